What follows belongs to an exercise in optimizing a design on an open flow for small area; a production flow would make more cautious choices. RTL that was checked went through simulation tests only; none was proved equivalent to the original. Order is by start time. A run may have started before the one above it ended, and the first run may already hold edits. Not every run is shown, and edits may drop behaviour that the tests do not exercise. No functional check of the RTL was part of runs 1, 2, 7 and 11. Power and IR drop assume default switching activity.

==> design.v <==
package ref_subst_pkg;
	localparam int BANK_ADR_W = 3;
	localparam int POS4_W = 5;
	localparam int BP_POS_W = POS4_W + 1;
	localparam int AWK_CNT_W = 3;
	localparam int ORDER_W = 3;
	localparam int Y_IN_CU_W = 7;
	localparam int N_BANKS = 8;
	localparam int SAMPLES_PER_BANK = 4;
	localparam int LINE_SAMPLES = N_BANKS * SAMPLES_PER_BANK;  
	typedef logic [BANK_ADR_W-1:0] bank_adr_t;
	typedef logic [POS4_W-1:0] pos4_t;
	typedef logic [BP_POS_W-1:0] bp_pos_t;
	typedef logic [AWK_CNT_W-1:0] awk_cnt_t;
	typedef logic [ORDER_W-1:0] order_t;
	typedef logic [Y_IN_CU_W-1:0] y_in_cu_t;
	localparam int BP_SIDE_BIT = POS4_W;
	localparam bank_adr_t ADR_INVALID = '1;
	localparam awk_cnt_t BP2_MIN_AWK = 3'd2;
	localparam awk_cnt_t BP3_MIN_AWK = 3'd2;
endpackage
`timescale 1ns/1ps
import ref_subst_pkg::*;
module ref_subst_lane #(
	parameter int bit_depth = 8
) (
	input logic clk,
	input logic arst_n,
	input logic stall,
	input logic [ref_subst_pkg::SAMPLES_PER_BANK*bit_depth-1:0] bank_data,
	input ref_subst_pkg::bank_adr_t bank_adr,
	input ref_subst_pkg::pos4_t bank_pos,
	input logic is_above,
	input logic is_left,
	input logic is_top_left,
	input logic is_bt_border,
	input logic is_rt_border,
	input ref_subst_pkg::pos4_t bt_border_pos,
	input ref_subst_pkg::pos4_t rt_border_pos,
	input ref_subst_pkg::y_in_cu_t y_in_cu,
	input logic [bit_depth-1:0] fill_l,
	input logic [bit_depth-1:0] fill_t,
	input logic [bit_depth-1:0] fill_b,
	input logic [bit_depth-1:0] fill_rt,
	input logic [ref_subst_pkg::SAMPLES_PER_BANK*bit_depth-1:0] bp2_samples,
	input ref_subst_pkg::bp_pos_t bp2_pos,
	input logic [ref_subst_pkg::SAMPLES_PER_BANK*bit_depth-1:0] bp3_samples,
	input ref_subst_pkg::bp_pos_t bp3_pos,
	input ref_subst_pkg::awk_cnt_t awk_cnt,
	output logic [ref_subst_pkg::SAMPLES_PER_BANK*bit_depth-1:0] sub_bank
);
	localparam int BANK_W = SAMPLES_PER_BANK * bit_depth;
	localparam logic [bit_depth-1:0] HALF_VAL = {1'b1, {(bit_depth-1){1'b0}}};
	logic adr_invalid;
	logic is_top_bank;
	logic is_left_bank;
	logic none_avail;
	logic top_veto;
	logic bp3_hit;
	logic bp2_hit;
	logic sel_half;
	logic sel_bp3;
	logic sel_bp2;
	logic sel_fill_t;
	logic sel_fill_l;
	logic sel_fill_b;
	logic sel_fill_rt;
	logic [BANK_W-1:0] sub_next;
	function automatic logic bp_match(
		input logic [BP_POS_W-1:0] pos,
		input logic [AWK_CNT_W-1:0] min_awk,
		input logic side,
		input logic [POS4_W-1:0] at,
		input logic [AWK_CNT_W-1:0] cnt,
		input logic veto
	);
		logic side_ok;
		logic pos_ok;
		logic awake_ok;
		side_ok = (pos[BP_SIDE_BIT] == side);
		pos_ok = (pos[POS4_W-1:0] == at);
		awake_ok = (cnt > min_awk);  
		bp_match = side_ok && pos_ok && awake_ok && !veto;
	endfunction
	assign adr_invalid = (bank_adr == ADR_INVALID);
	assign is_top_bank = ~bank_adr[0];
	assign is_left_bank = bank_adr[0] && !adr_invalid;
	assign none_avail = !is_above && !is_left && !is_top_left;
	assign top_veto = is_top_bank && (y_in_cu == '0);
	assign bp3_hit = bp_match(bp3_pos, BP3_MIN_AWK, bank_adr[0], bank_pos, awk_cnt, top_veto);
	assign bp2_hit = bp_match(bp2_pos, BP2_MIN_AWK, bank_adr[0], bank_pos, awk_cnt, top_veto);
	assign sel_half = adr_invalid || none_avail;
	assign sel_bp3 = bp3_hit;
	assign sel_bp2 = bp2_hit;
	assign sel_fill_t = is_top_bank && !is_above && !is_top_left && is_left;  
	assign sel_fill_l = is_left_bank && !is_left && !is_top_left;
	assign sel_fill_b = is_left_bank && is_bt_border && is_left && (bank_pos >= bt_border_pos);
	assign sel_fill_rt = is_top_bank && is_rt_border && is_above && (bank_pos >= rt_border_pos);
	always_comb begin
		if (sel_half)
			sub_next = {SAMPLES_PER_BANK{HALF_VAL}};  
		else if (sel_bp3)
			sub_next = bp3_samples;
		else if (sel_bp2)
			sub_next = bp2_samples;
		else if (sel_fill_t)
			sub_next = {SAMPLES_PER_BANK{fill_t}};
		else if (sel_fill_l)
			sub_next = {SAMPLES_PER_BANK{fill_l}};
		else if (sel_fill_b)
			sub_next = {SAMPLES_PER_BANK{fill_b}};
		else if (sel_fill_rt)
			sub_next = {SAMPLES_PER_BANK{fill_rt}};
		else
			sub_next = bank_data;  
	end
	always_ff @(posedge clk or negedge arst_n) begin
		if (!arst_n)
			sub_bank <= '0;
		else if (!stall)
			sub_bank <= sub_next;
	end
endmodule
`timescale 1ns/1ps
module ref_tl_select #(
	parameter int bit_depth = 8
) (
	input logic clk,
	input logic arst_n,
	input logic stall,
	input logic is_above,
	input logic is_left,
	input logic is_top_left,
	input ref_subst_pkg::order_t order,
	input logic [bit_depth-1:0] data_tl,
	input logic [bit_depth-1:0] fill_l,
	input logic [bit_depth-1:0] fill_t,
	output logic [bit_depth-1:0] sub_tl
);
	localparam logic [bit_depth-1:0] HALF_VAL = {1'b1, {(bit_depth-1){1'b0}}};
	logic order_first;
	logic [bit_depth-1:0] tl_store;  
	logic [bit_depth-1:0] tl_next;
	assign order_first = (order == '0);
	always_comb begin
		if (!is_above && !is_left && !is_top_left)
			tl_next = HALF_VAL;
		else if (!is_above && !is_top_left)
			tl_next = fill_t;
		else if (!is_left && !is_top_left)
			tl_next = fill_l;
		else if (!is_top_left)
			tl_next = fill_t;
		else if (order_first)
			tl_next = data_tl;  
		else
			tl_next = tl_store;
	end
	always_ff @(posedge clk or negedge arst_n) begin
		if (!arst_n) begin
			tl_store <= '0;
			sub_tl <= '0;
		end else if (!stall) begin
			sub_tl <= tl_next;
			if (order_first)
				tl_store <= data_tl;
		end
	end
endmodule
`timescale 1ns/1ps
import ref_subst_pkg::*;
module ref_subst_top #(
	parameter int bit_depth = 8
) (
	input logic clk,
	input logic arst_n,
	input logic stall,
	input logic [ref_subst_pkg::LINE_SAMPLES*bit_depth-1:0] data,
	input logic [ref_subst_pkg::N_BANKS*ref_subst_pkg::BANK_ADR_W-1:0] bank_adr,
	input logic [ref_subst_pkg::N_BANKS*ref_subst_pkg::POS4_W-1:0] bank_pos,
	input logic is_above,
	input logic is_left,
	input logic is_top_left,
	input logic is_bt_border,
	input logic is_rt_border,
	input ref_subst_pkg::pos4_t bt_border_pos,
	input ref_subst_pkg::pos4_t rt_border_pos,
	input ref_subst_pkg::y_in_cu_t y_in_cu,
	input ref_subst_pkg::order_t order,
	input logic [bit_depth-1:0] fill_l,
	input logic [bit_depth-1:0] fill_t,
	input logic [bit_depth-1:0] fill_b,
	input logic [bit_depth-1:0] fill_rt,
	input logic [bit_depth-1:0] data_tl,
	input logic [ref_subst_pkg::SAMPLES_PER_BANK*bit_depth-1:0] bp2_samples,
	input ref_subst_pkg::bp_pos_t bp2_pos,
	input logic [ref_subst_pkg::SAMPLES_PER_BANK*bit_depth-1:0] bp3_samples,
	input ref_subst_pkg::bp_pos_t bp3_pos,
	input ref_subst_pkg::awk_cnt_t awk_cnt,
	output logic [ref_subst_pkg::LINE_SAMPLES*bit_depth-1:0] sub_data,
	output logic [bit_depth-1:0] sub_tl
);
	localparam int BANK_W = SAMPLES_PER_BANK * bit_depth;
	for (genvar i = 0; i < N_BANKS; i++) begin : g_lane
		ref_subst_lane #(
			.bit_depth(bit_depth)
		) i_lane (
			.clk(clk),
			.arst_n(arst_n),
			.stall(stall),
			.bank_data(data[(N_BANKS-1-i)*BANK_W +: BANK_W]),
			.bank_adr(bank_adr[(N_BANKS-1-i)*BANK_ADR_W +: BANK_ADR_W]),
			.bank_pos(bank_pos[(N_BANKS-1-i)*POS4_W +: POS4_W]),
			.is_above(is_above),
			.is_left(is_left),
			.is_top_left(is_top_left),
			.is_bt_border(is_bt_border),
			.is_rt_border(is_rt_border),
			.bt_border_pos(bt_border_pos),
			.rt_border_pos(rt_border_pos),
			.y_in_cu(y_in_cu),
			.fill_l(fill_l),
			.fill_t(fill_t),
			.fill_b(fill_b),
			.fill_rt(fill_rt),
			.bp2_samples(bp2_samples),
			.bp2_pos(bp2_pos),
			.bp3_samples(bp3_samples),
			.bp3_pos(bp3_pos),
			.awk_cnt(awk_cnt),
			.sub_bank(sub_data[(N_BANKS-1-i)*BANK_W +: BANK_W])
		);
	end
	ref_tl_select #(
		.bit_depth(bit_depth)
	) i_tl_select (
		.clk(clk),
		.arst_n(arst_n),
		.stall(stall),
		.is_above(is_above),
		.is_left(is_left),
		.is_top_left(is_top_left),
		.order(order),
		.data_tl(data_tl),
		.fill_l(fill_l),
		.fill_t(fill_t),
		.sub_tl(sub_tl)
	);
endmodule
==> run.sh <==
#!/bin/bash
# synth_recipe.tcl (not shown) runs the flow's synth.tcl, then flattens the netlist and writes it again
# the make line also repeats each setting of config.mk as NAME=value (left out here)
make -C /OpenROAD-flow-scripts/flow DESIGN_CONFIG=/design/flow/config.mk WORK_HOME=/design/flow/orfs CLKGATE_MAP_FILE= SYNTH_SCRIPT=/design/flow/synth_recipe.tcl finish
==> config.mk <==
export PLATFORM = sky130hd
export DESIGN_NAME = ref_subst_top
export DESIGN_NICKNAME = ref_subst_top
export VERILOG_FILES = /design/flow/design.v
export SDC_FILE = /design/flow/constraint.sdc
export NUM_CORES = 4
export LEC_CHECK = 0
export CAP_MARGIN = 20
export CORE_AREA = 5 5 355 355
export DIE_AREA = 0 0 360 360
export SLEW_MARGIN = 20
==> constraint.sdc <==
create_clock -name core_clock -period 4.0 [get_ports {clk}]
set_input_delay 0.8000 -clock core_clock [delete_from_list [all_inputs] [get_ports {clk}]]
set_output_delay 0.8000 -clock core_clock [all_outputs]
set_load 0.01 [all_outputs]
==> results of run 1 <==
## through the flow
stage          std cells  total power (W)  TNS (ps)  setup WS (ps)  hold slack (ps)
6_report            5489           0.0119         0            548              141
4_1_cts             5461           0.0118         0            653              190
5_1_grt             5466           0.0122         0            411              198
3_3_place_gp        5392          0.00815         0           25.9              464
3_5_place_dp        5392          0.00817     -2.51          -2.51              473
2_1_floorplan       3122          0.00522         0           1030              480
## cells in the final DEF (no fill, tap or decap), types with 34 or more instances in the layout
cell type and instances:
dfrtp_1 272, clkbuf_16 39, o221ai_1 59, nand2_1 320, inv_1 78, and2_1 41, xor2_1 46, o31ai_1 132
a21boi_0 39, buf_4 221, a211oi_1 113, xnor2_1 45, a21oi_1 148, clkdlybuf4s50_1 712, a22oi_1 164, nor2_1 225
a22o_1 92, a21o_1 54, ha_1 80, o21ai_0 211, o211ai_1 34, nand3_1 52, a2111oi_0 38, a2bb2oi_1 62
## flip-flops by register name, summed over array words and instances (netlist names)
| register | flops |
|---|---|
| i_tl_select.tl_store | 8 |
| i_tl_select.sub_tl | 8 |
| g_lane.i_lane.sub_bank | 256 |
## power breakdown
| group | total [W] | internal, W | switching (W) |
|---|---|---|---|
| Clock | 0.00368 | 0.00207 | 0.00161 |
| Sequential | 0.00351 | 0.00316 | 0.000349 |
| Combinational | 0.00472 | 0.00200 | 0.00272 |
| Total | 0.0119 | 0.00723 | 0.00468 |
## Yosys cell counts, types with 18 or more instances
cell and count:
nand3_1 52, dfrtp_1 272, a2bb2oi_1 62, a31oi_1 20
nor3b_1 29, a31o_2 32, a211o_1 31, nand2b_1 18
clkbuf_1 253, xor2_1 46, nor3_1 28, o22ai_1 33
a22oi_1 164, a2111oi_0 39, xnor2_1 45, o221ai_1 59
o31ai_1 132, a21boi_0 39, ha_1 80, a21oi_1 149
o211ai_1 34, o21a_1 20, a21o_1 55, inv_1 78
o21ai_0 211, o221a_2 33, buf_1 18, and2_1 41
a211oi_1 116, nor2_1 226, nand2_1 320, a22o_1 92
buf_2 52
## cell type report
class	instances	area [um^2]	area share (%)
multi-input combinational	2440	16500	45.4
timing repair buffer	976	9400	25.8
sequential	272	6810	18.7
tap	1625	2030	5.59
clock buffer	51	1090	3.00
inverter	79	297	0.815
clock inverter	18	186	0.512
antenna	28	70.1	0.193
## metal layers
metal / track usage [%] / up-vias
li1: - / 13402
met1: 35.4 / 16030
met2: 46.4 / 2568
met3: 13.0 / 646
met4: 20.3 / 28
met5: 0.472 / -
## kinds of logic after synthesis
| group | synth area share, % |
|---|---|
| adders and majority gates | 4.04 |
| muxes | 0.399 |
| xor gates and xnor gates | 3.22 |
| DFF | 27.5 |
| and+or+nand+nor | 14.8 |
| AOI/OAI and AO/OA | 43.5 |
| buffers and inverters | 6.59 |
## path summary, 6_finish.rpt
path / from / to / slack [ps] / cells past startpoint
setup / recovery: rt_border_pos[2] / g_lane[7].i_lane.sub_bank[10] / 550 / 10
hold / removal: arst_n / g_lane[2].i_lane.sub_bank[7] / 140 / 1
setup reg to reg: g_lane[1].i_lane.sub_bank[8] / g_lane[1].i_lane.sub_bank[8] / 2820 / 2
hold reg to reg: i_tl_select.sub_tl[3] / i_tl_select.sub_tl[3] / 480 / 1
max in group asynchronous: arst_n / g_lane[1].i_lane.sub_bank[27] / 2850 / 2
min in group core_clock: i_tl_select.sub_tl[3] / i_tl_select.sub_tl[3] / 480 / 1
==> qor.yml, run 1 <==
synth_top_area_cell: "dfrtp_1"
met2_length_mm: 90.4
cp.buffers_inverters: 3
routed_wl_mm: 211
cp_top_family: "compound AO/OA/AOI/OAI gates"
worst_pin_slew_ps: 1330
yosys_warnings: 2
ys.flop_type: "dfrtp_1"
final_nets: 4355
max_slew_margin_pct: 11.2
dpl_cell_area_um2: 35000
die_area_um2: 130000
synth_cells: 3122
rsz0062_at_grt: "false"
seq_area_frac_synth_pct: 27.5
clockRootBuffer: "clkbuf_16"
post-cts-setup-buffers: 0
htreeDepth: 2
hpwl_mm: 160
synthTopCellsByArea: "dfrtp_1, a22oi_1, nand2_1"
fin_area_um2: 36400
synth_top_area_share_pct: 27.5
grt_util_all_layers_pct: 30.7
drt-initial-drc-count: 4145
worst_skew_pair.late_latency_ps: 600
maxCapViolCount: 0
synth_nets: 3669
synth_edf_count: 0
crit_type: "primary input to register"
syn-cell-area_um2: 24800
fp-row-count: 128
p_per_area_nw_per_um2: 327
drcViolationCount: 0
drive_above_1_share_pct: 12.4
grt_overflow_total: 0
route.met3.wl_mm: 26.6
drtPass1Iterations: 6
fp.dieW_um: 360
die-height_um: 360
fillerInstances: 13004
crit_fanout: 8
wl_met1_mm: 77.3
gp_congestion: 0.963
syn_area_per_cell_um2: 7.94
fin_util_pct: 29.9
period_needed_ps: 3450
io_buffers: 730
critPathSlowestCell: "a221oi_1"
fmax_mhz: 290
status: "timing/DRC/antenna clean"
crit_required_ps: 4500
grt_pass1_wl_mm: 277
ir_drop_uv: 279
ant_nets: 0
synth.distinct_cells: 88
maxSlewViolCount: 0
maxUsedRoutingLayer: "met5"
coreArea_um2: 122000
initial_utilization_pct: 20.4
critical_path_arrival_ps: 3950
cts_resized: 0
grt_pass1_vias: 31367
async_flop_share_pct: 100
final-setup-viol-count: 0
cp-start-kind: "primary input"
postCtsHoldBufs: 0
vias: 32674
grt_max_degree: 103
leakagePower_nw: 14.2
path_clk_slew_ps: 60
io_pins: 731
grt_antenna_before_repair: 49
end_kind: "register"
fin_skew_ps: 8.94
critPathMaxStageDelay_ps: 810
cts_buffers: 39
crit_chain: "clkdlybuf4s50_1, inv_1, ha_1, a21oi_1, o21ai_0, a21o_1, a221oi_1, buf_4, a211oi_1, a211o_1"
hp-class: "primary input to asynchronous set/reset pin"
via_per_inst: 5.95
synth_seq_cells: 272
cts_tree: "built"
detail_route.wl_per_cell_um: 38.4
hold_viol: 0
cts_num_sinks: 272
period_share_pct: 86.3
clockBufferDepth: 3
syn_to_final_growth_pct: 46.8
==> inputs of run 2 (changes only) <==
--- a/design.v
+++ b/design.v
@@ -30,94 +30,82 @@
 	input logic [ref_subst_pkg::SAMPLES_PER_BANK*bit_depth-1:0] bank_data,
 	input ref_subst_pkg::bank_adr_t bank_adr,
 	input ref_subst_pkg::pos4_t bank_pos,
-	input logic is_above,
-	input logic is_left,
-	input logic is_top_left,
-	input logic is_bt_border,
-	input logic is_rt_border,
+	input logic none_avail,
+	input logic fill_t_all,
+	input logic fill_l_all,
+	input logic rt_ok,
+	input logic bt_ok,
 	input ref_subst_pkg::pos4_t bt_border_pos,
 	input ref_subst_pkg::pos4_t rt_border_pos,
-	input ref_subst_pkg::y_in_cu_t y_in_cu,
-	input logic [bit_depth-1:0] fill_l,
-	input logic [bit_depth-1:0] fill_t,
-	input logic [bit_depth-1:0] fill_b,
-	input logic [bit_depth-1:0] fill_rt,
+	input logic y_zero,
+	input logic awake,
+	input logic [bit_depth-1:0] fill_top,
+	input logic [bit_depth-1:0] fill_lft,
 	input logic [ref_subst_pkg::SAMPLES_PER_BANK*bit_depth-1:0] bp2_samples,
 	input ref_subst_pkg::bp_pos_t bp2_pos,
 	input logic [ref_subst_pkg::SAMPLES_PER_BANK*bit_depth-1:0] bp3_samples,
 	input ref_subst_pkg::bp_pos_t bp3_pos,
-	input ref_subst_pkg::awk_cnt_t awk_cnt,
 	output logic [ref_subst_pkg::SAMPLES_PER_BANK*bit_depth-1:0] sub_bank
 );
 	localparam int BANK_W = SAMPLES_PER_BANK * bit_depth;
-	localparam logic [bit_depth-1:0] HALF_VAL = {1'b1, {(bit_depth-1){1'b0}}};
 	logic adr_invalid;
-	logic is_top_bank;
-	logic is_left_bank;
-	logic none_avail;
-	logic top_veto;
+	logic is_left_side;
+	logic sel_half;
+	logic bp_ok;
 	logic bp3_hit;
 	logic bp2_hit;
-	logic sel_half;
-	logic sel_bp3;
-	logic sel_bp2;
-	logic sel_fill_t;
-	logic sel_fill_l;
-	logic sel_fill_b;
-	logic sel_fill_rt;
+	logic past_border;
+	logic fill_hit;
+	logic s_bp3;
+	logic s_bp2;
+	logic s_fill;
+	logic s_fill_msb;
+	logic s_data;
+	logic [bit_depth-1:0] fill_val;
+	logic [bit_depth-1:0] fill_word;
 	logic [BANK_W-1:0] sub_next;
-	function automatic logic bp_match(
-		input logic [BP_POS_W-1:0] pos,
-		input logic [AWK_CNT_W-1:0] min_awk,
-		input logic side,
-		input logic [POS4_W-1:0] at,
-		input logic [AWK_CNT_W-1:0] cnt,
-		input logic veto
+	function automatic logic pos_ge(
+		input logic [POS4_W-1:0] a,
+		input logic [POS4_W-1:0] b
 	);
-		logic side_ok;
-		logic pos_ok;
-		logic awake_ok;
-		side_ok = (pos[BP_SIDE_BIT] == side);
-		pos_ok = (pos[POS4_W-1:0] == at);
-		awake_ok = (cnt > min_awk);  
-		bp_match = side_ok && pos_ok && awake_ok && !veto;
+		logic ge;
+		ge = 1'b1;
+		for (int k = 0; k < POS4_W; k++)
+			ge = (a[k] && !b[k]) || (!(a[k] ^ b[k]) && ge);
+		pos_ge = ge;
 	endfunction
 	assign adr_invalid = (bank_adr == ADR_INVALID);
-	assign is_top_bank = ~bank_adr[0];
-	assign is_left_bank = bank_adr[0] && !adr_invalid;
-	assign none_avail = !is_above && !is_left && !is_top_left;
-	assign top_veto = is_top_bank && (y_in_cu == '0);
-	assign bp3_hit = bp_match(bp3_pos, BP3_MIN_AWK, bank_adr[0], bank_pos, awk_cnt, top_veto);
-	assign bp2_hit = bp_match(bp2_pos, BP2_MIN_AWK, bank_adr[0], bank_pos, awk_cnt, top_veto);
+	assign is_left_side = bank_adr[0];
 	assign sel_half = adr_invalid || none_avail;
-	assign sel_bp3 = bp3_hit;
-	assign sel_bp2 = bp2_hit;
-	assign sel_fill_t = is_top_bank && !is_above && !is_top_left && is_left;  
-	assign sel_fill_l = is_left_bank && !is_left && !is_top_left;
-	assign sel_fill_b = is_left_bank && is_bt_border && is_left && (bank_pos >= bt_border_pos);
-	assign sel_fill_rt = is_top_bank && is_rt_border && is_above && (bank_pos >= rt_border_pos);
-	always_comb begin
-		if (sel_half)
-			sub_next = {SAMPLES_PER_BANK{HALF_VAL}};  
-		else if (sel_bp3)
-			sub_next = bp3_samples;
-		else if (sel_bp2)
-			sub_next = bp2_samples;
-		else if (sel_fill_t)
-			sub_next = {SAMPLES_PER_BANK{fill_t}};
-		else if (sel_fill_l)
-			sub_next = {SAMPLES_PER_BANK{fill_l}};
-		else if (sel_fill_b)
-			sub_next = {SAMPLES_PER_BANK{fill_b}};
-		else if (sel_fill_rt)
-			sub_next = {SAMPLES_PER_BANK{fill_rt}};
-		else
-			sub_next = bank_data;  
+	assign bp_ok = awake && !(!is_left_side && y_zero);
+	assign bp3_hit = bp_ok && (bp3_pos == {is_left_side, bank_pos});
+	assign bp2_hit = bp_ok && (bp2_pos == {is_left_side, bank_pos});
+	assign past_border = is_left_side ? (bt_ok && pos_ge(bank_pos, bt_border_pos))
+	                                  : (rt_ok && pos_ge(bank_pos, rt_border_pos));
+	assign fill_hit = (is_left_side ? fill_l_all : fill_t_all) || past_border;
+	assign fill_val = is_left_side ? fill_lft : fill_top;
+	assign s_bp3 = !stall && !sel_half && bp3_hit;
+	assign s_bp2 = !stall && !sel_half && !bp3_hit && bp2_hit;
+	assign s_fill = !stall && !sel_half && !bp3_hit && !bp2_hit && fill_hit;
+	assign s_fill_msb = s_fill || (!stall && sel_half);
+	assign s_data = !stall && !sel_half && !bp3_hit && !bp2_hit && !fill_hit;
+	assign fill_word = {fill_val[bit_depth-1] || sel_half, fill_val[bit_depth-2:0]};
+	for (genvar b = 0; b < BANK_W; b++) begin : g_bit
+		localparam int K = b % bit_depth;
+		if (K == bit_depth - 1) begin : g_msb
+			assign sub_next[b] = (s_bp3 && bp3_samples[b]) || (s_bp2 && bp2_samples[b])
+			                  || (s_fill_msb && fill_word[K]) || (s_data && bank_data[b])
+			                  || (stall && sub_bank[b]);
+		end else begin : g_low
+			assign sub_next[b] = (s_bp3 && bp3_samples[b]) || (s_bp2 && bp2_samples[b])
+			                  || (s_fill && fill_word[K]) || (s_data && bank_data[b])
+			                  || (stall && sub_bank[b]);
+		end
 	end
 	always_ff @(posedge clk or negedge arst_n) begin
 		if (!arst_n)
 			sub_bank <= '0;
-		else if (!stall)
+		else
 			sub_bank <= sub_next;
 	end
 endmodule
@@ -143,15 +131,14 @@
 	logic [bit_depth-1:0] tl_next;
 	assign order_first = (order == '0);
 	always_comb begin
-		if (!is_above && !is_left && !is_top_left)
-			tl_next = HALF_VAL;
-		else if (!is_above && !is_top_left)
-			tl_next = fill_t;
-		else if (!is_left && !is_top_left)
-			tl_next = fill_l;
-		else if (!is_top_left)
-			tl_next = fill_t;
-		else if (order_first)
+		if (!is_top_left) begin
+			if (!is_above && !is_left)
+				tl_next = HALF_VAL;
+			else if (!is_left)
+				tl_next = fill_l;
+			else
+				tl_next = fill_t;
+		end else if (order_first)
 			tl_next = data_tl;  
 		else
 			tl_next = tl_store;
@@ -201,6 +188,24 @@
 	output logic [bit_depth-1:0] sub_tl
 );
 	localparam int BANK_W = SAMPLES_PER_BANK * bit_depth;
+	logic none_avail;
+	logic fill_t_all;    
+	logic fill_l_all;    
+	logic rt_ok;         
+	logic bt_ok;         
+	logic awake;
+	logic y_zero;
+	logic [bit_depth-1:0] fill_top;   
+	logic [bit_depth-1:0] fill_lft;   
+	assign none_avail = !is_above && !is_left && !is_top_left;
+	assign fill_t_all = !is_above && !is_top_left && is_left;
+	assign fill_l_all = !is_left && !is_top_left;
+	assign rt_ok = is_rt_border && is_above;
+	assign bt_ok = is_bt_border && is_left;
+	assign awake = awk_cnt[2] || (awk_cnt[1] && awk_cnt[0]);  
+	assign y_zero = (y_in_cu == '0);
+	assign fill_top = fill_t_all ? fill_t : fill_rt;
+	assign fill_lft = fill_l_all ? fill_l : fill_b;
 	for (genvar i = 0; i < N_BANKS; i++) begin : g_lane
 		ref_subst_lane #(
 			.bit_depth(bit_depth)
@@ -211,23 +216,21 @@
 			.bank_data(data[(N_BANKS-1-i)*BANK_W +: BANK_W]),
 			.bank_adr(bank_adr[(N_BANKS-1-i)*BANK_ADR_W +: BANK_ADR_W]),
 			.bank_pos(bank_pos[(N_BANKS-1-i)*POS4_W +: POS4_W]),
-			.is_above(is_above),
-			.is_left(is_left),
-			.is_top_left(is_top_left),
-			.is_bt_border(is_bt_border),
-			.is_rt_border(is_rt_border),
+			.none_avail(none_avail),
+			.fill_t_all(fill_t_all),
+			.fill_l_all(fill_l_all),
+			.rt_ok(rt_ok),
+			.bt_ok(bt_ok),
 			.bt_border_pos(bt_border_pos),
 			.rt_border_pos(rt_border_pos),
-			.y_in_cu(y_in_cu),
-			.fill_l(fill_l),
-			.fill_t(fill_t),
-			.fill_b(fill_b),
-			.fill_rt(fill_rt),
+			.y_zero(y_zero),
+			.awake(awake),
+			.fill_top(fill_top),
+			.fill_lft(fill_lft),
 			.bp2_samples(bp2_samples),
 			.bp2_pos(bp2_pos),
 			.bp3_samples(bp3_samples),
 			.bp3_pos(bp3_pos),
-			.awk_cnt(awk_cnt),
 			.sub_bank(sub_data[(N_BANKS-1-i)*BANK_W +: BANK_W])
 		);
 	end
==> flow/run.sh (new file) <==
#!/bin/bash
# Layout flow: the standard ORFS flow, with two changes:
#  - synthesis is synth_recipe.tcl's, but abc maps the combinational logic with an
#    area-oriented &nf script (abc_nf.script) and the adder extraction is skipped;
#    the registers come from dfflibmap before abc, so they are the standard ones.
#  - every port still gets a buffer, but a buf_1 instead of the default cell.
set -euo pipefail
W=$PWD
export MY_ABC_SCRIPT=$W/flow/abc_nf.script
make -C "$FLOW_HOME" DESIGN_CONFIG="$W/config.mk" WORK_HOME="$W/orfs" CLKGATE_MAP_FILE= \
  SYNTH_SCRIPT="$W/flow/my_synth.tcl" ADDER_MAP_FILE= \
  BUFFER_PORTS_ARGS="-buffer_cell sky130_fd_sc_hd__buf_1" \
  finish > "$W/make_finish.log" 2>&1
R=$W/orfs/results/$FLOW_PLATFORM/ref_subst_top/base
: # left out here: write the final layout as DEF
==> flow/abc_nf.script (new file) <==
&get -n
&st
&dch
&nf
&put
==> flow/my_synth.tcl (new file) <==
proc synth {args} { yosys synth -nofsm -noshare {*}$args }
# same synthesis as synth_recipe.tcl, with only the abc script for the combinational logic swapped
proc abc {args} {
  set i [lsearch -exact $args -script]
  if { $i >= 0 && [info exists ::env(MY_ABC_SCRIPT)] } {
    lset args [expr { $i + 1 }] $::env(MY_ABC_SCRIPT)
  }
  yosys abc {*}$args
}
source $::env(SCRIPTS_DIR)/synth.tcl
# left out here: clear keep_hierarchy, flatten, clean up, hide names made inside functions, write 1_2_yosys.v
==> standard.sh (new file) <==
#!/bin/bash
# synth_recipe.tcl (not shown) runs the flow's synth.tcl, then flattens the netlist and writes it again
# the make line also repeats each setting of config.mk as NAME=value (left out here)
make -C /OpenROAD-flow-scripts/flow DESIGN_CONFIG=/design/flow/config.mk WORK_HOME=/design/flow/orfs CLKGATE_MAP_FILE= SYNTH_SCRIPT=/design/flow/synth_recipe.tcl "${@:-finish}"
--- a/config.mk
+++ b/config.mk
@@ -6,6 +6,6 @@
 export NUM_CORES = 4
 export LEC_CHECK = 0
 export CAP_MARGIN = 20
-export CORE_AREA = 5 5 355 355
-export DIE_AREA = 0 0 360 360
+export CORE_AREA = 5 5 195 195
+export DIE_AREA = 0 0 200 200
 export SLEW_MARGIN = 20
removed: run.sh
==> qor.yml, run 2 <==
status: "stopped before the end"
haltStage: "I/O pin placement"
first-error: "[ERROR PPL-0024] Number of IO pins (731) exceeds maximum number of available positions (718). Increase the die perimeter from 800.00um to 994.16um."
syn_area_per_cell_um2: 9.83
synthTopCellsByArea: "dfrtp_1, a222oi_1, nand3b_1"
synth.distinct_cells: 33
synth_top_area_cell: "dfrtp_1"
synth_cells: 1627
seq_area_frac_synth_pct: 42.6
die-height_um: 200
async_flop_share_pct: 100
fp-row-count: 69
ys.flop_type: "dfrtp_1"
synth.most_common_cell: "nand2_1"
synth_seq_cells: 272
initial_utilization_pct: 45.0
synth_top_area_share_pct: 42.6
yosys_warnings: 2
syn-cell-area_um2: 16000
synth_common_cells: "nand2_1, dfrtp_1, a222oi_1"
synth_edf_count: 0
fp.dieW_um: 200
synth_nets: 2094
==> run 2: cell families after synthesis <==
group                  after synthesis  share of synthesized area, %
flip-flops                         272                          42.6
buffers and inverters               14                         0.329
XOR/XNOR                            96                          5.26
AO/OA/AOI/OAI                      477                          26.1
multiplexers                        30                          1.93
AND/OR/NAND/NOR                    738                          23.8
==> inputs of run 3 (changes only) <==
--- a/design.v
+++ b/design.v
@@ -37,21 +37,22 @@
 	input logic bt_ok,
 	input ref_subst_pkg::pos4_t bt_border_pos,
 	input ref_subst_pkg::pos4_t rt_border_pos,
-	input logic y_zero,
-	input logic awake,
+	input logic bp3_top_ok,
+	input logic bp3_lft_ok,
+	input logic bp2_top_ok,
+	input logic bp2_lft_ok,
 	input logic [bit_depth-1:0] fill_top,
 	input logic [bit_depth-1:0] fill_lft,
 	input logic [ref_subst_pkg::SAMPLES_PER_BANK*bit_depth-1:0] bp2_samples,
-	input ref_subst_pkg::bp_pos_t bp2_pos,
+	input ref_subst_pkg::pos4_t bp2_pos,
 	input logic [ref_subst_pkg::SAMPLES_PER_BANK*bit_depth-1:0] bp3_samples,
-	input ref_subst_pkg::bp_pos_t bp3_pos,
+	input ref_subst_pkg::pos4_t bp3_pos,
 	output logic [ref_subst_pkg::SAMPLES_PER_BANK*bit_depth-1:0] sub_bank
 );
 	localparam int BANK_W = SAMPLES_PER_BANK * bit_depth;
 	logic adr_invalid;
 	logic is_left_side;
 	logic sel_half;
-	logic bp_ok;
 	logic bp3_hit;
 	logic bp2_hit;
 	logic past_border;
@@ -59,10 +60,11 @@
 	logic s_bp3;
 	logic s_bp2;
 	logic s_fill;
-	logic s_fill_msb;
+	logic s_half;
 	logic s_data;
-	logic [bit_depth-1:0] fill_val;
-	logic [bit_depth-1:0] fill_word;
+	logic s_fill_top;
+	logic s_fill_lft;
+	logic [bit_depth-1:0] fill_n;
 	logic [BANK_W-1:0] sub_next;
 	function automatic logic pos_ge(
 		input logic [POS4_W-1:0] a,
@@ -77,30 +79,31 @@
 	assign adr_invalid = (bank_adr == ADR_INVALID);
 	assign is_left_side = bank_adr[0];
 	assign sel_half = adr_invalid || none_avail;
-	assign bp_ok = awake && !(!is_left_side && y_zero);
-	assign bp3_hit = bp_ok && (bp3_pos == {is_left_side, bank_pos});
-	assign bp2_hit = bp_ok && (bp2_pos == {is_left_side, bank_pos});
+	assign bp3_hit = (is_left_side ? bp3_lft_ok : bp3_top_ok) && (bp3_pos == bank_pos);
+	assign bp2_hit = (is_left_side ? bp2_lft_ok : bp2_top_ok) && (bp2_pos == bank_pos);
 	assign past_border = is_left_side ? (bt_ok && pos_ge(bank_pos, bt_border_pos))
 	                                  : (rt_ok && pos_ge(bank_pos, rt_border_pos));
 	assign fill_hit = (is_left_side ? fill_l_all : fill_t_all) || past_border;
-	assign fill_val = is_left_side ? fill_lft : fill_top;
 	assign s_bp3 = !stall && !sel_half && bp3_hit;
 	assign s_bp2 = !stall && !sel_half && !bp3_hit && bp2_hit;
 	assign s_fill = !stall && !sel_half && !bp3_hit && !bp2_hit && fill_hit;
-	assign s_fill_msb = s_fill || (!stall && sel_half);
+	assign s_half = !stall && sel_half;
 	assign s_data = !stall && !sel_half && !bp3_hit && !bp2_hit && !fill_hit;
-	assign fill_word = {fill_val[bit_depth-1] || sel_half, fill_val[bit_depth-2:0]};
+	assign s_fill_top = s_fill && !is_left_side;
+	assign s_fill_lft = s_fill && is_left_side;
+	for (genvar k = 0; k < bit_depth; k++) begin : g_fill
+		if (k == bit_depth - 1) begin : g_msb
+			assign fill_n[k] = !((s_fill_top && fill_top[k]) || (s_fill_lft && fill_lft[k]) || s_half);
+		end else begin : g_low
+			assign fill_n[k] = !((s_fill_top && fill_top[k]) || (s_fill_lft && fill_lft[k]));
+		end
+	end
 	for (genvar b = 0; b < BANK_W; b++) begin : g_bit
-		localparam int K = b % bit_depth;
-		if (K == bit_depth - 1) begin : g_msb
-			assign sub_next[b] = (s_bp3 && bp3_samples[b]) || (s_bp2 && bp2_samples[b])
-			                  || (s_fill_msb && fill_word[K]) || (s_data && bank_data[b])
-			                  || (stall && sub_bank[b]);
-		end else begin : g_low
-			assign sub_next[b] = (s_bp3 && bp3_samples[b]) || (s_bp2 && bp2_samples[b])
-			                  || (s_fill && fill_word[K]) || (s_data && bank_data[b])
-			                  || (stall && sub_bank[b]);
-		end
+		logic pick_n;
+		logic hold_n;
+		assign pick_n = !((s_bp3 && bp3_samples[b]) || (s_bp2 && bp2_samples[b]) || (s_data && bank_data[b]));
+		assign hold_n = !(stall && sub_bank[b]);
+		assign sub_next[b] = !(pick_n && hold_n && fill_n[b % bit_depth]);
 	end
 	always_ff @(posedge clk or negedge arst_n) begin
 		if (!arst_n)
@@ -127,30 +130,32 @@
 );
 	localparam logic [bit_depth-1:0] HALF_VAL = {1'b1, {(bit_depth-1){1'b0}}};
 	logic order_first;
+	logic load;
 	logic [bit_depth-1:0] tl_store;  
+	logic [bit_depth-1:0] store_next;
 	logic [bit_depth-1:0] tl_next;
 	assign order_first = (order == '0);
+	assign load = order_first && !stall;
+	assign store_next = load ? data_tl : tl_store;
 	always_comb begin
-		if (!is_top_left) begin
-			if (!is_above && !is_left)
-				tl_next = HALF_VAL;
-			else if (!is_left)
-				tl_next = fill_l;
-			else
-				tl_next = fill_t;
-		end else if (order_first)
-			tl_next = data_tl;  
+		if (stall)
+			tl_next = sub_tl;
+		else if (is_top_left)
+			tl_next = store_next;
+		else if (!is_above && !is_left)
+			tl_next = HALF_VAL;
+		else if (!is_left)
+			tl_next = fill_l;
 		else
-			tl_next = tl_store;
+			tl_next = fill_t;
 	end
 	always_ff @(posedge clk or negedge arst_n) begin
 		if (!arst_n) begin
 			tl_store <= '0;
 			sub_tl <= '0;
-		end else if (!stall) begin
+		end else begin
 			sub_tl <= tl_next;
-			if (order_first)
-				tl_store <= data_tl;
+			tl_store <= store_next;
 		end
 	end
 endmodule
@@ -195,6 +200,10 @@
 	logic bt_ok;         
 	logic awake;
 	logic y_zero;
+	logic bp3_top_ok;    
+	logic bp3_lft_ok;    
+	logic bp2_top_ok;
+	logic bp2_lft_ok;
 	logic [bit_depth-1:0] fill_top;   
 	logic [bit_depth-1:0] fill_lft;   
 	assign none_avail = !is_above && !is_left && !is_top_left;
@@ -204,6 +213,10 @@
 	assign bt_ok = is_bt_border && is_left;
 	assign awake = awk_cnt[2] || (awk_cnt[1] && awk_cnt[0]);  
 	assign y_zero = (y_in_cu == '0);
+	assign bp3_top_ok = awake && !y_zero && !bp3_pos[BP_SIDE_BIT];
+	assign bp3_lft_ok = awake && bp3_pos[BP_SIDE_BIT];
+	assign bp2_top_ok = awake && !y_zero && !bp2_pos[BP_SIDE_BIT];
+	assign bp2_lft_ok = awake && bp2_pos[BP_SIDE_BIT];
 	assign fill_top = fill_t_all ? fill_t : fill_rt;
 	assign fill_lft = fill_l_all ? fill_l : fill_b;
 	for (genvar i = 0; i < N_BANKS; i++) begin : g_lane
@@ -223,14 +236,16 @@
 			.bt_ok(bt_ok),
 			.bt_border_pos(bt_border_pos),
 			.rt_border_pos(rt_border_pos),
-			.y_zero(y_zero),
-			.awake(awake),
+			.bp3_top_ok(bp3_top_ok),
+			.bp3_lft_ok(bp3_lft_ok),
+			.bp2_top_ok(bp2_top_ok),
+			.bp2_lft_ok(bp2_lft_ok),
 			.fill_top(fill_top),
 			.fill_lft(fill_lft),
 			.bp2_samples(bp2_samples),
-			.bp2_pos(bp2_pos),
+			.bp2_pos(bp2_pos[POS4_W-1:0]),
 			.bp3_samples(bp3_samples),
-			.bp3_pos(bp3_pos),
+			.bp3_pos(bp3_pos[POS4_W-1:0]),
 			.sub_bank(sub_data[(N_BANKS-1-i)*BANK_W +: BANK_W])
 		);
 	end
--- a/flow/run.sh
+++ b/flow/run.sh
@@ -6,7 +6,7 @@
 #  - every port still gets a buffer, but a buf_1 instead of the default cell.
 set -euo pipefail
 W=$PWD
-export MY_ABC_SCRIPT=$W/flow/abc_nf.script
+export MY_ABC_SCRIPT=$W/flow/abc_area_nf.script
 make -C "$FLOW_HOME" DESIGN_CONFIG="$W/config.mk" WORK_HOME="$W/orfs" CLKGATE_MAP_FILE= \
   SYNTH_SCRIPT="$W/flow/my_synth.tcl" ADDER_MAP_FILE= \
   BUFFER_PORTS_ARGS="-buffer_cell sky130_fd_sc_hd__buf_1" \
==> flow/abc_area_nf.script (new file) <==
&get -n
&st
&synch2
&nf -R 1000
&put
==> config.mk (replaced) <==
export PLATFORM = sky130hd
export DESIGN_NAME = ref_subst_top
export DESIGN_NICKNAME = ref_subst_top
export VERILOG_FILES = /design/flow/design.v
export SDC_FILE = /design/flow/constraint.sdc
export NUM_CORES = 4
export LEC_CHECK = 0
export CAP_MARGIN = 0
export CORE_AREA = 5 5 255 255
export CTS_BUF_LIST = sky130_fd_sc_hd__clkbuf_4
export DIE_AREA = 0 0 260 260
export GPL_TIMING_DRIVEN = 0
export SLEW_MARGIN = 0
removed: flow/abc_nf.script
==> qor.yml, run 3 <==
status: "finished with violations"
violations: "negative setup slack"
io_pins: 731
p_per_area_nw_per_um2: 407
initial_utilization_pct: 24.8
synth_cells: 1569
final-setup-viol-count: 8
ir_drop_uv: 240
grt_util_all_layers_pct: 28.7
ys.flop_type: "dfrtp_1"
layout_common_cells: "buf_1, nand2_1, dfrtp_1"
grt_overflow_total: 0
io_buffers: 730
hold_viol: 0
cts_num_sinks: 272
rsz0062_at_grt: "false"
fp.dieW_um: 260
fp-row-count: 91
critical_path_arrival_ps: 4720
grt_max_degree: 55
period_share_pct: 101
worst_skew_pair.late_latency_ps: 770
routed_wl_mm: 104
grt_pass1_wl_mm: 141
cp-start-kind: "primary input"
critical_path.most_common_cell: "nand3_1"
largest_reg_flops: 256
hp-class: "primary input to register"
clockBufferDepth: 3
htreeDepth: 3
drcViolationCount: 0
critPathMaxStageDelay_ps: 1090
final_common_cell: "buf_1"
drive_above_1_share_pct: 9.40
drt-initial-drc-count: 3744
grt_antenna_before_repair: 8
synthTopCellsByArea: "dfrtp_1, a222oi_1, nand3_1"
fmax_mhz: 249
top_register: "g_lane.i_lane.sub_bank"
period_needed_ps: 4020
fin_skew_ps: 5.24
busiest_layer: "met2"
design_power_total_w: 0.00885
crit_chain: "clkdlybuf4s15_1, or3_1, nor2b_2, nand3_1, nor4_4, buf_8, a222oi_1, nand3_1"
drtPass1Iterations: 13
gp_congestion: 0.958
met3_usage_pct: 9.30
detail_route.wl_per_cell_um: 31.1
synth_top_area_share_pct: 44.4
synth.most_common_cell: "nand2_1"
synth_top_area_cell: "dfrtp_1"
syn_to_final_growth_pct: 41.6
cts_buffers: 80
syn-cell-area_um2: 15300
final_nets: 2919
path_clk_slew_ps: 70
met1_usage_pct: 35.6
syn_area_per_cell_um2: 9.78
cts_tree: "built"
worst_pin_slew_ps: 1240
coreArea_um2: 61800
seq_area_frac_synth_pct: 44.4
leakagePower_nw: 8.60
grt_pass1_vias: 19557
max_slew_margin_pct: 17.0
synth_common_cells: "nand2_1, dfrtp_1, nand3_1"
yosys_warnings: 2
whs_ps: 164
crit_fanout: 18
postLayoutSetupSlackWorst_ps: -22.8
crit_required_ps: 4700
fin_util_pct: 35.1
critPathSlowestCell: "nor4_4"
die-height_um: 260
setup_tns_ps: -74.4
vias: 20268
synth_nets: 2036
met2_usage_pct: 45.3
maxSlewViolCount: 0
hpwl_mm: 78.3
crit_type: "primary input to register"
end_kind: "register"
clockRootBuffer: "clkbuf_4"
async_flop_share_pct: 100
maxCapViolCount: 0
synth_edf_count: 0
die_area_um2: 67600
synth_seq_cells: 272
synth.distinct_cells: 31
ant_nets: 0
via_per_inst: 6.04
top_regs: "g_lane.i_lane.sub_bank: 256 flops, i_tl_select.sub_tl: 8 flops, i_tl_select.tl_store: 8 flops"
-- run 3: changes by cell type after synthesis, moves of 56 or more --
cell      change
maj3_1       +56
nand3_1     +141
a222oi_1     -64
a22o_1       +64
o22a_1       +56
nand3b_1    -158
-- run 3: final cells by class --
cell class                      count  area [um^2]
Inverter                           10         37.5
Clock buffer                      114          856
Clock inverter                     26          159
Tap cell                          837         1050
Antenna cell                        6         15.0
Multi-Input combinational cell   1287         8850
Sequential cell                   272         6810
Fill cell                        6557        40100
Timing Repair Buffer              801         3960
-- run 3: path summary, 6_finish.rpt --
| path | startpoint | end | slack, ps | depth (start not counted) |
|---|---|---|---|---|
| max | is_above | g_lane[6].i_lane.sub_bank[28] | -20 | 8 |
| max in group asynchronous | arst_n | i_tl_select.tl_store[7] | 2070 | 7 |
| min | data[162] | g_lane[2].i_lane.sub_bank[2] | 160 | 3 |
| min in group asynchronous | arst_n | g_lane[1].i_lane.sub_bank[11] | 360 | 2 |
| max reg2reg | g_lane[4].i_lane.sub_bank[26] | g_lane[4].i_lane.sub_bank[26] | 2880 | 3 |
| min reg2reg | i_tl_select.tl_store[4] | i_tl_select.tl_store[4] | 480 | 1 |
-- run 3: power by group --
part | switching (W) | internal (W)
clock | 0.00138 | 0.00139
sequential | 0.000281 | 0.00321
combinational | 0.00166 | 0.000928
total | 0.00332 | 0.00553
-- run 3: what timing repair did --
action                     in CTS  in global routing
hold buffers                    1                  0
pin swaps                       2                  2
gates resized for setup         9                 10
gates cloned                    0                  0
hold endpoints to repair       36                  0
setup buffers                   0                 12
setup endpoints to repair     256                256
-- run 3: per-stage QoR --
stage / instance area (um^2) / instances / worst slack (ps)
2_1_floorplan: 15500 / 1569 / 12.6
3_3_place_gp: 19300 / 3136 / -12440
3_5_place_dp: 20500 / 3194 / -1360
4_1_cts: 21500 / 3335 / 4.36
5_1_grt: 21700 / 3350 / 100
6_report: 21700 / 3353 / -22.8
-- run 3: worst max-delay path, delay by kind of cell --
kind	cells	cell delay, ps
AND/OR/NAND/NOR	5	2700
buffers and inverters	2	1070
AO/OA/AOI/OAI	1	110
-- run 3: metal layers --
| layer | wire length (um) | share of wire [%] |
|---|---|---|
| met5 | 69 | 0.066 |
| met4 | 5590 | 5.4 |
| met3 | 13000 | 13 |
| met2 | 47400 | 46 |
| met1 | 38000 | 37 |
-- run 3: cells by family (layout without fill, tap and decap cells) --
| family | after synthesis | count (layout) | share of synthesized area, % |
|---|---|---|---|
| adders and majority gates | 56 | 56 | 3.65 |
| and+or+nand+nor | 669 | 669 | 19.6 |
| buffers and inverters | 10 | 951 | 0.245 |
| muxes | 24 | 24 | 1.63 |
| DFF | 272 | 272 | 44.4 |
| AOI/OAI and AO/OA | 458 | 458 | 25.9 |
| other | 0 | 6 | 0 |
| xor gates and xnor gates | 80 | 80 | 4.57 |
==> inputs of run 4 (changes only) <==
==> flow/run.sh (replaced) <==
#!/bin/bash
# Layout flow: the standard ORFS flow (the make call of standard.sh), with these changes:
#  - synthesis is synth_recipe.tcl's, but abc maps the combinational logic with an
#    area-oriented &nf script (abc_area_nf.script) and the adder extraction is skipped;
#    the registers come from dfflibmap before abc, so they are the standard ones.
#  - every port still gets a buffer, but a buf_1 instead of the default cell.
#  - flow/dont_use.txt, if present, lists cells the flow may not use beyond the platform's list.
set -euo pipefail
W=$PWD
export MY_ABC_SCRIPT=$W/flow/abc_area_nf.script
if [[ -f $W/flow/dont_use.txt ]]; then
  export DONT_USE_CELLS="$(tr '\n' ' ' < "$W/flow/dont_use.txt")"
fi
make -C "$FLOW_HOME" DESIGN_CONFIG="$W/config.mk" WORK_HOME="$W/orfs" CLKGATE_MAP_FILE= \
  SYNTH_SCRIPT="$W/flow/my_synth.tcl" ADDER_MAP_FILE= \
  BUFFER_PORTS_ARGS="-buffer_cell sky130_fd_sc_hd__buf_1" \
  finish > "$W/make_finish.log" 2>&1
R=$W/orfs/results/$FLOW_PLATFORM/ref_subst_top/base
: # left out here: write the final layout as DEF
==> flow/dont_use.txt (new file) <==
sky130_fd_sc_hd__buf_6
sky130_fd_sc_hd__buf_8
sky130_fd_sc_hd__buf_12
sky130_fd_sc_hd__buf_16
sky130_fd_sc_hd__bufinv_8
sky130_fd_sc_hd__bufinv_16
--- a/config.mk
+++ b/config.mk
@@ -7,7 +7,9 @@
 export LEC_CHECK = 0
 export CAP_MARGIN = 0
 export CORE_AREA = 5 5 255 255
-export CTS_BUF_LIST = sky130_fd_sc_hd__clkbuf_4
+export CTS_BUF_LIST = sky130_fd_sc_hd__clkbuf_16
+export CTS_CLUSTER_DIAMETER = 100
+export CTS_CLUSTER_SIZE = 30
 export DIE_AREA = 0 0 260 260
 export GPL_TIMING_DRIVEN = 0
 export SLEW_MARGIN = 0
==> qor.yml, run 4 <==
coreArea_um2: 61800
synthTopCellsByArea: "dfrtp_1, a222oi_1, nand3_1"
ys.flop_type: "dfrtp_1"
gp_congestion: 0.958
async_flop_share_pct: 100
worst_skew_pair.late_latency_ps: 530
drtPass1Iterations: 11
synth_top_area_cell: "dfrtp_1"
status: "timing/DRC/antenna clean"
io_buffers: 730
die_area_um2: 67600
drt-initial-drc-count: 3447
synth_edf_count: 0
cts_tree: "built"
maxCapViolCount: 0
synth_nets: 2036
syn_to_final_growth_pct: 39.4
crit_fanout: 8
period_share_pct: 96.5
postCtsHoldBufs: 0
top_regs: "g_lane.i_lane.sub_bank: 256 flops, i_tl_select.sub_tl: 8 flops, i_tl_select.tl_store: 8 flops"
final_nets: 2863
hp-class: "primary input to asynchronous set/reset pin"
rrSetupSlack_ps: 2880
fillerInstances: 6506
final-setup-viol-count: 0
io_pins: 731
rsz0062_at_grt: "false"
hold_viol: 0
grt_pass1_wl_mm: 139
fmax_mhz: 259
crit_type: "primary input to register"
syn_area_per_cell_um2: 9.78
p_per_area_nw_per_um2: 379
synth.most_common_cell: "nand2_1"
ant_nets: 0
fp.dieW_um: 260
fin_skew_ps: 0.488
seq_area_frac_synth_pct: 44.4
grt_util_all_layers_pct: 28.2
clockRootBuffer: "clkbuf_16"
grt_overflow_total: 0
period_needed_ps: 3860
leakagePower_nw: 8.34
setup_tns_ps: 0
synth_seq_cells: 272
maxSlewViolCount: 0
synth_top_area_share_pct: 44.4
grt_antenna_before_repair: 6
fin_util_pct: 34.6
die-height_um: 260
drive_above_1_share_pct: 6.32
htreeDepth: 1
clockBufferDepth: 3
max_slew_margin_pct: 22.1
worst_pin_slew_ps: 1140
cp-start-kind: "primary input"
cts_num_sinks: 272
via_per_inst: 6.09
synth_cells: 1569
syn-cell-area_um2: 15300
hpwl_mm: 78.3
final_common_cell: "buf_1"
layout_common_cells: "buf_1, nand2_1, dfrtp_1"
crit_required_ps: 4410
top_register: "g_lane.i_lane.sub_bank"
postLayoutSetupSlackWorst_ps: 139
critical_path_arrival_ps: 4270
largest_reg_flops: 256
yosys_warnings: 2
initial_utilization_pct: 24.8
synth_common_cells: "nand2_1, dfrtp_1, nand3_1"
multiInputGateArea_um2: 8900
detail_route.wl_per_cell_um: 31.6
grt_max_degree: 55
ir_drop_uv: 325
fp-row-count: 91
cts_buffers: 16
grt_pass1_vias: 19087
drcViolationCount: 0
routed_wl_mm: 103
synth.distinct_cells: 31
final-seq-area_um2: 6810
dp_slack_ps: -1360
vias: 19792
end_kind: "register"
path_clk_slew_ps: 110
[run 4: worst paths after layout]
kind	endpoint	cells past startpoint	start
max in group asynchronous	i_tl_select.tl_store[1]	6	arst_n
max reg2reg	g_lane[4].i_lane.sub_bank[26]	3	g_lane[4].i_lane.sub_bank[26]
min	g_lane[1].i_lane.sub_bank[11]	1	arst_n
max	g_lane[5].i_lane.sub_bank[23]	12	bt_border_pos[0]
min reg2reg	i_tl_select.tl_store[4]	1	i_tl_select.tl_store[4]
min in group core_clock	g_lane[2].i_lane.sub_bank[2]	3	data[162]
[run 4: what timing repair did]
| action | 4_1_cts | 5_1_grt |
|---|---|---|
| gates resized for setup | 17 | 12 |
| pin swaps | 4 | 2 |
| endpoints found under the setup margin | 256 | 207 |
| setup buffers | 15 | 6 |
[run 4: logic make-up after synthesis]
kind of cell    after synthesis  share of synthesized area (%)
simple gates                669                           19.6
compound gates              458                           25.9
flops                       272                           44.4
xor+xnor                     80                           4.57
fa+ha+maj                    56                           3.65
mux                          24                           1.63
buf+inv                      10                          0.245
[run 4: critical path, stage by stage]
cell and delay, ps:
buf_1 400, nand2b_1 110, maj3_1 380, maj3_1 360
maj3_1 360, maj3_1 360, a21oi_1 190, a22oi_1 190
nand3_2 480, o22ai_1 160, nor2_1 340, nand3_1 130
[run 4: layout make-up]
class | instances | area share, %
Inverter | 10 | 0.175
Timing Repair Buffer | 809 | 18.8
Sequential cell | 272 | 31.8
Clock inverter | 11 | 0.655
Clock buffer | 17 | 1.99
Multi-Input combinational cell | 1287 | 41.6
Antenna cell | 5 | 0.0585
Tap cell | 837 | 4.90
[run 4: power by group]
group	switching, W	internal (W)	leakage (nW)	total (W)
logic	0.00165	0.000933	4.65	0.00259
clock network	0.00114	0.000900	0.281	0.00204
registers	0.000278	0.00320	3.41	0.00348
total	0.00307	0.00504	8.34	0.00810
[run 4: stage by stage]
| stage | instance area (um^2) | cells | hold slack, ps | power (W) |
|---|---|---|---|---|
| 2_1_floorplan | 15500 | 1569 | 455 | 0.00462 |
| 3_3_place_gp | 19300 | 3136 | 463 | 0.00595 |
| 3_5_place_dp | 20500 | 3194 | 470 | 0.00604 |
| 4_1_cts | 21300 | 3237 | 1.54 | 0.00810 |
| 5_1_grt | 21400 | 3245 | 7.82 | 0.00845 |
| 6_report | 21400 | 3248 | 28.3 | 0.00810 |
[run 4: metal layers]
layer,vias up,wire length (um),global-route usage (%)
met5,-,50,0
met3,306,12800,8.65
met2,1618,46600,44.9
li1,8143,-,-
met1,9717,37700,35.4
met4,8,5500,12.7
==> inputs of run 5 (changes only) <==
--- a/flow/run.sh
+++ b/flow/run.sh
@@ -8,10 +8,14 @@
 set -euo pipefail
 W=$PWD
 export MY_ABC_SCRIPT=$W/flow/abc_area_nf.script
+DONT_USE=$(make -s -C "$FLOW_HOME" DESIGN_CONFIG="$W/config.mk" WORK_HOME="$W/orfs" print-DONT_USE_CELLS \
+  | sed -n 's/^DONT_USE_CELLS: //p')
 if [[ -f $W/flow/dont_use.txt ]]; then
-  export DONT_USE_CELLS="$(tr '\n' ' ' < "$W/flow/dont_use.txt")"
+  DONT_USE="$DONT_USE $(tr '\n' ' ' < "$W/flow/dont_use.txt")"
 fi
+echo "DONT_USE_CELLS=$DONT_USE" > "$W/dont_use.log"
 make -C "$FLOW_HOME" DESIGN_CONFIG="$W/config.mk" WORK_HOME="$W/orfs" CLKGATE_MAP_FILE= \
+  DONT_USE_CELLS="$DONT_USE" \
   SYNTH_SCRIPT="$W/flow/my_synth.tcl" ADDER_MAP_FILE= \
   BUFFER_PORTS_ARGS="-buffer_cell sky130_fd_sc_hd__buf_1" \
   finish > "$W/make_finish.log" 2>&1
==> flow/dont_use.txt (replaced) <==
sky130_fd_sc_hd__buf_6
sky130_fd_sc_hd__buf_8
sky130_fd_sc_hd__buf_12
sky130_fd_sc_hd__buf_16
sky130_fd_sc_hd__bufbuf_8
sky130_fd_sc_hd__bufbuf_16
sky130_fd_sc_hd__bufinv_8
sky130_fd_sc_hd__bufinv_16
sky130_fd_sc_hd__clkbuf_16
--- a/config.mk
+++ b/config.mk
@@ -7,9 +7,10 @@
 export LEC_CHECK = 0
 export CAP_MARGIN = 0
 export CORE_AREA = 5 5 255 255
-export CTS_BUF_LIST = sky130_fd_sc_hd__clkbuf_16
+export CTS_BUF_LIST = sky130_fd_sc_hd__clkbuf_8
 export CTS_CLUSTER_DIAMETER = 100
-export CTS_CLUSTER_SIZE = 30
+export CTS_CLUSTER_SIZE = 16
 export DIE_AREA = 0 0 260 260
 export GPL_TIMING_DRIVEN = 0
+export SETUP_SLACK_MARGIN = 0.2
 export SLEW_MARGIN = 0
==> qor.yml, run 5 <==
status: "timing/DRC/antenna clean"
synth.most_common_cell: "nand2_1"
syn_area_per_cell_um2: 9.78
critical_path_arrival_ps: 4340
final_nets: 2886
fin_skew_ps: 26.5
stdcell_count: 3265
syn-cell-area_um2: 15300
ant_nets: 0
via_per_inst: 6.10
synth-compound-area-share_pct: 25.9
synthXorXnorAreaFrac_pct: 4.57
grt_pass1_vias: 19058
layout_common_cells: "buf_1, nand2_1, dfrtp_1"
detail_route.wl_per_cell_um: 32.3
path_clk_slew_ps: 110
worst_skew_pair.late_latency_ps: 610
htreeDepth: 1
cts_buffers: 22
period_share_pct: 94.8
final_common_cell: "buf_1"
dp_slack_ps: -1290
io_pins: 731
period_needed_ps: 3790
crit_fanout: 10
synthTopCellsByArea: "dfrtp_1, a222oi_1, nand3_1"
hpwl_mm: 79.3
ir_drop_uv: 269
worst_pin_slew_ps: 1110
drcViolationCount: 0
grt_overflow_total: 0
grt_max_degree: 54
syn_to_final_growth_pct: 34.0
clockBufferDepth: 3
synth_simple_gate_area_share_pct: 19.6
yosys_warnings: 2
grt_util_all_layers_pct: 28.9
top_register: "g_lane.i_lane.sub_bank"
coreArea_um2: 61800
largest_reg_flops: 256
fillerInstances: 6745
postCtsHoldBufs: 0
cp-start-kind: "primary input"
dp_cells: 3195
async_flop_share_pct: 100
maxSlewViolCount: 0
die_area_um2: 67600
synth_nets: 2036
drt-initial-drc-count: 3500
hp-class: "primary input to asynchronous set/reset pin"
fp.dieW_um: 260
synth_common_cells: "nand2_1, dfrtp_1, nand3_1"
rsz0062_at_grt: "false"
drive_above_1_share_pct: 6.97
dpl_cell_area_um2: 19900
io_buffers: 730
fp-row-count: 91
final-setup-viol-count: 0
leakagePower_nw: 8.08
fmax_mhz: 264
synth.distinct_cells: 31
hold_viol: 0
grt_pass1_wl_mm: 142
die-height_um: 260
postLayoutSetupSlackWorst_ps: 206
synth_mux_area_share_pct: 1.63
design_power_total_w: 0.00763
cts_num_sinks: 272
routed_wl_mm: 105
synth_seq_cells: 272
fin_area_um2: 20600
top_regs: "g_lane.i_lane.sub_bank: 256 flops, i_tl_select.sub_tl: 8 flops, i_tl_select.tl_store: 8 flops"
synth_cells: 1569
ys.flop_type: "dfrtp_1"
cts_tree: "built"
seq_area_frac_synth_pct: 44.4
p_per_area_nw_per_um2: 371
maxCapViolCount: 0
drtPass1Iterations: 14
grt_antenna_before_repair: 8
end_kind: "register"
synth_top_area_share_pct: 44.4
synth_comb_area_leader: "compound AO/OA/AOI/OAI gates"
synth_top_area_cell: "dfrtp_1"
crit_required_ps: 4550
vias: 19917
synth_edf_count: 0
crit_type: "primary input to register"
clockRootBuffer: "clkbuf_8"
max_slew_margin_pct: 25.6
initial_utilization_pct: 24.8
synth_adder_area_share_pct: 3.65
gp_congestion: 0.912
## run 5: cell types whose count changed in the layout (fill, tap and decap cells not counted), sizes merged
cell	before	now
clkinv	13	11
clkbuf	20	26
clkinvlp	0	2
bufinv	1	0
buf	806	824
inv	7	1
## run 5: timing repair
action | in CTS | in global routing
endpoints found under the setup margin | 256 | 208
pin swaps | 5 | 2
resized for setup | 17 | 13
hold endpoints to repair | 0 | 0
setup buffers | 29 | 8
gates cloned | 0 | 0
## run 5: report_power, final
| part | switching (W) | internal (W) | total [W] |
|---|---|---|---|
| Sequential | 0.000277 | 0.00320 | 0.00348 |
| Clock | 0.00108 | 0.000556 | 0.00163 |
| Combinational | 0.00164 | 0.000873 | 0.00252 |
## run 5: metal layers
metal	share of wire (%)	track usage, %
met3	13	7.65
met5	0.015	0
met1	36	36.6
met2	46	46.9
met4	5.2	12.1
## run 5: worst paths after layout
path                                               from                       endpoint  slack [ps]  cells past startpoint
max                                          y_in_cu[2]   g_lane[0].i_lane.sub_bank[8]         210                     13
min                                              arst_n  g_lane[2].i_lane.sub_bank[19]         160                      1
min in group core_clock                        data[92]  g_lane[5].i_lane.sub_bank[28]         380                      3
min reg2reg                     i_tl_select.tl_store[6]        i_tl_select.tl_store[6]         490                      1
max in group asynchronous                        arst_n   g_lane[7].i_lane.sub_bank[7]        1740                      4
max reg2reg                g_lane[4].i_lane.sub_bank[6]   g_lane[4].i_lane.sub_bank[6]        2870                      3
## run 5: metrics by stage
step | hold slack (ps) | utilization [%] | TNS, ps
6_report | 163 | 33.3 | 0
5_1_grt | 178 | 33.2 | 0
2_1_floorplan | 455 | - | 0
3_5_place_dp | 470 | 32.1 | -243450
3_3_place_gp | 466 | 31.3 | -6437430
4_1_cts | 121 | 33.1 | 0
## run 5: worst max-delay path, stage by stage
cell      delay, ps
buf_1            70
or4_1           580
nor4_4          330
buf_4           250
buf_2           170
nor3_1           50
a21oi_1         140
or4_1           200
nand3_1         230
nor4_4          810
buf_4           400
a222oi_1        130
nand3_1         150
## run 5: layout make-up
class,count,area (um^2),area share [%]
Tap cell,837,1050,5.09
Antenna cell,5,12.5,0.0609
Clock buffer,24,330,1.61
Sequential cell,272,6810,33.1
Timing Repair Buffer,826,3390,16.5
Multi-Input combinational cell,1287,8880,43.2
Clock inverter,4,43.8,0.213
Inverter,10,41.3,0.201
## run 5: cell families after synthesis
kind of cell	count (synthesis)
mux	24
flops	272
fa+ha+maj	56
simple gates	669
compound gates	458
buf+inv	10
xor+xnor	80
==> inputs of run 6 (changes only) <==
--- a/flow/run.sh
+++ b/flow/run.sh
@@ -8,14 +8,10 @@
 set -euo pipefail
 W=$PWD
 export MY_ABC_SCRIPT=$W/flow/abc_area_nf.script
-DONT_USE=$(make -s -C "$FLOW_HOME" DESIGN_CONFIG="$W/config.mk" WORK_HOME="$W/orfs" print-DONT_USE_CELLS \
-  | sed -n 's/^DONT_USE_CELLS: //p')
 if [[ -f $W/flow/dont_use.txt ]]; then
-  DONT_USE="$DONT_USE $(tr '\n' ' ' < "$W/flow/dont_use.txt")"
+  export DONT_USE_CELLS="$(tr '\n' ' ' < "$W/flow/dont_use.txt")"
 fi
-echo "DONT_USE_CELLS=$DONT_USE" > "$W/dont_use.log"
 make -C "$FLOW_HOME" DESIGN_CONFIG="$W/config.mk" WORK_HOME="$W/orfs" CLKGATE_MAP_FILE= \
-  DONT_USE_CELLS="$DONT_USE" \
   SYNTH_SCRIPT="$W/flow/my_synth.tcl" ADDER_MAP_FILE= \
   BUFFER_PORTS_ARGS="-buffer_cell sky130_fd_sc_hd__buf_1" \
   finish > "$W/make_finish.log" 2>&1
==> flow/dont_use.txt (replaced) <==
sky130_fd_sc_hd__buf_6
sky130_fd_sc_hd__buf_8
sky130_fd_sc_hd__buf_12
sky130_fd_sc_hd__buf_16
sky130_fd_sc_hd__bufinv_8
sky130_fd_sc_hd__bufinv_16
--- a/config.mk
+++ b/config.mk
@@ -7,9 +7,9 @@
 export LEC_CHECK = 0
 export CAP_MARGIN = 0
 export CORE_AREA = 5 5 255 255
-export CTS_BUF_LIST = sky130_fd_sc_hd__clkbuf_8
+export CTS_BUF_LIST = sky130_fd_sc_hd__clkbuf_16
 export CTS_CLUSTER_DIAMETER = 100
-export CTS_CLUSTER_SIZE = 16
+export CTS_CLUSTER_SIZE = 30
 export DIE_AREA = 0 0 260 260
 export GPL_TIMING_DRIVEN = 0
 export SETUP_SLACK_MARGIN = 0.2
==> qor.yml, run 6 <==
cts_num_sinks: 272
grt_max_degree: 53
grt_pass1_wl_mm: 143
synth_top_area_cell: "dfrtp_1"
synth_edf_count: 0
gp_congestion: 0.912
grt_overflow_total: 0
synth_cells: 1569
leakagePower_nw: 8.47
path_clk_slew_ps: 120
synth.distinct_cells: 31
synth_top_area_share_pct: 44.4
die_area_um2: 67600
power_frac_comb_pct: 32.5
grt_util_all_layers_pct: 29.1
syn_area_per_cell_um2: 9.78
cts_buffers: 16
async_flop_share_pct: 100
dp_cells: 3197
largest_reg_flops: 256
worst_pin_slew_ps: 1040
end_kind: "register"
vias: 19859
ir_drop_uv: 246
io_pins: 731
ant_nets: 0
maxSlewViolCount: 0
synth_nets: 2036
initial_utilization_pct: 24.8
drt-initial-drc-count: 3452
final_common_cell: "buf_1"
p_per_area_nw_per_um2: 375
ys.flop_type: "dfrtp_1"
maxCapViolCount: 0
die-height_um: 260
p_int_w: 0.00501
synth_seq_cells: 272
syn_to_final_growth_pct: 41.3
clockBufferDepth: 3
crit_required_ps: 4390
drive_above_1_share_pct: 7.48
rsz0062_at_grt: "false"
fp.dieW_um: 260
crit_fanout: 8
hpwl_mm: 79.7
critical_path_arrival_ps: 4110
period_needed_ps: 3720
hp-class: "primary input to asynchronous set/reset pin"
max_slew_margin_pct: 30.2
grt_pass1_vias: 19217
final-setup-viol-count: 0
synth.most_common_cell: "nand2_1"
io_buffers: 730
routed_wl_mm: 106
power_frac_seq_pct: 42.8
r2r-start: "g_lane[4].i_lane.sub_bank[14]"
top_regs: "g_lane.i_lane.sub_bank: 256 flops, i_tl_select.sub_tl: 8 flops, i_tl_select.tl_store: 8 flops"
switching_power_w: 0.00311
detail_route.wl_per_cell_um: 32.5
worstReg2RegEnd: "g_lane[4].i_lane.sub_bank[14]"
crit_type: "primary input to register"
worst_skew_pair.late_latency_ps: 540
drcViolationCount: 0
pwr-share-clk_pct: 24.7
yosys_warnings: 2
seq_area_frac_synth_pct: 44.4
status: "timing/DRC/antenna clean"
cp-start-kind: "primary input"
clockRootBuffer: "clkbuf_16"
synth_common_cells: "nand2_1, dfrtp_1, nand3_1"
grt_antenna_before_repair: 7
fp-row-count: 91
p_sw_share_pct: 38.3
htreeDepth: 1
hold_viol: 0
stdcell_count: 3261
final_nets: 2878
drtPass1Iterations: 13
syn-cell-area_um2: 15300
rr_worst_depth: 3
synthTopCellsByArea: "dfrtp_1, a222oi_1, nand3_1"
cts_tree: "built"
coreArea_um2: 61800
via_per_inst: 6.09
layout_common_cells: "buf_1, nand2_1, dfrtp_1"
period_share_pct: 92.9
top_register: "g_lane.i_lane.sub_bank"
rrSetupSlack_ps: 2880
fmax_mhz: 269
fin_skew_ps: 15.8
setup_tns_ps: 0
run 6: changes by cell type in the layout (fill, tap and decap cells not counted), sizes merged:
cell           before  now
inv                 1    5
clkbuf             26   18
diode               5    4
buf               824  822
clkdlybuf4s15       0    1
clkinv             11   14
clkinvlp            2    1
run 6: per-layer routing:
| metal | global-route usage [%] | vias to the layer above | part of all wire (%) |
|---|---|---|---|
| met5 | 0 | - | 0.032 |
| met4 | 13.4 | 6 | 5.6 |
| met3 | 8.44 | 328 | 12 |
| met2 | 46.8 | 1663 | 46 |
| met1 | 36.3 | 9707 | 37 |
| li1 | - | 8155 | - |
run 6: layout make-up:
class,count,area [um^2]
clock buffer,17,425
clock inverter,10,135
timing repair buffer,824,4300
multi-input combinational,1287,8920
sequential,272,6810
tap,837,1050
antenna,4,10.0
fill,6529,40100
inverter,10,41.3
run 6: kinds of logic after synthesis:
logic type               Yosys count  synth area share, %
buffers and inverters             10                0.245
flip-flops                       272                 44.4
AO/OA/AOI/OAI                    458                 25.9
XOR/XNOR                          80                 4.57
AND/OR/NAND/NOR                  669                 19.6
multiplexers                      24                 1.63
adder cells (fa/ha/maj)           56                 3.65
run 6: critical path, stage by stage:
cell	delay, ps
buf_1	130
clkinvlp_4	230
maj3_1	410
maj3_1	380
maj3_1	370
maj3_1	350
a21oi_1	140
a22oi_1	210
nand3b_1	200
buf_4	180
o22ai_1	80
nor2_1	470
nand3_1	150
run 6: what timing repair did:
action / 4_1_cts / 5_1_grt
setup endpoints to repair: 256 / 119
pin swaps: 4 / 3
resized for setup: 20 / 20
setup buffers: 26 / 7
hold buffers: 0 / 0
hold endpoints to repair: 0 / 0
run 6: worst max path at each step:
| stage | start | cells after the start | slack [ps] | to |
|---|---|---|---|---|
| 4_1_cts | bt_border_pos[0] | 12 | 220 | g_lane[5].i_lane.sub_bank[31] |
| 3_3_place_gp | arst_n | 1 | -12750 | g_lane[6].i_lane.sub_bank[23] |
| 6_report | bt_border_pos[1] | 13 | 280 | g_lane[1].i_lane.sub_bank[7] |
| 3_5_place_dp | is_top_left | 8 | -1310 | g_lane[5].i_lane.sub_bank[4] |
| 5_1_grt | bt_border_pos[1] | 13 | 220 | g_lane[2].i_lane.sub_bank[29] |
| 2_1_floorplan | bt_border_pos[1] | 11 | 280 | g_lane[7].i_lane.sub_bank[0] |
run 6: metrics by stage:
step                cell area [um^2]  total power (W)  util (%)  worst slack [ps]  hold WS (ps)
detailed placement             20600          0.00607      33.4             -1310           470
global placement               19300          0.00596      31.3            -12750           466
global route                   21700          0.00846      35.1               217           171
CTS                            21500          0.00810      34.8               217           138
finish                         21700          0.00813      35.1               282           162
floorplan                      15500          0.00462         -               278           455
run 6: power by group through the flow:
stage	Clock (W)	Sequential (W)	Combinational, W
finish	0.00201	0.00348	0.00264
global route	0.00214	0.00352	0.00280
CTS	0.00205	0.00347	0.00259
detailed placement	0	0.00352	0.00255
global placement	0	0.00352	0.00244
floorplan	0	0.00370	0.000925
==> inputs of run 7 (changes only) <==
--- a/design.v
+++ b/design.v
@@ -57,11 +57,13 @@
 	logic bp2_hit;
 	logic past_border;
 	logic fill_hit;
-	logic s_bp3;
-	logic s_bp2;
-	logic s_fill;
+	localparam int N_SLICES = 2;
+	localparam int SLICE_W = BANK_W / N_SLICES;
+	logic use_bp3_n;
+	logic use_bp2_n;
+	logic use_fill;
+	logic use_data_n;
 	logic s_half;
-	logic s_data;
 	logic s_fill_top;
 	logic s_fill_lft;
 	logic [bit_depth-1:0] fill_n;
@@ -81,16 +83,16 @@
 	assign sel_half = adr_invalid || none_avail;
 	assign bp3_hit = (is_left_side ? bp3_lft_ok : bp3_top_ok) && (bp3_pos == bank_pos);
 	assign bp2_hit = (is_left_side ? bp2_lft_ok : bp2_top_ok) && (bp2_pos == bank_pos);
-	assign past_border = is_left_side ? (bt_ok && pos_ge(bank_pos, bt_border_pos))
-	                                  : (rt_ok && pos_ge(bank_pos, rt_border_pos));
+	assign past_border = (is_left_side ? bt_ok : rt_ok)
+	                  && pos_ge(bank_pos, is_left_side ? bt_border_pos : rt_border_pos);
 	assign fill_hit = (is_left_side ? fill_l_all : fill_t_all) || past_border;
-	assign s_bp3 = !stall && !sel_half && bp3_hit;
-	assign s_bp2 = !stall && !sel_half && !bp3_hit && bp2_hit;
-	assign s_fill = !stall && !sel_half && !bp3_hit && !bp2_hit && fill_hit;
+	assign use_bp3_n = !(!sel_half && bp3_hit);
+	assign use_bp2_n = !(!sel_half && !bp3_hit && bp2_hit);
+	assign use_fill = !sel_half && !bp3_hit && !bp2_hit && fill_hit;
+	assign use_data_n = !(!sel_half && !bp3_hit && !bp2_hit && !fill_hit);
+	assign s_fill_top = !stall && use_fill && !is_left_side;
+	assign s_fill_lft = !stall && use_fill && is_left_side;
 	assign s_half = !stall && sel_half;
-	assign s_data = !stall && !sel_half && !bp3_hit && !bp2_hit && !fill_hit;
-	assign s_fill_top = s_fill && !is_left_side;
-	assign s_fill_lft = s_fill && is_left_side;
 	for (genvar k = 0; k < bit_depth; k++) begin : g_fill
 		if (k == bit_depth - 1) begin : g_msb
 			assign fill_n[k] = !((s_fill_top && fill_top[k]) || (s_fill_lft && fill_lft[k]) || s_half);
@@ -98,18 +100,57 @@
 			assign fill_n[k] = !((s_fill_top && fill_top[k]) || (s_fill_lft && fill_lft[k]));
 		end
 	end
-	for (genvar b = 0; b < BANK_W; b++) begin : g_bit
-		logic pick_n;
-		logic hold_n;
-		assign pick_n = !((s_bp3 && bp3_samples[b]) || (s_bp2 && bp2_samples[b]) || (s_data && bank_data[b]));
-		assign hold_n = !(stall && sub_bank[b]);
-		assign sub_next[b] = !(pick_n && hold_n && fill_n[b % bit_depth]);
+	for (genvar c = 0; c < N_SLICES; c++) begin : g_slice
+		ref_subst_slice #(
+			.W(SLICE_W),
+			.bit_depth(bit_depth)
+		) i_slice (
+			.stall(stall),
+			.use_bp3_n(use_bp3_n),
+			.use_bp2_n(use_bp2_n),
+			.use_data_n(use_data_n),
+			.fill_n(fill_n),
+			.bp3(bp3_samples[c*SLICE_W +: SLICE_W]),
+			.bp2(bp2_samples[c*SLICE_W +: SLICE_W]),
+			.dat(bank_data[c*SLICE_W +: SLICE_W]),
+			.hold(sub_bank[c*SLICE_W +: SLICE_W]),
+			.nxt(sub_next[c*SLICE_W +: SLICE_W])
+		);
 	end
 	always_ff @(posedge clk or negedge arst_n) begin
 		if (!arst_n)
 			sub_bank <= '0;
 		else
 			sub_bank <= sub_next;
+	end
+endmodule
+module ref_subst_slice #(
+	parameter int W = 16,
+	parameter int bit_depth = 8
+) (
+	input logic stall,
+	input logic use_bp3_n,
+	input logic use_bp2_n,
+	input logic use_data_n,
+	input logic [bit_depth-1:0] fill_n,
+	input logic [W-1:0] bp3,
+	input logic [W-1:0] bp2,
+	input logic [W-1:0] dat,
+	input logic [W-1:0] hold,
+	output logic [W-1:0] nxt
+);
+	logic s_bp3;
+	logic s_bp2;
+	logic s_data;
+	assign s_bp3 = !(stall || use_bp3_n);
+	assign s_bp2 = !(stall || use_bp2_n);
+	assign s_data = !(stall || use_data_n);
+	for (genvar b = 0; b < W; b++) begin : g_bit
+		logic pick_n;
+		logic hold_n;
+		assign pick_n = !((s_bp3 && bp3[b]) || (s_bp2 && bp2[b]) || (s_data && dat[b]));
+		assign hold_n = !(stall && hold[b]);
+		assign nxt[b] = !(pick_n && hold_n && fill_n[b % bit_depth]);
 	end
 endmodule
 `timescale 1ns/1ps
@@ -134,20 +175,23 @@
 	logic [bit_depth-1:0] tl_store;  
 	logic [bit_depth-1:0] store_next;
 	logic [bit_depth-1:0] tl_next;
+	logic s_hold;
+	logic s_store;
+	logic s_fill_l;
+	logic s_fill_t;
+	logic s_half;
 	assign order_first = (order == '0);
 	assign load = order_first && !stall;
 	assign store_next = load ? data_tl : tl_store;
-	always_comb begin
-		if (stall)
-			tl_next = sub_tl;
-		else if (is_top_left)
-			tl_next = store_next;
-		else if (!is_above && !is_left)
-			tl_next = HALF_VAL;
-		else if (!is_left)
-			tl_next = fill_l;
-		else
-			tl_next = fill_t;
+	assign s_hold = stall;
+	assign s_store = !stall && is_top_left;
+	assign s_fill_l = !stall && !is_top_left && is_above && !is_left;
+	assign s_fill_t = !stall && !is_top_left && is_left;
+	assign s_half = !stall && !is_top_left && !is_above && !is_left;
+	for (genvar k = 0; k < bit_depth; k++) begin : g_bit
+		assign tl_next[k] = (s_hold && sub_tl[k]) || (s_store && store_next[k])
+		                 || (s_fill_t && fill_t[k]) || (s_fill_l && fill_l[k])
+		                 || (s_half && HALF_VAL[k]);
 	end
 	always_ff @(posedge clk or negedge arst_n) begin
 		if (!arst_n) begin
--- a/flow/run.sh
+++ b/flow/run.sh
@@ -5,15 +5,24 @@
 #    the registers come from dfflibmap before abc, so they are the standard ones.
 #  - every port still gets a buffer, but a buf_1 instead of the default cell.
 #  - flow/dont_use.txt, if present, lists cells the flow may not use beyond the platform's list.
+#  - flow/make_args.txt, if present, holds more VAR=value settings for make, one per line.
 set -euo pipefail
 W=$PWD
 export MY_ABC_SCRIPT=$W/flow/abc_area_nf.script
+DONT_USE=$(make -s -C "$FLOW_HOME" DESIGN_CONFIG="$W/config.mk" WORK_HOME="$W/orfs" print-DONT_USE_CELLS \
+  | sed -n 's/^DONT_USE_CELLS: //p')
 if [[ -f $W/flow/dont_use.txt ]]; then
-  export DONT_USE_CELLS="$(tr '\n' ' ' < "$W/flow/dont_use.txt")"
+  DONT_USE="$DONT_USE $(tr '\n' ' ' < "$W/flow/dont_use.txt")"
+fi
+echo "DONT_USE_CELLS=$DONT_USE" > "$W/dont_use.log"
+EXTRA=()
+if [[ -f $W/flow/make_args.txt ]]; then
+  mapfile -t EXTRA < <(grep -v '^ *$' "$W/flow/make_args.txt")
 fi
 make -C "$FLOW_HOME" DESIGN_CONFIG="$W/config.mk" WORK_HOME="$W/orfs" CLKGATE_MAP_FILE= \
+  DONT_USE_CELLS="$DONT_USE" \
   SYNTH_SCRIPT="$W/flow/my_synth.tcl" ADDER_MAP_FILE= \
   BUFFER_PORTS_ARGS="-buffer_cell sky130_fd_sc_hd__buf_1" \
-  finish > "$W/make_finish.log" 2>&1
+  "${EXTRA[@]}" finish > "$W/make_finish.log" 2>&1
 R=$W/orfs/results/$FLOW_PLATFORM/ref_subst_top/base
 : # left out here: write the final layout as DEF
==> flow/dont_use.txt (replaced) <==
sky130_fd_sc_hd__buf_6
sky130_fd_sc_hd__buf_8
sky130_fd_sc_hd__buf_12
sky130_fd_sc_hd__buf_16
sky130_fd_sc_hd__bufbuf_8
sky130_fd_sc_hd__bufbuf_16
sky130_fd_sc_hd__bufinv_8
sky130_fd_sc_hd__bufinv_16
sky130_fd_sc_hd__clkbuf_16
==> flow/make_args.txt (new file) <==
REMOVE_ABC_BUFFERS=1
--- a/config.mk
+++ b/config.mk
@@ -7,10 +7,12 @@
 export LEC_CHECK = 0
 export CAP_MARGIN = 0
 export CORE_AREA = 5 5 255 255
-export CTS_BUF_LIST = sky130_fd_sc_hd__clkbuf_16
-export CTS_CLUSTER_DIAMETER = 100
-export CTS_CLUSTER_SIZE = 30
+export CTS_BUF_LIST = sky130_fd_sc_hd__clkbuf_8
+export CTS_CLUSTER_DIAMETER = 60
+export CTS_CLUSTER_SIZE = 16
 export DIE_AREA = 0 0 260 260
 export GPL_TIMING_DRIVEN = 0
 export SETUP_SLACK_MARGIN = 0.2
 export SLEW_MARGIN = 0
+export SYNTH_HIERARCHICAL = 1
+export SYNTH_MINIMUM_KEEP_SIZE = 0
==> qor.yml, run 7 <==
status: "timing/DRC/antenna clean"
detail_route.wl_per_cell_um: 35.6
r2r-start: "i_tl_select.tl_store[7]"
rsz0062_at_grt: "false"
final-setup-viol-count: 0
syn_to_final_growth_pct: 38.6
design_power_total_w: 0.00820
grt_util_all_layers_pct: 32.1
dp_cells: 3155
p_per_area_nw_per_um2: 388
layout_common_cells: "buf_1, nand2_1, dfrtp_1"
grt_max_degree: 51
fp.dieW_um: 260
htreeDepth: 1
drtPass1Iterations: 13
final_common_cell: "buf_1"
clockRootBuffer: "clkbuf_8"
routed_wl_mm: 116
final-seq-area_um2: 6810
drcViolationCount: 0
grt_pass1_vias: 19410
cts_buffers: 29
gp_congestion: 0.904
yosys_warnings: 8
synthTopCellsByArea: "dfrtp_1, a222oi_1, nand3_1"
worst_pin_slew_ps: 1280
power_frac_comb_pct: 32.1
critical_path_arrival_ps: 4310
rr_worst_depth: 2
end_kind: "register"
io_pins: 731
syn-cell-area_um2: 15200
synth_top_area_share_pct: 44.6
io_buffers: 730
die_area_um2: 67600
hpwl_mm: 83.1
coreArea_um2: 61800
grt_overflow_total: 0
vias: 20143
worst_skew_pair.late_latency_ps: 670
ant_nets: 0
cts_tree: "built"
crit_fanout: 25
syn_area_per_cell_um2: 9.91
max_slew_margin_pct: 14.6
ys.flop_type: "dfrtp_1"
drt-initial-drc-count: 4488
synth_cells: 1539
seq_area_frac_synth_pct: 44.6
fillerInstances: 6625
synth_seq_cells: 272
grt_pass1_wl_mm: 154
drive_above_1_share_pct: 10.7
stdcell_count: 3261
cp-start-kind: "primary input"
power_frac_seq_pct: 42.4
crit_required_ps: 4520
top_register: "g_lane.i_lane.sub_bank"
pwr-share-clk_pct: 25.5
crit_type: "primary input to register"
synth_edf_count: 0
p_int_w: 0.00487
async_flop_share_pct: 100
multiInputGateArea_um2: 9180
synth_common_cells: "nand2_1, dfrtp_1, a222oi_1"
fmax_mhz: 264
synth.most_common_cell: "nand2_1"
p_sw_share_pct: 40.6
hold_viol: 0
hp-class: "primary input to asynchronous set/reset pin"
via_per_inst: 6.18
maxCapViolCount: 0
path_clk_slew_ps: 110
initial_utilization_pct: 24.7
maxSlewViolCount: 0
switching_power_w: 0.00333
cts_num_sinks: 272
synth.distinct_cells: 28
fin_skew_ps: 30.5
fp-row-count: 91
die-height_um: 260
worstReg2RegEnd: "i_tl_select.sub_tl[7]"
fin_util_pct: 34.2
largest_reg_flops: 256
grt_antenna_before_repair: 14
top_regs: "g_lane.i_lane.sub_bank: 256 flops, i_tl_select.sub_tl: 8 flops, i_tl_select.tl_store: 8 flops"
period_share_pct: 94.5
period_needed_ps: 3780
clockBufferDepth: 3
rrSetupSlack_ps: 2900
final_nets: 2860
synth_top_area_cell: "dfrtp_1"
ir_drop_uv: 242
leakagePower_nw: 8.33
run 7: per-layer routing:
metal	vias up	share of wire (%)	wire (um)	track usage, %
li1	8132	-	-	-
met3	326	13	15200	9.83
met5	-	0.034	40	0
met2	1695	44	51200	49.4
met1	9984	37	42500	41.0
met4	6	6.1	7050	15.8
run 7: cells by family after synthesis:
family          after synthesis  synth area share [%]
flops                       272                  44.6
mux                          88                  6.04
compound gates              363                  22.1
xor+xnor                     80                  4.60
fa+ha+maj                    24                  1.58
buf+inv                       8                 0.197
simple gates                704                  20.8
run 7: critical path, cell delays in order:
cell,delay (ps)
buf_4,270
buf_4,330
buf_4,330
buf_4,340
buf_4,350
buf_4,320
clkbuf_8,320
nor2_4,220
a222oi_1,800
nand3_1,150
run 7: final cells by class:
cell class	count	area share [%]
tap	837	4.96
sequential	272	32.2
clock inverter	22	0.954
timing repair buffer	823	16.2
clock buffer	31	2.02
antenna	9	0.107
inverter	8	0.142
multi-input combinational	1259	43.4
run 7: power groups by stage:
stage          registers (W)  logic, W  clock network [W]
6_report             0.00348   0.00263            0.00209
5_1_grt              0.00353   0.00277            0.00221
4_1_cts              0.00347   0.00256            0.00210
3_5_place_dp         0.00351   0.00248                  0
3_3_place_gp         0.00352   0.00246                  0
2_1_floorplan        0.00371  0.000845                  0
run 7: worst max-delay path by stage:
stage / start / endpoint / cells after the start
2_1_floorplan: bank_adr[21] / g_lane[0].i_lane.sub_bank[15] / 11
3_3_place_gp: stall / g_lane[6].i_lane.sub_bank[31] / 4
3_5_place_dp: stall / g_lane[7].i_lane.sub_bank[7] / 10
4_1_cts: bank_adr[0] / g_lane[7].i_lane.sub_bank[18] / 13
5_1_grt: bt_border_pos[1] / g_lane[2].i_lane.sub_bank[30] / 11
6_report: stall / g_lane[1].i_lane.sub_bank[23] / 10
run 7: per-stage QoR:
step | TNS (ps) | setup slack (ps) | hold slack [ps] | instance area, um^2
CTS | 0 | 200 | 152 | 20900
global placement | -8003820 | -18330 | 467 | 19000
floorplan | 0 | 400 | 454 | 15200
detailed placement | -334060 | -2200 | 475 | 19800
global route | 0 | 182 | 203 | 21100
finish | 0 | 219 | 167 | 21100
run 7: repair_timing:
action,in CTS,in global routing
hold buffers,0,0
gates resized for setup,29,32
endpoints found under the setup margin,256,218
setup buffers,34,2
pin swaps,17,4
cloned,8,0
==> inputs of run 8 (changes only) <==
--- a/design.v
+++ b/design.v
@@ -57,13 +57,11 @@
 	logic bp2_hit;
 	logic past_border;
 	logic fill_hit;
-	localparam int N_SLICES = 2;
-	localparam int SLICE_W = BANK_W / N_SLICES;
-	logic use_bp3_n;
-	logic use_bp2_n;
-	logic use_fill;
-	logic use_data_n;
+	logic s_bp3;
+	logic s_bp2;
+	logic s_fill;
 	logic s_half;
+	logic s_data;
 	logic s_fill_top;
 	logic s_fill_lft;
 	logic [bit_depth-1:0] fill_n;
@@ -86,13 +84,13 @@
 	assign past_border = (is_left_side ? bt_ok : rt_ok)
 	                  && pos_ge(bank_pos, is_left_side ? bt_border_pos : rt_border_pos);
 	assign fill_hit = (is_left_side ? fill_l_all : fill_t_all) || past_border;
-	assign use_bp3_n = !(!sel_half && bp3_hit);
-	assign use_bp2_n = !(!sel_half && !bp3_hit && bp2_hit);
-	assign use_fill = !sel_half && !bp3_hit && !bp2_hit && fill_hit;
-	assign use_data_n = !(!sel_half && !bp3_hit && !bp2_hit && !fill_hit);
-	assign s_fill_top = !stall && use_fill && !is_left_side;
-	assign s_fill_lft = !stall && use_fill && is_left_side;
+	assign s_bp3 = !stall && !sel_half && bp3_hit;
+	assign s_bp2 = !stall && !sel_half && !bp3_hit && bp2_hit;
+	assign s_fill = !stall && !sel_half && !bp3_hit && !bp2_hit && fill_hit;
 	assign s_half = !stall && sel_half;
+	assign s_data = !stall && !sel_half && !bp3_hit && !bp2_hit && !fill_hit;
+	assign s_fill_top = s_fill && !is_left_side;
+	assign s_fill_lft = s_fill && is_left_side;
 	for (genvar k = 0; k < bit_depth; k++) begin : g_fill
 		if (k == bit_depth - 1) begin : g_msb
 			assign fill_n[k] = !((s_fill_top && fill_top[k]) || (s_fill_lft && fill_lft[k]) || s_half);
@@ -100,57 +98,18 @@
 			assign fill_n[k] = !((s_fill_top && fill_top[k]) || (s_fill_lft && fill_lft[k]));
 		end
 	end
-	for (genvar c = 0; c < N_SLICES; c++) begin : g_slice
-		ref_subst_slice #(
-			.W(SLICE_W),
-			.bit_depth(bit_depth)
-		) i_slice (
-			.stall(stall),
-			.use_bp3_n(use_bp3_n),
-			.use_bp2_n(use_bp2_n),
-			.use_data_n(use_data_n),
-			.fill_n(fill_n),
-			.bp3(bp3_samples[c*SLICE_W +: SLICE_W]),
-			.bp2(bp2_samples[c*SLICE_W +: SLICE_W]),
-			.dat(bank_data[c*SLICE_W +: SLICE_W]),
-			.hold(sub_bank[c*SLICE_W +: SLICE_W]),
-			.nxt(sub_next[c*SLICE_W +: SLICE_W])
-		);
+	for (genvar b = 0; b < BANK_W; b++) begin : g_bit
+		logic pick_n;
+		logic hold_n;
+		assign pick_n = !((s_bp3 && bp3_samples[b]) || (s_bp2 && bp2_samples[b]) || (s_data && bank_data[b]));
+		assign hold_n = !(stall && sub_bank[b]);
+		assign sub_next[b] = !(pick_n && hold_n && fill_n[b % bit_depth]);
 	end
 	always_ff @(posedge clk or negedge arst_n) begin
 		if (!arst_n)
 			sub_bank <= '0;
 		else
 			sub_bank <= sub_next;
-	end
-endmodule
-module ref_subst_slice #(
-	parameter int W = 16,
-	parameter int bit_depth = 8
-) (
-	input logic stall,
-	input logic use_bp3_n,
-	input logic use_bp2_n,
-	input logic use_data_n,
-	input logic [bit_depth-1:0] fill_n,
-	input logic [W-1:0] bp3,
-	input logic [W-1:0] bp2,
-	input logic [W-1:0] dat,
-	input logic [W-1:0] hold,
-	output logic [W-1:0] nxt
-);
-	logic s_bp3;
-	logic s_bp2;
-	logic s_data;
-	assign s_bp3 = !(stall || use_bp3_n);
-	assign s_bp2 = !(stall || use_bp2_n);
-	assign s_data = !(stall || use_data_n);
-	for (genvar b = 0; b < W; b++) begin : g_bit
-		logic pick_n;
-		logic hold_n;
-		assign pick_n = !((s_bp3 && bp3[b]) || (s_bp2 && bp2[b]) || (s_data && dat[b]));
-		assign hold_n = !(stall && hold[b]);
-		assign nxt[b] = !(pick_n && hold_n && fill_n[b % bit_depth]);
 	end
 endmodule
 `timescale 1ns/1ps
--- a/config.mk
+++ b/config.mk
@@ -9,7 +9,7 @@
 export CORE_AREA = 5 5 255 255
 export CTS_BUF_LIST = sky130_fd_sc_hd__clkbuf_8
 export CTS_CLUSTER_DIAMETER = 60
-export CTS_CLUSTER_SIZE = 16
+export CTS_CLUSTER_SIZE = 12
 export DIE_AREA = 0 0 260 260
 export GPL_TIMING_DRIVEN = 0
 export SETUP_SLACK_MARGIN = 0.2
==> qor.yml, run 8 <==
hpwl_mm: 82.0
async_flop_share_pct: 100
period_share_pct: 93.7
synth_top_area_cell: "dfrtp_1"
path_clk_slew_ps: 90
critPathMaxStageDelay_ps: 490
htreeDepth: 2
hp-class: "primary input to asynchronous set/reset pin"
routed_wl_mm: 104
drt-initial-drc-count: 3806
yosys_warnings: 8
final-setup-viol-count: 0
status: "timing/DRC/antenna clean"
dpl_cell_area_um2: 19700
top_regs: "g_lane.i_lane.sub_bank: 256 flops, i_tl_select.sub_tl: 8 flops, i_tl_select.tl_store: 8 flops"
worst_skew_pair.late_latency_ps: 600
synth_comb_area_leader: "compound AO/OA/AOI/OAI gates"
maxSlewViolCount: 0
synth_common_cells: "nand2_1, dfrtp_1, nand3_1"
max_slew_margin_pct: 11.7
synthTopCellsByArea: "dfrtp_1, a222oi_1, nand3_1"
grt_max_degree: 53
met3_usage_pct: 9.06
p_per_area_nw_per_um2: 389
period_needed_ps: 3750
syn_area_per_cell_um2: 10.1
synthXorXnorAreaFrac_pct: 4.64
top_register: "g_lane.i_lane.sub_bank"
clockBufferDepth: 3
fp.dieW_um: 260
die_area_um2: 67600
synth.most_common_cell: "nand2_1"
cts_tree: "built"
end_kind: "register"
fp-row-count: 91
cts_buffers: 34
crit_type: "primary input to register"
final_nets: 2823
ys.flop_type: "dfrtp_1"
drtPass1Iterations: 15
rr_worst_depth: 2
hold_viol: 0
synth_top_area_share_pct: 45.1
grt_util_all_layers_pct: 28.5
io_pins: 731
ant_nets: 0
worstReg2RegEnd: "g_lane[0].i_lane.sub_bank[14]"
synth-compound-area-share_pct: 22.3
via_per_inst: 6.06
cp-start-kind: "primary input"
met2_usage_pct: 46.5
design_power_total_w: 0.00811
rsz0062_at_grt: "true"
leakagePower_nw: 8.36
synth_adder_area_share_pct: 1.59
largest_reg_flops: 256
postCtsHoldBufs: 0
crit_chain: "buf_2, mux2i_1, o31ai_1, nand2_1, maj3_1, maj3_1, maj3_1, a221oi_2, nor3_4, buf_4, a22oi_2, nand3_1"
cp_top_family: "compound AO/OA/AOI/OAI gates"
fmax_mhz: 267
crit_fanout: 13
synth_mux_area_share_pct: 6.17
grt_overflow_total: 0
maxCapViolCount: 0
synth_edf_count: 0
synth_simple_gate_area_share_pct: 20.0
initial_utilization_pct: 24.4
critPathSlowestCell: "a221oi_2"
worst_pin_slew_ps: 1310
io_buffers: 730
cts_num_sinks: 272
fin_area_um2: 20800
layout_common_cells: "buf_1, nand2_1, nand3_1, dfrtp_1, a222oi_1"
clockRootBuffer: "clkbuf_8"
r2r-start: "g_lane[0].i_lane.sub_bank[14]"
synth.distinct_cells: 27
drive_above_1_share_pct: 10.5
cp.buffers_inverters: 2
gp_congestion: 0.916
detail_route.wl_per_cell_um: 32.3
syn-cell-area_um2: 15100
fin_skew_ps: 33.5
synth_cells: 1491
syn_to_final_growth_pct: 38.0
synth_seq_cells: 272
grt_pass1_wl_mm: 139
crit_required_ps: 4450
rrSetupSlack_ps: 2860
busiest_layer: "met2"
met1_usage_pct: 33.9
seq_area_frac_synth_pct: 45.1
vias: 19466
ir_drop_uv: 214
die-height_um: 260
coreArea_um2: 61800
critical_path.most_common_cell: "maj3_1"
final_common_cell: "buf_1"
grt_pass1_vias: 18897
critical_path_arrival_ps: 4200
grt_antenna_before_repair: 16
drcViolationCount: 0
[run 8: worst reg2reg max path, cell delays in order, from the launching register on]
cell and delay (ps):
dfrtp_1 430, a222oi_1 450, nand3_1 130
[run 8: cell families (layout without fill, tap and decap cells)]
| group | count (synthesis) | after routing |
|---|---|---|
| compound gates | 363 | 363 |
| xor+xnor | 80 | 80 |
| fa+ha+maj | 24 | 24 |
| buf+inv | 8 | 889 |
| flops | 272 | 272 |
| mux | 88 | 88 |
| other cells | 0 | 5 |
| simple gates | 656 | 656 |
[run 8: worst max path at each step]
stage,to,slack [ps],from,depth (start not counted)
after floorplan,g_lane[0].i_lane.sub_bank[15],-170,bank_adr[21],11
after global placement,g_lane[5].i_lane.sub_bank[15],-21780,stall,4
after detailed placement,g_lane[1].i_lane.sub_bank[25],-1300,bank_adr[18],12
after CTS,g_lane[5].i_lane.sub_bank[22],210,bt_border_pos[0],13
after global routing,g_lane[2].i_lane.sub_bank[15],160,rt_border_pos[1],13
final,g_lane[2].i_lane.sub_bank[28],250,bank_adr[15],12
[run 8: power by group]
part / internal [W] / switching, W / leakage (nW)
sequential: 0.00321 / 0.000277 / 3.41
combinational: 0.000868 / 0.00166 / 4.62
clock: 0.000869 / 0.00123 / 0.325
total: 0.00495 / 0.00316 / 8.36
[run 8: per-stage QoR]
step / hold slack [ps] / util (%) / setup TNS, ps / instances / setup slack [ps]
2_1_floorplan: 454 / - / -5310 / 1491 / -166
3_3_place_gp: 465 / 30.5 / -8709270 / 3058 / -21780
3_5_place_dp: 474 / 31.9 / -241780 / 3137 / -1300
4_1_cts: 160 / 33.4 / 0 / 3206 / 206
5_1_grt: 211 / 33.7 / 0 / 3212 / 157
6_report: 207 / 33.7 / 0 / 3214 / 251
[run 8: layout make-up]
cell class / instances / area (um^2)
diodes: 5 / 12.5
clock buffers: 36 / 495
clock inverters: 16 / 124
fillers: 6676 / 41000
inverters: 8 / 30.0
multi-input cells: 1211 / 8850
flip-flops and latches: 272 / 6810
well taps: 837 / 1050
repair buffers: 829 / 3470
[run 8: repair_timing]
action,4_1_cts,5_1_grt
endpoints found under the setup margin,256,193
hold endpoints to repair,0,0
cloned,1,0
setup buffers,16,3
pin swaps,10,3
gates resized for setup,44,26
[run 8: routing by layer]
layer  vias to the layer above  routed length, um
met5                         -                122
met4                        18               6110
met3                       323              12800
met2                      1601              48100
met1                      9527              36600
li1                       7997                  -
==> inputs of run 9 (changes only) <==
--- a/flow/run.sh
+++ b/flow/run.sh
@@ -5,7 +5,8 @@
 #    the registers come from dfflibmap before abc, so they are the standard ones.
 #  - every port still gets a buffer, but a buf_1 instead of the default cell.
 #  - flow/dont_use.txt, if present, lists cells the flow may not use beyond the platform's list.
-#  - flow/make_args.txt, if present, holds more VAR=value settings for make, one per line.
+#  - flow/make_args.txt, if present, holds more VAR=value settings for make, one per line
+#    (@W@ stands for this work folder).
 set -euo pipefail
 W=$PWD
 export MY_ABC_SCRIPT=$W/flow/abc_area_nf.script
@@ -17,7 +18,7 @@
 echo "DONT_USE_CELLS=$DONT_USE" > "$W/dont_use.log"
 EXTRA=()
 if [[ -f $W/flow/make_args.txt ]]; then
-  mapfile -t EXTRA < <(grep -v '^ *$' "$W/flow/make_args.txt")
+  mapfile -t EXTRA < <(grep -v '^ *$' "$W/flow/make_args.txt" | sed "s|@W@|$W|g")
 fi
 make -C "$FLOW_HOME" DESIGN_CONFIG="$W/config.mk" WORK_HOME="$W/orfs" CLKGATE_MAP_FILE= \
   DONT_USE_CELLS="$DONT_USE" \
--- a/config.mk
+++ b/config.mk
@@ -8,7 +8,7 @@
 export CAP_MARGIN = 0
 export CORE_AREA = 5 5 255 255
 export CTS_BUF_LIST = sky130_fd_sc_hd__clkbuf_8
-export CTS_CLUSTER_DIAMETER = 60
+export CTS_CLUSTER_DIAMETER = 90
 export CTS_CLUSTER_SIZE = 12
 export DIE_AREA = 0 0 260 260
 export GPL_TIMING_DRIVEN = 0
==> qor.yml, run 9 <==
grt_pass1_wl_mm: 139
clockRootBuffer: "clkbuf_8"
met1_usage_pct: 34.4
htreeDepth: 1
cts_tree: "built"
critPathSlowestCell: "a22oi_1"
dpl_cell_area_um2: 19700
p_per_area_nw_per_um2: 378
seq_area_frac_synth_pct: 45.1
drive_above_1_share_pct: 10.0
fp-row-count: 91
crit_fanout: 13
drt-initial-drc-count: 4018
coreArea_um2: 61800
hold_viol: 0
syn-cell-area_um2: 15100
synth_mux_area_share_pct: 6.17
final_common_cell: "buf_1"
synth_simple_gate_area_share_pct: 20.0
ant_nets: 0
grt_max_degree: 53
top_register: "g_lane.i_lane.sub_bank"
clockBufferDepth: 3
io_buffers: 730
detail_route.wl_per_cell_um: 32.4
grt_util_all_layers_pct: 28.4
synth.distinct_cells: 27
layout_common_cells: "buf_1, nand2_1, nand3_1, dfrtp_1, a222oi_1"
fmax_mhz: 269
async_flop_share_pct: 100
yosys_warnings: 8
vias: 19585
path_clk_slew_ps: 90
ys.flop_type: "dfrtp_1"
maxSlewViolCount: 0
initial_utilization_pct: 24.4
routed_wl_mm: 104
rsz0062_at_grt: "true"
grt_pass1_vias: 18652
postLayoutSetupSlackWorst_ps: 277
via_per_inst: 6.11
die-height_um: 260
crit_chain: "buf_2, mux2i_1, o31ai_1, nand2_1, maj3_1, maj3_1, maj3_1, a221oi_2, nor3_2, buf_4, a22oi_1, nand3_1"
synth_seq_cells: 272
top_regs: "g_lane.i_lane.sub_bank: 256 flops, i_tl_select.sub_tl: 8 flops, i_tl_select.tl_store: 8 flops"
critPathMaxStageDelay_ps: 500
gp_congestion: 0.916
synth_common_cells: "nand2_1, dfrtp_1, nand3_1"
die_area_um2: 67600
met3_usage_pct: 8.30
syn_to_final_growth_pct: 37.1
syn_area_per_cell_um2: 10.1
busiest_layer: "met2"
synth_edf_count: 0
synth_adder_area_share_pct: 1.59
end_kind: "register"
synth_top_area_share_pct: 45.1
grt_overflow_total: 0
dp_slack_ps: -1300
synth_comb_area_leader: "compound AO/OA/AOI/OAI gates"
fp.dieW_um: 260
final_nets: 2825
met2_usage_pct: 46.6
setup_tns_ps: 0
grt_antenna_before_repair: 14
worst_skew_pair.late_latency_ps: 660
cts_buffers: 29
critical_path.most_common_cell: "maj3_1"
hpwl_mm: 82.0
period_share_pct: 93.1
crit_type: "primary input to register"
postCtsHoldBufs: 0
status: "timing/DRC/antenna clean"
drcViolationCount: 0
fin_area_um2: 20700
synth-compound-area-share_pct: 22.3
leakagePower_nw: 8.30
largest_reg_flops: 256
synth.most_common_cell: "nand2_1"
period_needed_ps: 3720
cts_num_sinks: 272
final-setup-viol-count: 0
synth_top_area_cell: "dfrtp_1"
synthTopCellsByArea: "dfrtp_1, a222oi_1, nand3_1"
max_slew_margin_pct: 14.0
ir_drop_uv: 222
fin_skew_ps: 19.6
cp-start-kind: "primary input"
synth_cells: 1491
synthXorXnorAreaFrac_pct: 4.64
worst_pin_slew_ps: 1280
design_power_total_w: 0.00781
maxCapViolCount: 0
hp-class: "primary input to asynchronous set/reset pin"
drtPass1Iterations: 13
crit_required_ps: 4480
critical_path_arrival_ps: 4200
io_pins: 731
==> run 9: critical path: cells and delay by family <==
kind / cells / cell delay, ps
simple gates: 3 / 400
compound gates: 3 / 1130
mux: 1 / 150
buf+inv: 2 / 580
fa+ha+maj: 3 / 1120
==> run 9: layout make-up <==
type                    count  area [um^2]
fillers                  6669        41100
flip-flops and latches    272         6810
diodes                      5         12.5
repair buffers            836         3510
clock inverters             6         58.8
inverters                   8         30.0
clock buffers              29          399
multi-input cells        1211         8830
well taps                 837         1050
==> run 9: logic make-up (layout without fill, tap and decap cells) <==
| group | after synthesis | after routing |
|---|---|---|
| simple gates | 656 | 656 |
| flops | 272 | 272 |
| other cells | 0 | 5 |
| fa+ha+maj | 24 | 24 |
| mux | 88 | 88 |
| xor+xnor | 80 | 80 |
| buf+inv | 8 | 879 |
| compound gates | 363 | 363 |
==> run 9: final timing paths <==
kind,start,endpoint,slack (ps),cells after the start
max in group asynchronous,arst_n,g_lane[5].i_lane.sub_bank[7],1530,5
hold reg to reg,i_tl_select.tl_store[1],i_tl_select.tl_store[1],500,1
min in group core_clock,data[129],g_lane[3].i_lane.sub_bank[1],340,3
hold / removal,arst_n,g_lane[5].i_lane.sub_bank[13],150,1
setup / recovery,bank_adr[21],g_lane[0].i_lane.sub_bank[26],280,12
setup reg to reg,g_lane[0].i_lane.sub_bank[14],g_lane[0].i_lane.sub_bank[14],2900,2
==> run 9: what timing repair did <==
item                       CTS  global route
pin swaps                    9             3
setup buffers               19             7
gates resized for setup     34            31
setup endpoints to repair  256           242
cloned                       1             0
==> run 9: report_power, final <==
part / internal [W] / total, W / switching (W) / leakage, nW
clock: 0.000679 / 0.00180 / 0.00112 / 0.241
sequential: 0.00321 / 0.00349 / 0.000276 / 3.41
combinational: 0.000871 / 0.00253 / 0.00166 / 4.65
==> run 9: per-layer routing <==
metal / routed length, um / share of wire (%)
met2: 48400 / 47
met3: 13000 / 13
met5: 106 / 0.10
met1: 36300 / 35
met4: 5880 / 5.7
==> run 9: through the flow <==
stage	std cells	hold WS (ps)	utilization (%)
after global routing	3201	177	33.5
final	3204	147	33.5
after floorplan	1491	454	-
after global placement	3058	465	30.5
after CTS	3192	104	33.1
after detailed placement	3137	474	31.9
==> inputs of run 10 (changes only) <==
--- a/design.v
+++ b/design.v
@@ -81,8 +81,8 @@
 	assign sel_half = adr_invalid || none_avail;
 	assign bp3_hit = (is_left_side ? bp3_lft_ok : bp3_top_ok) && (bp3_pos == bank_pos);
 	assign bp2_hit = (is_left_side ? bp2_lft_ok : bp2_top_ok) && (bp2_pos == bank_pos);
-	assign past_border = (is_left_side ? bt_ok : rt_ok)
-	                  && pos_ge(bank_pos, is_left_side ? bt_border_pos : rt_border_pos);
+	assign past_border = is_left_side ? (bt_ok && pos_ge(bank_pos, bt_border_pos))
+	                                  : (rt_ok && pos_ge(bank_pos, rt_border_pos));
 	assign fill_hit = (is_left_side ? fill_l_all : fill_t_all) || past_border;
 	assign s_bp3 = !stall && !sel_half && bp3_hit;
 	assign s_bp2 = !stall && !sel_half && !bp3_hit && bp2_hit;
==> qor.yml, run 10 <==
status: "timing/DRC/antenna clean"
grt_overflow_total: 0
period_share_pct: 92.8
io_buffers: 730
layout_common_cells: "buf_1, nand2_1, nand3_1, dfrtp_1, a222oi_1"
die-height_um: 260
top_register: "g_lane.i_lane.sub_bank"
crit_type: "primary input to register"
crit_fanout: 46
synth_seq_cells: 272
die_area_um2: 67600
maxCapViolCount: 0
leakagePower_nw: 8.01
fin_util_pct: 32.9
yosys_warnings: 8
grt_pass1_vias: 18940
crit_chain: "buf_2, buf_4, buf_4, buf_4, nand3b_1, nor2b_1, and3_2, a22oi_1, nand3_1"
ant_nets: 0
p_per_area_nw_per_um2: 379
critPathSlowestCell: "a22oi_1"
fin_skew_ps: 6.40
rr_worst_depth: 2
seq_area_frac_synth_pct: 44.7
critPathMaxStageDelay_ps: 720
hp-class: "primary input to asynchronous set/reset pin"
cp-start-kind: "primary input"
cp.buffers_inverters: 4
syn_area_per_cell_um2: 9.94
largest_reg_flops: 256
vias: 19482
cts_tree: "built"
rsz0062_at_grt: "true"
cts_num_sinks: 272
drcViolationCount: 0
synthTopCellsByArea: "dfrtp_1, a222oi_1, nand3_1"
fp.dieW_um: 260
via_per_inst: 6.06
fin_area_um2: 20300
detail_route.wl_per_cell_um: 31.6
critical_path.most_common_cell: "buf_4"
top_regs: "g_lane.i_lane.sub_bank: 256 flops, i_tl_select.sub_tl: 8 flops, i_tl_select.tl_store: 8 flops"
io_pins: 731
crit_required_ps: 4500
path_clk_slew_ps: 100
final_nets: 2832
synth_cells: 1531
fmax_mhz: 269
cts_buffers: 28
synth_top_area_share_pct: 44.7
initial_utilization_pct: 24.6
syn_to_final_growth_pct: 33.5
whs_ps: 75.2
critical_path_arrival_ps: 4210
ir_drop_uv: 213
drtPass1Iterations: 12
grt_util_all_layers_pct: 27.6
dpl_cell_area_um2: 19600
clockBufferDepth: 3
async_flop_share_pct: 100
fillerInstances: 6737
max_slew_margin_pct: 15.3
routed_wl_mm: 101
drt-initial-drc-count: 3863
grt_antenna_before_repair: 10
worst_skew_pair.late_latency_ps: 660
syn-cell-area_um2: 15200
worst_pin_slew_ps: 1270
hold_viol: 0
coreArea_um2: 61800
crit_cells: 9
cp_top_family: "buffers and inverters"
grt_pass1_wl_mm: 136
synth_top_area_cell: "dfrtp_1"
end_kind: "register"
synth.distinct_cells: 27
synth_common_cells: "nand2_1, dfrtp_1, nand3_1"
final-setup-viol-count: 0
drive_above_1_share_pct: 7.18
fp-row-count: 91
setup_tns_ps: 0
clockRootBuffer: "clkbuf_8"
hpwl_mm: 78.3
final_common_cell: "buf_1"
grt_max_degree: 52
synth_edf_count: 0
synth.most_common_cell: "nand2_1"
period_needed_ps: 3710
maxSlewViolCount: 0
htreeDepth: 1
ys.flop_type: "dfrtp_1"
gp_congestion: 0.916
## run 10: changes by cell type after synthesis, sizes merged, moves of 16 or more
cell	delta
and3	+16
clkinv	+32
maj3	+40
mux2i	-32
nand2	+16
nor2b	+16
## run 10: logic make-up after synthesis
kind of cell | synth area share, %
buf+inv | 0.986
flops | 44.7
fa+ha+maj | 4.21
simple gates | 20.5
compound gates | 21.6
mux | 3.42
xor+xnor | 4.60
## run 10: final timing paths
path,start,end,slack [ps]
hold reg to reg,i_tl_select.tl_store[3],i_tl_select.tl_store[3],490
setup reg to reg,i_tl_select.tl_store[7],i_tl_select.sub_tl[7],2800
max in group asynchronous,arst_n,g_lane[5].i_lane.sub_bank[23],1100
hold / removal,arst_n,g_lane[1].i_lane.sub_bank[14],80
setup / recovery,stall,g_lane[4].i_lane.sub_bank[4],290
min in group core_clock,data[135],g_lane[3].i_lane.sub_bank[7],340
## run 10: area by class of cell
| class | count | area [um^2] | share of cell area, % |
|---|---|---|---|
| multi-input cells | 1219 | 8580 | 42.2 |
| flip-flops and latches | 272 | 6810 | 33.5 |
| repair buffers | 804 | 3290 | 16.2 |
| well taps | 837 | 1050 | 5.15 |
| clock buffers | 28 | 385 | 1.90 |
| inverters | 40 | 150 | 0.739 |
| clock inverters | 5 | 43.8 | 0.215 |
| diodes | 10 | 25.0 | 0.123 |
## run 10: metrics by stage
stage	power [W]	setup WS (ps)	std cells
final	0.00770	288	3215
after global routing	0.00800	203	3211
after CTS	0.00766	202	3205
after detailed placement	0.00590	-1160	3165
after global placement	0.00591	-20630	3098
after floorplan	0.00458	231	1531
## run 10: report_power, final
group	internal [W]	switching, W	total [W]
Combinational	0.000852	0.00160	0.00245
Sequential	0.00320	0.000277	0.00348
Clock	0.000645	0.00112	0.00177
Total	0.00470	0.00299	0.00770
## run 10: metal layers
metal | routed length [um] | vias to the layer above | part of all wire [%] | global-route usage (%)
met3 | 12500 | 282 | 12 | 7.00
met1 | 37200 | 9615 | 37 | 35.1
met4 | 5460 | 2 | 5.4 | 13.3
met5 | 49 | - | 0.048 | 0.512
li1 | - | 7979 | - | -
met2 | 46200 | 1604 | 46 | 43.8
## run 10: worst register-to-register path, cell delays in order (launching register included)
cell and delay [ps]:
dfrtp_1 370, mux2_1 370, a221o_1 350
## run 10: repair_timing
item	in CTS	in global routing
cloned	2	0
pin swaps	5	0
hold buffers	0	0
setup buffers	5	0
gates resized for setup	25	8
endpoints found under the setup margin	195	87
==> inputs of run 11 (changes only) <==
--- a/design.v
+++ b/design.v
@@ -59,7 +59,10 @@
 	logic fill_hit;
 	logic s_bp3;
 	logic s_bp2;
-	logic s_fill;
+	logic use_bp3;
+	logic use_bp2;
+	logic use_fill;
+	logic use_data;
 	logic s_half;
 	logic s_data;
 	logic s_fill_top;
@@ -84,13 +87,17 @@
 	assign past_border = is_left_side ? (bt_ok && pos_ge(bank_pos, bt_border_pos))
 	                                  : (rt_ok && pos_ge(bank_pos, rt_border_pos));
 	assign fill_hit = (is_left_side ? fill_l_all : fill_t_all) || past_border;
-	assign s_bp3 = !stall && !sel_half && bp3_hit;
-	assign s_bp2 = !stall && !sel_half && !bp3_hit && bp2_hit;
-	assign s_fill = !stall && !sel_half && !bp3_hit && !bp2_hit && fill_hit;
-	assign s_half = !stall && sel_half;
-	assign s_data = !stall && !sel_half && !bp3_hit && !bp2_hit && !fill_hit;
-	assign s_fill_top = s_fill && !is_left_side;
-	assign s_fill_lft = s_fill && is_left_side;
+	assign use_bp3 = !sel_half && bp3_hit;
+	assign use_bp2 = !sel_half && !bp3_hit && bp2_hit;
+	assign use_fill = !sel_half && !bp3_hit && !bp2_hit && fill_hit;
+	assign use_data = !sel_half && !bp3_hit && !bp2_hit && !fill_hit;
+	ref_subst_stall_gate #(
+		.N(6)
+	) i_stall_gate (
+		.stall(stall),
+		.use_n(~{use_bp3, use_bp2, use_data, use_fill && !is_left_side, use_fill && is_left_side, sel_half}),
+		.sel({s_bp3, s_bp2, s_data, s_fill_top, s_fill_lft, s_half})
+	);
 	for (genvar k = 0; k < bit_depth; k++) begin : g_fill
 		if (k == bit_depth - 1) begin : g_msb
 			assign fill_n[k] = !((s_fill_top && fill_top[k]) || (s_fill_lft && fill_lft[k]) || s_half);
@@ -111,6 +118,15 @@
 		else
 			sub_bank <= sub_next;
 	end
+endmodule
+module ref_subst_stall_gate #(
+	parameter int N = 6
+) (
+	input logic stall,
+	input logic [N-1:0] use_n,
+	output logic [N-1:0] sel
+);
+	assign sel = ~(use_n | {N{stall}});
 endmodule
 `timescale 1ns/1ps
 module ref_tl_select #(
==> qor.yml, run 11 <==
fp.dieW_um: 260
final_common_cell: "buf_1"
path_clk_slew_ps: 100
max_slew_margin_pct: 17.9
worstReg2RegEnd: "i_tl_select.sub_tl[7]"
yosys_warnings: 8
rr_worst_depth: 2
crit_type: "primary input to register"
drcViolationCount: 0
routed_wl_mm: 102
met3_usage_pct: 9.51
synth.most_common_cell: "nand2_1"
top_regs: "g_lane.i_lane.sub_bank: 256 flops, i_tl_select.sub_tl: 8 flops, i_tl_select.tl_store: 8 flops"
drt-initial-drc-count: 3866
vias: 19789
busiest_layer: "met2"
grt_max_degree: 48
layout_common_cells: "buf_1, nand2_1, dfrtp_1"
p_per_area_nw_per_um2: 371
cts_num_sinks: 272
gp_congestion: 0.898
synthTopCellsByArea: "dfrtp_1, a222oi_1, nand3_1"
syn-cell-area_um2: 15300
setup_tns_ps: 0
seq_area_frac_synth_pct: 44.5
postCtsHoldBufs: 0
syn_to_final_growth_pct: 34.5
initial_utilization_pct: 24.8
io_buffers: 730
synth_common_cells: "nand2_1, dfrtp_1, a222oi_1"
hold_viol: 0
synth_edf_count: 0
grt_antenna_before_repair: 15
period_needed_ps: 3820
worst_pin_slew_ps: 1220
ys.flop_type: "dfrtp_1"
grt_overflow_total: 0
worst_skew_pair.late_latency_ps: 630
cts_buffers: 29
ir_drop_uv: 237
maxSlewViolCount: 0
hp-class: "primary input to asynchronous set/reset pin"
synth_top_area_cell: "dfrtp_1"
hpwl_mm: 78.5
largest_reg_flops: 256
crit_fanout: 17
synth_top_area_share_pct: 44.5
met2_usage_pct: 44.2
grt_pass1_wl_mm: 139
period_share_pct: 95.5
coreArea_um2: 61800
final-setup-viol-count: 0
status: "timing/DRC/antenna clean"
crit_required_ps: 4480
via_per_inst: 6.08
met1_usage_pct: 34.5
critical_path_arrival_ps: 4300
rsz0062_at_grt: "false"
r2r-start: "i_tl_select.tl_store[7]"
maxCapViolCount: 0
dp_cells: 3187
leakagePower_nw: 8.15
die-height_um: 260
clockRootBuffer: "clkbuf_8"
die_area_um2: 67600
top_register: "g_lane.i_lane.sub_bank"
drive_above_1_share_pct: 6.91
async_flop_share_pct: 100
synth_cells: 1563
fmax_mhz: 262
io_pins: 731
clockBufferDepth: 3
htreeDepth: 1
syn_area_per_cell_um2: 9.79
synth.distinct_cells: 28
ant_nets: 0
cts_tree: "built"
grt_pass1_vias: 19099
stdcell_count: 3256
drtPass1Iterations: 12
synth_seq_cells: 272
fp-row-count: 91
fillerInstances: 6683
grt_util_all_layers_pct: 28.0
end_kind: "register"
cp-start-kind: "primary input"
fin_skew_ps: 22.6
rrSetupSlack_ps: 2930
final_nets: 2866
detail_route.wl_per_cell_um: 31.2
run 11: final cells by class:
cell class	count	area, um^2	area share, %
Multi-Input combinational cell	1259	8770	42.6
Sequential cell	272	6810	33.1
Timing Repair Buffer	805	3340	16.2
Tap cell	837	1050	5.09
Clock buffer	29	399	1.94
Inverter	32	120	0.583
Clock inverter	6	57.6	0.280
Antenna cell	16	40.0	0.194
run 11: what timing repair did:
item / CTS / global route
setup buffers: 0 / 18
pin swaps: 0 / 25
endpoints found under the setup margin: 85 / 200
resized for setup: 12 / 31
run 11: how the worst max path moves through the flow:
stage / startpoint / end / cells past startpoint
3_3_place_gp: stall / g_lane[4].i_lane.sub_bank[27] / 4
2_1_floorplan: y_in_cu[2] / g_lane[0].i_lane.sub_bank[0] / 10
6_report: rt_border_pos[0] / g_lane[5].i_lane.sub_bank[2] / 13
5_1_grt: bank_pos[16] / g_lane[4].i_lane.sub_bank[12] / 14
4_1_cts: rt_border_pos[0] / g_lane[1].i_lane.sub_bank[15] / 14
3_5_place_dp: stall / g_lane[4].i_lane.sub_bank[7] / 7
run 11: cell families (layout without fill, tap and decap cells):
kind of cell | after synthesis | in the layout | share of synthesized area [%]
adders and majority gates | 64 | 64 | 4.19
buffers and inverters | 32 | 872 | 0.785
DFF | 272 | 272 | 44.5
other | 0 | 16 | 0
xor gates and xnor gates | 80 | 80 | 4.58
muxes | 40 | 40 | 2.81
and+or+nand+nor | 728 | 728 | 21.8
AOI/OAI and AO/OA | 347 | 347 | 21.4
run 11: per-stage QoR:
| stage | util (%) | power, W | setup WS (ps) | hold slack, ps | cell area [um^2] |
|---|---|---|---|---|---|
| 2_1_floorplan | - | 0.00449 | 418 | 454 | 15300 |
| 3_3_place_gp | 30.9 | 0.00585 | -19830 | 465 | 19100 |
| 3_5_place_dp | 32.0 | 0.00581 | -1080 | 474 | 19800 |
| 4_1_cts | 32.8 | 0.00760 | 204 | 32.0 | 20300 |
| 5_1_grt | 33.3 | 0.00797 | 201 | 79.9 | 20600 |
| 6_report | 33.3 | 0.00764 | 182 | 71.6 | 20600 |
run 11: critical path, stage by stage:
cell       delay, ps
buf_1            190
nor2b_1          190
maj3_1           360
maj3_1           370
maj3_1           360
maj3_1           360
nor3b_1          170
a2111oi_0        110
nand3b_1         200
nor2_4           140
clkbuf_8         280
a222oi_1         600
nand3_1          150
run 11: routing by layer:
metal,routed length [um],vias to the layer above
li1,-,8104
met5,55,-
met1,36800,9665
met3,13700,326
met4,5350,8
met2,45800,1686
run 11: power by group:
part | internal, W | leakage [nW] | switching [W]
Combinational | 0.000769 | 4.50 | 0.00161
Clock | 0.000676 | 0.232 | 0.00111
Sequential | 0.00320 | 3.41 | 0.000270
==> inputs of run 12 (changes only) <==
--- a/design.v
+++ b/design.v
@@ -59,10 +59,7 @@
 	logic fill_hit;
 	logic s_bp3;
 	logic s_bp2;
-	logic use_bp3;
-	logic use_bp2;
-	logic use_fill;
-	logic use_data;
+	logic s_fill;
 	logic s_half;
 	logic s_data;
 	logic s_fill_top;
@@ -87,17 +84,13 @@
 	assign past_border = is_left_side ? (bt_ok && pos_ge(bank_pos, bt_border_pos))
 	                                  : (rt_ok && pos_ge(bank_pos, rt_border_pos));
 	assign fill_hit = (is_left_side ? fill_l_all : fill_t_all) || past_border;
-	assign use_bp3 = !sel_half && bp3_hit;
-	assign use_bp2 = !sel_half && !bp3_hit && bp2_hit;
-	assign use_fill = !sel_half && !bp3_hit && !bp2_hit && fill_hit;
-	assign use_data = !sel_half && !bp3_hit && !bp2_hit && !fill_hit;
-	ref_subst_stall_gate #(
-		.N(6)
-	) i_stall_gate (
-		.stall(stall),
-		.use_n(~{use_bp3, use_bp2, use_data, use_fill && !is_left_side, use_fill && is_left_side, sel_half}),
-		.sel({s_bp3, s_bp2, s_data, s_fill_top, s_fill_lft, s_half})
-	);
+	assign s_bp3 = !stall && !sel_half && bp3_hit;
+	assign s_bp2 = !stall && !sel_half && !bp3_hit && bp2_hit;
+	assign s_fill = !stall && !sel_half && !bp3_hit && !bp2_hit && fill_hit;
+	assign s_half = !stall && sel_half;
+	assign s_data = !stall && !sel_half && !bp3_hit && !bp2_hit && !fill_hit;
+	assign s_fill_top = s_fill && !is_left_side;
+	assign s_fill_lft = s_fill && is_left_side;
 	for (genvar k = 0; k < bit_depth; k++) begin : g_fill
 		if (k == bit_depth - 1) begin : g_msb
 			assign fill_n[k] = !((s_fill_top && fill_top[k]) || (s_fill_lft && fill_lft[k]) || s_half);
@@ -118,15 +111,6 @@
 		else
 			sub_bank <= sub_next;
 	end
-endmodule
-module ref_subst_stall_gate #(
-	parameter int N = 6
-) (
-	input logic stall,
-	input logic [N-1:0] use_n,
-	output logic [N-1:0] sel
-);
-	assign sel = ~(use_n | {N{stall}});
 endmodule
 `timescale 1ns/1ps
 module ref_tl_select #(
--- a/config.mk
+++ b/config.mk
@@ -14,5 +14,4 @@
 export GPL_TIMING_DRIVEN = 0
 export SETUP_SLACK_MARGIN = 0.2
 export SLEW_MARGIN = 0
-export SYNTH_HIERARCHICAL = 1
-export SYNTH_MINIMUM_KEEP_SIZE = 0
+export SYNTH_HIERARCHICAL = 0
==> qor.yml, run 12 <==
hp-start: "data[240]"
hp-class: "primary input to register"
final_nets: 2898
r2r-start: "i_tl_select.tl_store[7]"
layout_common_cells: "buf_1, nand2_1, dfrtp_1"
whs_ps: 363
htreeDepth: 1
worstReg2RegEnd: "i_tl_select.sub_tl[7]"
vias: 20089
drive_above_1_share_pct: 8.34
crit_required_ps: 4500
dp_slack_ps: -1640
top_regs: "g_lane.i_lane.sub_bank: 256 flops, i_tl_select.sub_tl: 8 flops, i_tl_select.tl_store: 8 flops"
fp-row-count: 91
synth.most_common_cell: "nand2_1"
grt_util_all_layers_pct: 28.6
rsz0062_at_grt: "false"
p_per_area_nw_per_um2: 372
crit_fanout: 54
gp_congestion: 0.940
worstHoldEndpoint: "g_lane[0].i_lane.sub_bank[16]"
fmax_mhz: 262
ir_drop_uv: 258
syn-cell-area_um2: 15200
cts_buffers: 27
cp-start-kind: "primary input"
grt_overflow_total: 0
crit_type: "primary input to register"
synth_common_cells: "nand2_1, dfrtp_1, nand3_1"
stdcell_count: 3281
async_flop_share_pct: 100
synth.distinct_cells: 31
critical_path_arrival_ps: 4320
grt_pass1_wl_mm: 141
maxCapViolCount: 0
detail_route.wl_per_cell_um: 32.0
synth_edf_count: 0
drtPass1Iterations: 15
dpl_cell_area_um2: 19700
hpwl_mm: 79.7
path_clk_slew_ps: 100
clockBufferDepth: 3
leakagePower_nw: 8.17
dp_cells: 3199
worst_pin_slew_ps: 1170
fin_util_pct: 33.3
synth_top_area_cell: "dfrtp_1"
synth_top_area_share_pct: 44.9
synth_cells: 1543
grt_antenna_before_repair: 14
end_kind: "register"
period_share_pct: 95.5
drcViolationCount: 0
period_needed_ps: 3820
hold_viol: 0
syn_area_per_cell_um2: 9.83
grt_pass1_vias: 19379
via_per_inst: 6.12
largest_reg_flops: 256
final_common_cell: "buf_1"
postLayoutSetupSlackWorst_ps: 181
syn_to_final_growth_pct: 35.6
top_register: "g_lane.i_lane.sub_bank"
io_buffers: 730
cts_tree: "built"
coreArea_um2: 61800
grt_max_degree: 55
fillerInstances: 6710
max_slew_margin_pct: 22.1
synth_seq_cells: 272
rrSetupSlack_ps: 2820
final-setup-viol-count: 0
drt-initial-drc-count: 4139
crit_path_start: "stall"
min_path_cells: 3
die_area_um2: 67600
fin_skew_ps: 11.7
worst_skew_pair.late_latency_ps: 640
ys.flop_type: "dfrtp_1"
seq_area_frac_synth_pct: 44.9
yosys_warnings: 2
initial_utilization_pct: 24.5
status: "timing/DRC/antenna clean"
ant_nets: 0
die-height_um: 260
synthTopCellsByArea: "dfrtp_1, a222oi_1, nand3_1"
fin_area_um2: 20600
rr_worst_depth: 3
cts_num_sinks: 272
io_pins: 731
routed_wl_mm: 105
maxSlewViolCount: 0
fp.dieW_um: 260
clockRootBuffer: "clkbuf_8"
-- run 12: cell count changes after synthesis, sizes merged, moves of 16 or more --
cell,previous run,this run
nor3b,17,1
xnor2,64,26
a22o,1,32
o22a,0,56
xor2,16,54
a221oi,8,32
nor4,2,18
a22oi,56,0
clkinv,32,9
a222oi,263,232
nor2b,35,4
nor2,59,41
mux2,24,8
a21oi,1,18
-- run 12: worst max path at each step --
stage / end / cells after the start
after detailed placement: g_lane[2].i_lane.sub_bank[18] / 10
after global placement: g_lane[4].i_lane.sub_bank[23] / 6
after global routing: g_lane[4].i_lane.sub_bank[2] / 10
after floorplan: g_lane[1].i_lane.sub_bank[15] / 9
final: g_lane[5].i_lane.sub_bank[6] / 11
after CTS: g_lane[2].i_lane.sub_bank[11] / 13
-- run 12: cells by family after synthesis --
family,Yosys count,share of synthesized area (%)
AO/OA/AOI/OAI,403,24.2
flip-flops,272,44.9
buffers and inverters,9,0.223
adder cells (fa/ha/maj),56,3.69
multiplexers,24,1.65
XOR/XNOR,80,4.62
AND/OR/NAND/NOR,699,20.8
-- run 12: stage by stage --
step                setup TNS (ps)  total power, W
finish                           0         0.00765
detailed placement         -354900         0.00591
CTS                              0         0.00760
global route                     0         0.00798
global placement          -6736280         0.00590
floorplan                  -316960         0.00458
-- run 12: critical path: stages --
cell	delay [ps]
buf_4	500
buf_4	450
clkbuf_8	380
clkbuf_8	370
nor2b_4	160
nand3_1	240
nor2_1	130
nand3b_1	240
buf_2	370
o22a_1	440
nand3_1	140
-- run 12: final cells by class --
cell class                      instances  area [um^2]  share of cell area [%]
Multi-Input combinational cell       1262         8690                    42.3
Sequential cell                       272         6810                    33.1
Timing Repair Buffer                  859         3550                    17.3
Tap cell                              837         1050                    5.09
Clock buffer                           27          372                    1.81
Inverter                                9         37.5                   0.183
Clock inverter                          6         36.3                   0.176
Antenna cell                            9         22.5                   0.110
-- run 12: report_power, final --
part | total (W) | leakage, nW | internal (W) | switching [W]
logic | 0.00248 | 4.54 | 0.000864 | 0.00162
registers | 0.00349 | 3.41 | 0.00320 | 0.000282
clock network | 0.00168 | 0.213 | 0.000613 | 0.00106
total | 0.00765 | 8.17 | 0.00468 | 0.00297
-- run 12: repair_timing --
| action | CTS | global route |
|---|---|---|
| cloned | 1 | 0 |
| endpoints found under the hold margin | 10 | 0 |
| gates resized for setup | 26 | 15 |
| pin swaps | 0 | 10 |
| setup buffers | 24 | 14 |
| setup endpoints to repair | 256 | 231 |
| hold buffers | 1 | 0 |
-- run 12: metal layers --
| layer | vias up | routed length, um | part of all wire [%] | track usage (%) |
|---|---|---|---|---|
| met5 | - | 69 | 0.066 | 0 |
| li1 | 8177 | - | - | - |
| met3 | 379 | 14300 | 14 | 8.96 |
| met1 | 9710 | 36000 | 34 | 34.7 |
| met2 | 1813 | 48500 | 46 | 46.6 |
| met4 | 10 | 6150 | 5.9 | 13.5 |
==> inputs of run 13 (changes only) <==
--- a/config.mk
+++ b/config.mk
@@ -11,7 +11,9 @@
 export CTS_CLUSTER_DIAMETER = 90
 export CTS_CLUSTER_SIZE = 12
 export DIE_AREA = 0 0 260 260
+export GPL_ROUTABILITY_DRIVEN = 0
 export GPL_TIMING_DRIVEN = 0
 export SETUP_SLACK_MARGIN = 0.2
 export SLEW_MARGIN = 0
-export SYNTH_HIERARCHICAL = 0
+export SYNTH_HIERARCHICAL = 1
+export SYNTH_MINIMUM_KEEP_SIZE = 0
==> qor.yml, run 13 <==
final-setup-viol-count: 0
grt_pass1_vias: 18897
io_pins: 731
postCtsHoldBufs: 0
path_clk_slew_ps: 100
fp-row-count: 91
power_frac_comb_pct: 31.8
grt_util_all_layers_pct: 27.5
initial_utilization_pct: 24.6
detail_route.wl_per_cell_um: 31.3
p_int_w: 0.00467
syn-cell-area_um2: 15200
synth_top_area_share_pct: 44.7
maxCapViolCount: 0
critPathSlowestCell: "nor2_2"
clockRootBuffer: "clkbuf_8"
end_kind: "register"
vias: 19296
crit_fanout: 8
crit_type: "primary input to register"
switching_power_w: 0.00295
htreeDepth: 1
final_common_cell: "buf_1"
crit_required_ps: 4580
crit_path_start: "rt_border_pos[0]"
cts_resized: 22
p_sw_share_pct: 38.7
dpl_cell_area_um2: 19600
yosys_warnings: 8
async_flop_share_pct: 100
critPathMaxStageDelay_ps: 540
synth.distinct_cells: 27
seq_area_frac_synth_pct: 44.7
ys.flop_type: "dfrtp_1"
layout_common_cells: "buf_1, nand2_1, nand3_1, dfrtp_1, a222oi_1"
cts_tree: "built"
leakagePower_nw: 7.96
top_regs: "g_lane.i_lane.sub_bank: 256 flops, i_tl_select.sub_tl: 8 flops, i_tl_select.tl_store: 8 flops"
via_per_inst: 6.02
pwr-share-clk_pct: 22.4
die-height_um: 260
hp-class: "primary input to asynchronous set/reset pin"
drive_above_1_share_pct: 6.66
routed_wl_mm: 100
cts_num_sinks: 272
coreArea_um2: 61800
grt_pass1_wl_mm: 136
synth_seq_cells: 272
cp-start-kind: "primary input"
dp_slack_ps: -1190
period_needed_ps: 3760
cts_buffers: 27
multiInputGateArea_um2: 8510
hold_viol: 0
largest_reg_flops: 256
fp.dieW_um: 260
synth_edf_count: 0
grt_max_degree: 53
p_per_area_nw_per_um2: 377
final_nets: 2823
synth.most_common_cell: "nand2_1"
r2r-start: "i_tl_select.tl_store[7]"
grt_overflow_total: 0
drcViolationCount: 0
top_register: "g_lane.i_lane.sub_bank"
critical_path.most_common_cell: "maj3_1"
critical_path_arrival_ps: 4350
syn_area_per_cell_um2: 9.94
design_power_total_w: 0.00762
clockBufferDepth: 3
ant_nets: 0
fillerInstances: 6815
final-seq-area_um2: 6810
fin_area_um2: 20200
worst_skew_pair.late_latency_ps: 660
die_area_um2: 67600
drt-initial-drc-count: 4105
fmax_mhz: 266
post-cts-setup-buffers: 0
synth_top_area_cell: "dfrtp_1"
max_slew_margin_pct: 9.74
grt_antenna_before_repair: 15
setup_tns_ps: 0
maxSlewViolCount: 0
power_frac_seq_pct: 45.8
ir_drop_uv: 237
io_buffers: 730
drtPass1Iterations: 11
synth_cells: 1531
rsz0062_at_grt: "false"
postLayoutSetupSlackWorst_ps: 236
syn_to_final_growth_pct: 32.6
hpwl_mm: 78.2
synthTopCellsByArea: "dfrtp_1, a222oi_1, nand3_1"
worst_pin_slew_ps: 1350
period_share_pct: 94.1
fin_skew_ps: 30.3
synth_common_cells: "nand2_1, dfrtp_1, nand3_1"
status: "timing/DRC/antenna clean"
crit_chain: "buf_1, nor2b_1, maj3_1, maj3_1, maj3_1, maj3_1, o32a_1, nand2_1, nand2_1, nor2_2, buf_4, a22oi_1, nand3_1"
-- run 13: cell types whose count changed after synthesis, sizes merged, moves of 14 or more --
cell,before,now
nand2b,17,0
mux2,8,32
o22a,56,0
a222oi,232,263
nor2,41,27
a22o,32,1
a21oi,18,1
nor3,31,3
nor2b,4,27
and3,0,16
a221oi,32,8
o21ai,16,1
clkinv,9,40
a22oi,0,56
-- run 13: worst paths after layout --
check	end	slack [ps]	cells after the start
max in group asynchronous	g_lane[0].i_lane.sub_bank[23]	1050	6
min	g_lane[3].i_lane.sub_bank[6]	50	1
min in group core_clock	g_lane[6].i_lane.sub_bank[15]	340	3
max	g_lane[4].i_lane.sub_bank[9]	240	13
max reg2reg	i_tl_select.sub_tl[7]	2770	2
min reg2reg	i_tl_select.tl_store[6]	490	1
-- run 13: metal layers --
metal,vias up,GRT usage [%],share of wire [%]
li1,7964,-,-
met3,292,7.47,13
met1,9413,34.7,36
met5,-,0,0.048
met2,1619,43.2,45
met4,8,14.2,5.7
-- run 13: through the flow --
step | instances | hold slack (ps) | utilization (%)
4_1_cts | 3195 | 28.9 | 32.6
5_1_grt | 3203 | 70.5 | 32.6
3_5_place_dp | 3164 | 473 | 31.8
2_1_floorplan | 1531 | 454 | -
6_report | 3207 | 48.4 | 32.6
3_3_place_gp | 3098 | 464 | 30.8
-- run 13: power groups by stage --
| stage | clock network [W] | logic (W) | registers [W] |
|---|---|---|---|
| final | 0.00171 | 0.00242 | 0.00349 |
| after global routing | 0.00182 | 0.00258 | 0.00353 |
| after CTS | 0.00173 | 0.00239 | 0.00347 |
| after detailed placement | 0 | 0.00238 | 0.00353 |
| after global placement | 0 | 0.00238 | 0.00352 |
| after floorplan | 0 | 0.000885 | 0.00369 |
-- run 13: worst max-delay path: cells and delay by family --
kind            cells  cell delay, ps
simple gates        5            1040
fa+ha+maj           4            1430
compound gates      2             550
buf+inv             2             510
-- run 13: kinds of logic after synthesis --
group / after synthesis / synth area share, %
simple gates: 680 / 20.5
compound gates: 347 / 21.6
flops: 272 / 44.7
xor+xnor: 80 / 4.60
fa+ha+maj: 64 / 4.21
mux: 48 / 3.42
buf+inv: 40 / 0.986
-- run 13: cell type report --
| class | count | share of cell area (%) |
|---|---|---|
| clock buffer | 27 | 1.84 |
| sequential | 272 | 33.7 |
| timing repair buffer | 796 | 16.0 |
| antenna | 12 | 0.149 |
| multi-input combinational | 1219 | 42.2 |
| tap | 837 | 5.19 |
| clock inverter | 4 | 0.161 |
| inverter | 40 | 0.744 |

-- re-timing with driven ports --
No port has a modelled driver above. Below, the same layouts with a new extraction and two added sets of constraints.
Step 1: set_driving_cell puts a clkbuf_16 on clk and a buf_2 on each other input, an assumption about the parent block.
Step 2 adds t to the input delays and takes it off the output delays; t is the mean of the earliest and latest rising clock arrival at the registers after step 1. Input paths then give back, and output paths get back, about the clock's delay inside the block.
a / b / c = no drivers / after step 1 / after step 2; a / b = the first two.
| run | t (ns) | slack for setup (ns) | worst hold slack (ns) |
|---|---|---|---|
| run 1 | 0.697 | 0.548 / 0.563 / -0.134 | 0.141 / 0.128 / 0.480 |
| run 3 | 0.853 | -0.023 / 0.003 / -0.850 | 0.164 / 0.137 / 0.482 |
| run 4 | 0.595 | 0.139 / 0.169 / -0.426 | 0.028 / -0.003 / 0.492 |
| run 5 | 0.647 | 0.206 / 0.227 / -0.420 | 0.163 / 0.141 / 0.494 |
| run 6 | 0.596 | 0.282 / 0.313 / -0.283 | 0.162 / 0.132 / 0.490 |
| run 7 | 0.721 | 0.219 / 0.245 / -0.476 | 0.167 / 0.142 / 0.501 |
| run 8 | 0.639 | 0.251 / 0.276 / -0.363 | 0.207 / 0.187 / 0.491 |
| run 9 | 0.698 | 0.277 / 0.305 / -0.393 | 0.147 / 0.129 / 0.495 |
| run 10 | 0.693 | 0.288 / 0.310 / -0.383 | 0.075 / 0.054 / 0.492 |
| run 11 | 0.673 | 0.182 / 0.207 / -0.466 | 0.072 / 0.050 / 0.491 |
| run 12 | 0.680 | 0.181 / 0.193 / -0.487 | 0.363 / 0.343 / 0.501 |
| run 13 | 0.688 | 0.236 / 0.256 / -0.431 | 0.048 / 0.025 / 0.492 |
Met with ideal ports but missed after step 2: setup timing in 11 of these runs. The setup slack of run 3, which loses most, moves by +0.026 ns with the drivers and by -0.827 ns with both steps.
